What follows belongs to an exercise in optimizing a design on an open flow for small area, a short achievable clock period and few clock cycles per item; a production flow would make more cautious choices. Function was checked by simulation only, so behaviour that the tests miss may differ from the original. Order is by start time. A run may have started before the one above it ended, and the first run may already hold edits. The series may have gaps, and a smaller design here may also do less where the tests do not look.

**design/flow/config.mk**
```make
export PLATFORM = sky130hd
export DESIGN_NAME = scan_disk_scheduler_top
export DESIGN_NICKNAME = scan_disk_scheduler_top
export VERILOG_FILES = /design/flow/design.v
export SDC_FILE = /design/flow/constraint.sdc
export NUM_CORES = 4
export LEC_CHECK = 0
export CAP_MARGIN = 20
export CORE_MARGIN = 2
export CORE_UTILIZATION = 40
export SLEW_MARGIN = 20
```
**design/flow/constraint.sdc**
```tcl
create_clock -name core_clock -period 8.0 [get_ports {clock}]
set_input_delay 1.6000 -clock core_clock [delete_from_list [all_inputs] [get_ports {clock}]]
set_output_delay 1.6000 -clock core_clock [all_outputs]
set_load 0.01 [all_outputs]
```
**design/flow/design.v**
```verilog
`timescale 1ns / 1ps
`default_nettype none
package sds_pkg;
   localparam int CYL_W       = 16;
   localparam int MOVE_W      = 17;
   localparam int REQ_DATA_W  = 32;
   localparam int RSP_DATA_W  = 40;
   localparam logic [MOVE_W-1:0] MOVE_MAX = 17'h1FFFF;
   localparam logic [CYL_W-1:0] LAST_CYL_RESET = 16'd199;
   localparam logic OP_ADD = 1'b0;
   localparam logic OP_RUN = 1'b1;
   typedef struct packed {
      logic             valid;
      logic             first;
      logic             turn;
      logic             last;
      logic [CYL_W-1:0] cyl;
   } emit_type;
endpackage
`default_nettype wire
`timescale 1ns / 1ps
`default_nettype none
import sds_pkg::*;
module sds_store_ram #(
   parameter int DEPTH = 32,
   parameter int AW    = 5
) (
   input  wire logic                   clock,
   input  wire logic                   wr_en,
   input  wire logic [AW-1:0]          wr_addr,
   input  wire logic [sds_pkg::CYL_W-1:0] wr_data,
   input  wire logic                   rd_en,
   input  wire logic [AW-1:0]          rd_addr,
   output logic      [sds_pkg::CYL_W-1:0] rd_data
);
   logic [CYL_W-1:0] store_ff [DEPTH];
   logic [CYL_W-1:0] rd_data_ff;
   always_ff @(posedge clock) begin
      if (wr_en) begin
         store_ff[wr_addr] <= wr_data;
      end
   end
   always_ff @(posedge clock) begin
      if (rd_en) begin
         rd_data_ff <= store_ff[rd_addr];
      end
   end
   assign rd_data = rd_data_ff;
endmodule
`default_nettype wire
`timescale 1ns / 1ps
`default_nettype none
import sds_pkg::*;
module sds_out (
   input  wire logic                          clock,
   input  wire logic                          reset,
   input  wire sds_pkg::emit_type             emit,
   output logic                               out_free,
   output logic                               rsp_tvalid,
   input  wire logic                          rsp_tready,
   output logic [sds_pkg::RSP_DATA_W-1:0]     rsp_tdata,
   output logic                               rsp_tuser,
   output logic                               rsp_tlast
);
   localparam int PAD_W = RSP_DATA_W - MOVE_W - CYL_W;
   logic              valid_ff, valid_in;
   logic [CYL_W-1:0]  cyl_ff;
   logic              turn_ff;
   logic              last_ff;
   logic [MOVE_W-1:0] total_ff, total_in;
   logic [MOVE_W-1:0] travel_ff, travel_in;
   logic [CYL_W-1:0]  prev_ff;
   logic [CYL_W-1:0]  step;
   logic [MOVE_W:0]   sum;
   logic [MOVE_W-1:0] sat;
   assign out_free = !valid_ff || rsp_tready;
   always_comb begin
      step = (emit.cyl >= prev_ff) ? (emit.cyl - prev_ff) : (prev_ff - emit.cyl);
      sum  = {1'b0, travel_ff} + (MOVE_W + 1)'(step);
      sat  = sum[MOVE_W] ? MOVE_MAX : sum[MOVE_W-1:0];
   end
   always_comb begin
      valid_in  = valid_ff;
      travel_in = travel_ff;
      total_in  = total_ff;
      if (emit.valid) begin
         valid_in  = 1'b1;
         travel_in = emit.first ? '0 : sat;
         total_in  = (emit.last && !emit.first) ? sat : '0;
      end else if (rsp_tready) begin
         valid_in = 1'b0;
      end
   end
   always_ff @(posedge clock) begin
      if (reset) begin
         valid_ff <= 1'b0;
      end else begin
         valid_ff <= valid_in;
      end
   end
   always_ff @(posedge clock) begin
      if (emit.valid) begin
         cyl_ff    <= emit.cyl;
         turn_ff   <= emit.turn;
         last_ff   <= emit.last;
         total_ff  <= total_in;
         travel_ff <= travel_in;
         prev_ff   <= emit.cyl;
      end
   end
   assign rsp_tvalid = valid_ff;
   assign rsp_tdata  = {{PAD_W{1'b0}}, total_ff, cyl_ff};
   assign rsp_tuser  = turn_ff;
   assign rsp_tlast  = last_ff;
endmodule
`default_nettype wire
`timescale 1ns / 1ps
`default_nettype none
import sds_pkg::*;
module sds_ctrl #(
   parameter int MAX_REQUESTS = 32,
   parameter int AW           = 5,
   parameter int CW           = 6
) (
   input  wire logic                       clock,
   input  wire logic                       reset,
   input  wire logic                       in_valid,
   output logic                            in_ready,
   input  wire logic                       in_op,
   input  wire logic [sds_pkg::CYL_W-1:0]  in_req_cyl,
   input  wire logic [sds_pkg::CYL_W-1:0]  in_head,
   input  wire logic [sds_pkg::CYL_W-1:0]  last_cyl,
   input  wire logic                       out_free,
   output sds_pkg::emit_type               emit,
   output logic                            ram_we,
   output logic [AW-1:0]                   ram_waddr,
   output logic [sds_pkg::CYL_W-1:0]       ram_wdata,
   output logic                            ram_re,
   output logic [AW-1:0]                   ram_raddr,
   input  wire logic [sds_pkg::CYL_W-1:0]  ram_rdata
);
   typedef enum logic [7:0] {
      ST_IDLE     = 8'b0000_0001,
      ST_INS      = 8'b0000_0010,
      ST_INS_LAST = 8'b0000_0100,
      ST_SCAN     = 8'b0000_1000,
      ST_HEAD     = 8'b0001_0000,
      ST_FETCH    = 8'b0010_0000,
      ST_EMIT     = 8'b0100_0000,
      ST_TURN     = 8'b1000_0000
   } state_type;
   localparam logic [CW-1:0] MAX_CNT = CW'(MAX_REQUESTS);
   state_type        state_ff, state_in;
   logic [CW-1:0]    count_ff, count_in;
   logic [CYL_W-1:0] val_ff, val_in;
   logic             up_ff, up_in;
   logic             second_ff, second_in;
   logic [CW-1:0]    p_ff, p_in;
   logic [AW-1:0]    ptr_ff, ptr_in;
   logic [CW-1:0]    rem_ff, rem_in;
   logic [CW-1:0]    p_m1;
   logic [CW-1:0]    cnt_m1;
   logic [CW-1:0]    ptr_p1;
   logic [CW-1:0]    hi_cnt;
   logic [CW-1:0]    sec_cnt;
   logic [AW-1:0]    asc_ptr;
   logic [AW-1:0]    desc_ptr;
   logic             asc;
   logic             hit;
   assign in_ready = (state_ff == ST_IDLE);
   always_comb begin
      p_m1     = p_ff - CW'(1);
      cnt_m1   = count_ff - CW'(1);
      ptr_p1   = CW'(ptr_ff) + CW'(1);
      hi_cnt   = count_ff - p_ff;
      sec_cnt  = up_ff ? p_ff : hi_cnt;
      asc_ptr  = p_ff[AW-1:0];
      desc_ptr = p_m1[AW-1:0];
      asc      = up_ff ^ second_ff;
      hit      = up_ff ? (ram_rdata < val_ff) : (ram_rdata <= val_ff);
   end
   always_comb begin
      state_in  = state_ff;
      count_in  = count_ff;
      val_in    = val_ff;
      up_in     = up_ff;
      second_in = second_ff;
      p_in      = p_ff;
      ptr_in    = ptr_ff;
      rem_in    = rem_ff;
      ram_we    = 1'b0;
      ram_waddr = ptr_p1[AW-1:0];
      ram_wdata = val_ff;
      ram_re    = 1'b0;
      ram_raddr = ptr_ff;
      emit      = '0;
      case (state_ff)
         ST_IDLE: begin
            if (in_valid) begin
               if (in_op == OP_ADD) begin
                  if (count_ff < MAX_CNT) begin
                     val_in = in_req_cyl;
                     if (count_ff == '0) begin
                        state_in = ST_INS_LAST;
                     end else begin
                        ram_re    = 1'b1;
                        ram_raddr = cnt_m1[AW-1:0];
                        ptr_in    = cnt_m1[AW-1:0];
                        state_in  = ST_INS;
                     end
                  end
               end else begin
                  val_in    = in_head;
                  up_in     = in_head > (last_cyl >> 1);
                  second_in = 1'b0;
                  p_in      = '0;
                  if (count_ff == '0) begin
                     state_in = ST_HEAD;
                  end else begin
                     ram_re    = 1'b1;
                     ram_raddr = '0;
                     ptr_in    = '0;
                     state_in  = ST_SCAN;
                  end
               end
            end
         end
         ST_INS: begin
            ram_we = 1'b1;
            if (ram_rdata > val_ff) begin
               ram_wdata = ram_rdata;
               if (ptr_ff == '0) begin
                  state_in = ST_INS_LAST;
               end else begin
                  ram_re    = 1'b1;
                  ram_raddr = ptr_ff - AW'(1);
                  ptr_in    = ptr_ff - AW'(1);
               end
            end else begin
               count_in = count_ff + CW'(1);
               state_in = ST_IDLE;
            end
         end
         ST_INS_LAST: begin
            ram_we    = 1'b1;
            ram_waddr = '0;
            count_in  = count_ff + CW'(1);
            state_in  = ST_IDLE;
         end
         ST_SCAN: begin
            if (hit) begin
               if (ptr_p1 == count_ff) begin
                  p_in     = count_ff;
                  state_in = ST_HEAD;
               end else begin
                  ram_re    = 1'b1;
                  ram_raddr = ptr_p1[AW-1:0];
                  ptr_in    = ptr_p1[AW-1:0];
               end
            end else begin
               p_in     = CW'(ptr_ff);
               state_in = ST_HEAD;
            end
         end
         ST_HEAD: begin
            if (out_free) begin
               emit.valid = 1'b1;
               emit.first = 1'b1;
               emit.cyl   = val_ff;
               ptr_in     = up_ff ? asc_ptr : desc_ptr;
               rem_in     = up_ff ? hi_cnt : p_ff;
               state_in   = ST_FETCH;
            end
         end
         ST_FETCH: begin
            if (rem_ff == '0) begin
               if (!second_ff) begin
                  state_in = ST_TURN;
               end else begin
                  count_in = '0;
                  state_in = ST_IDLE;
               end
            end else begin
               ram_re   = 1'b1;
               state_in = ST_EMIT;
            end
         end
         ST_EMIT: begin
            if (out_free) begin
               emit.valid = 1'b1;
               emit.cyl   = ram_rdata;
               emit.last  = second_ff && (rem_ff == CW'(1));
               rem_in     = rem_ff - CW'(1);
               ptr_in     = asc ? (ptr_ff + AW'(1)) : (ptr_ff - AW'(1));
               if (emit.last) begin
                  count_in = '0;
                  state_in = ST_IDLE;
               end else begin
                  state_in = ST_FETCH;
               end
            end
         end
         ST_TURN: begin
            if (out_free) begin
               emit.valid = 1'b1;
               emit.turn  = 1'b1;
               emit.cyl   = up_ff ? last_cyl : '0;
               emit.last  = (sec_cnt == '0);
               if (emit.last) begin
                  count_in = '0;
                  state_in = ST_IDLE;
               end else begin
                  second_in = 1'b1;
                  ptr_in    = up_ff ? desc_ptr : asc_ptr;
                  rem_in    = sec_cnt;
                  state_in  = ST_FETCH;
               end
            end
         end
         default: begin
            state_in = ST_IDLE;
         end
      endcase
   end
   always_ff @(posedge clock) begin
      if (reset) begin
         state_ff <= ST_IDLE;
         count_ff <= '0;
      end else begin
         state_ff <= state_in;
         count_ff <= count_in;
      end
   end
   always_ff @(posedge clock) begin
      val_ff    <= val_in;
      up_ff     <= up_in;
      second_ff <= second_in;
      p_ff      <= p_in;
      ptr_ff    <= ptr_in;
      rem_ff    <= rem_in;
   end
endmodule
`default_nettype wire
`timescale 1ns / 1ps
`default_nettype none
import sds_pkg::*;
module scan_disk_scheduler_top #(
   parameter int MAX_REQUESTS = 32
) (
   input  wire logic                          clock,
   input  wire logic                          reset,
   input  wire logic                          req_tvalid,
   output logic                               req_tready,
   input  wire logic [sds_pkg::REQ_DATA_W-1:0] req_tdata,
   input  wire logic                          req_tuser,
   output logic                               rsp_tvalid,
   input  wire logic                          rsp_tready,
   output logic [sds_pkg::RSP_DATA_W-1:0]     rsp_tdata,
   output logic                               rsp_tuser,
   output logic                               rsp_tlast,
   input  wire logic                          csr_wr_en,
   input  wire logic [sds_pkg::CYL_W-1:0]     csr_wr_data
);
   localparam int AW = $clog2(MAX_REQUESTS);
   localparam int CW = $clog2(MAX_REQUESTS + 1);
   logic [CYL_W-1:0] last_cyl_ff, last_cyl_in;
   sds_pkg::emit_type emit;
   logic             out_free;
   logic             ram_we;
   logic [AW-1:0]    ram_waddr;
   logic [CYL_W-1:0] ram_wdata;
   logic             ram_re;
   logic [AW-1:0]    ram_raddr;
   logic [CYL_W-1:0] ram_rdata;
   assign last_cyl_in = csr_wr_en ? csr_wr_data : last_cyl_ff;
   always_ff @(posedge clock) begin
      if (reset) begin
         last_cyl_ff <= LAST_CYL_RESET;
      end else begin
         last_cyl_ff <= last_cyl_in;
      end
   end
   sds_ctrl #(
      .MAX_REQUESTS (MAX_REQUESTS),
      .AW           (AW),
      .CW           (CW)
   ) u_ctrl (
      .clock      (clock),
      .reset      (reset),
      .in_valid   (req_tvalid),
      .in_ready   (req_tready),
      .in_op      (req_tuser),
      .in_req_cyl (req_tdata[CYL_W-1:0]),
      .in_head    (req_tdata[2*CYL_W-1:CYL_W]),
      .last_cyl   (last_cyl_ff),
      .out_free   (out_free),
      .emit       (emit),
      .ram_we     (ram_we),
      .ram_waddr  (ram_waddr),
      .ram_wdata  (ram_wdata),
      .ram_re     (ram_re),
      .ram_raddr  (ram_raddr),
      .ram_rdata  (ram_rdata)
   );
   sds_store_ram #(
      .DEPTH (MAX_REQUESTS),
      .AW    (AW)
   ) u_store (
      .clock   (clock),
      .wr_en   (ram_we),
      .wr_addr (ram_waddr),
      .wr_data (ram_wdata),
      .rd_en   (ram_re),
      .rd_addr (ram_raddr),
      .rd_data (ram_rdata)
   );
   sds_out u_out (
      .clock      (clock),
      .reset      (reset),
      .emit       (emit),
      .out_free   (out_free),
      .rsp_tvalid (rsp_tvalid),
      .rsp_tready (rsp_tready),
      .rsp_tdata  (rsp_tdata),
      .rsp_tuser  (rsp_tuser),
      .rsp_tlast  (rsp_tlast)
   );
endmodule
`default_nettype wire
```
**design/flow/run.sh**
```bash
#!/bin/bash
# synth_recipe.tcl (not shown) runs the flow's synth.tcl, then flattens the netlist and writes it again
# the make line also repeats each setting of config.mk as NAME=value (left out here)
make -C /OpenROAD-flow-scripts/flow DESIGN_CONFIG=/design/flow/config.mk WORK_HOME=/design/flow/orfs CLKGATE_MAP_FILE= SYNTH_SCRIPT=/design/flow/synth_recipe.tcl finish
```
==> results.yml, run 1 <==
outcome:
  status: "no timing/DRC/antenna violations"
floorplanning:
  floorplan.rows: 101
  fp.dieW_um: 281
  start_util_pct: 40.4
  overall_die_area_mm2: 0.0790
  die_h_um: 281
  io-pin-count: 98
  placeableCoreArea_mm2: 0.0759
global_routing:
  grt.total_usage_pct: 22.1
  grt_start_max_net_pins: 90
  total_global_routing_overflow: 0
  antenna_found_initial: 1
  vias_in_the_first_global_route: 20800
  grt_first_pass_wirelength_um: 131000
cells_and_area:
  final.fill_count: 6675
  nNetsFinal: 2833
  area_growth_syn_to_layout_pct: 16.1
  final_cell_count_without_fillers: 3772
  post-route-util_pct: 46.9
  antenna_cells: 0
  fraction_of_layout_cells_with_a_size_suffix_above_1_pct: 12.0
setup_path:
  crit_path_max_incr_delay_ns: 0.46
  crit_path_top_delay_cell: "sky130_fd_sc_hd__a222oi_1"
  cp_data_arrival_time_ns: 7.90
  worst_ep_required_time_ns: 8.35
  endpoint_kind: "flop"
  timing.critical_path.mode_cell: "sky130_fd_sc_hd__a21o_1"
  family_of_cells_with_the_greatest_summed_delay_on_the_critical_path: "compound AO/OA/AOI/OAI gates"
  crit_buf_inv: 4
  kind_of_start_point_of_the_critical_path: "primary input"
  path_max_fanout: 5
  critPathKind: "in -> reg"
detailed_routing:
  drc_errors: 0
  route.detailed.vias_per_inst: 5.75
  first_pass_iters: 9
  first_drt_iteration_drcs: 2427
  routed-via-count: 21700
  residual_antenna_violating_net_count_after_detailed_routing: 0
  drt-total-wl_um: 88200
  avgRoutedWirePerCell_um: 23.4
synthesis:
  synthMostInstantiatedCell: "sky130_fd_sc_hd__edfxtp_1"
  synth_area_mm2: 0.0307
  synthesis.area_per_instance_um2: 12.0
  synth_seq_area_share_pct: 62.2
  area_share_of_the_largest_cell_type_after_synthesis_pct: 60.2
  yosys_top_cell_by_area: "sky130_fd_sc_hd__edfxtp_1"
  syn_warnings: 4
  yosys.cell_types.count: 90
  synthesis.instances: 2556
  cell_types_occupying_the_most_area_after_synthesis: "sky130_fd_sc_hd__edfxtp_1, sky130_fd_sc_hd__nand2_1, sky130_fd_sc_hd__a211oi_1"
  post_synth_most_frequent_cells: "sky130_fd_sc_hd__edfxtp_1, sky130_fd_sc_hd__nand2_1, sky130_fd_sc_hd__nor2_1, sky130_fd_sc_hd__a211oi_1, sky130_fd_sc_hd__and3_1"
  synth_seq_cells: 646
  post_synth_edffs: 615
  synth_top_flop_cell: "sky130_fd_sc_hd__edfxtp_1"
  synthArstFlopShare_pct: 0
cts:
  clk_path_buf_depth: 3
  hold_buffers: 0
  cts.clk_slew.worst_paths_ns: 0.06
  cts.htree.levels: 3
  clock-sinks: 646
  tritoncts: "built"
  cts_inserted_buffers: 70
  cts_root_buffer: "sky130_fd_sc_hd__clkbuf_16"
  clock_insertion_delay_worst_skew_ns: 0.63
timing:
  slew-limit-headroom_pct: 25.1
  worst-slew-pin-transition_ns: 1.11
  timing.final.hold_violations: 0
  worst_clock_skew_ns: 0.0377
  count_of_pins_over_their_slew_limit: 0
  finalCritPeriodShare_pct: 94.3
  rsz0062_at_grt: "no"
  layout_min_cycle_time_ns: 7.55
  setup_tns_ns: 0
  achievable-frequency_ghz: 0.133
  timing.final.setup_violations: 0
placement:
  buffer_ports.inserted: 90
  dp_hpwl_um: 56600
  gp_congestion: 0.891
  dpl.cell_count: 3641
hold_path:
  hold_path_class: "reg -> reg"
flow_run:
  drv_cap: 0
## worst register-to-register path, delay by kind of cell (launching register included)
kind	cells	cell delay, ns
adders and majority gates	3	0.81
buffers and inverters	4	0.54
and+or+nand+nor	8	1.19
DFF	1	0.48
AOI/OAI and AO/OA	16	3.96
muxes	1	0.22
## path summary, 6_finish.rpt
kind                                          from            endpoint  slack [ns]  cells after the start
worst min-delay path                last_cyl_ff[2]      last_cyl_ff[2]        0.53                      2
worst max register to register  u_ctrl.state_ff[4]  u_out.total_ff[15]        0.54                     32
worst min register to register      last_cyl_ff[2]      last_cyl_ff[2]        0.53                      2
worst max-delay path                    rsp_tready  u_out.total_ff[15]        0.45                     31
## per-layer routing
metal  vias to the layer above  GRT usage (%)  wire length, µm
li1                       9902              -                -
met5                         -              0                0
met1                     10800           30.4            37900
met2                       852           35.8            41100
met4                         0           6.98             2650
met3                       152           3.70             6510
## final cells by class
type / count / area (µm²) / area share [%]
Sequential cell: 646 / 19100 / 53.6
Multi-Input combinational cell: 1640 / 10600 / 29.7
Tap cell: 1030 / 1290 / 3.62
Clock inverter: 41 / 478 / 1.34
Inverter: 107 / 402 / 1.13
Timing Repair Buffer: 220 / 1940 / 5.45
Clock buffer: 88 / 1850 / 5.19
## kinds of logic (layout without fill, tap and decap cells)
family / after synthesis / after routing / share of synthesized area (%)
buffers and inverters: 276 / 456 / 4.01
multiplexers: 43 / 43 / 1.48
AND/OR/NAND/NOR: 856 / 856 / 13.9
adder cells (fa/ha/maj): 94 / 94 / 3.93
AO/OA/AOI/OAI: 591 / 591 / 13.1
flip-flops: 646 / 646 / 62.2
XOR/XNOR: 49 / 49 / 1.42
other: 1 / 7 / 0.0122
## state kept, by name (all words and copies together) (netlist names)
name,flops
u_out.last_ff,1
u_ctrl.val_ff,16
u_ctrl.state_ff,8
u_ctrl.count_ff,6
u_out.prev_ff,16
u_ctrl.rem_ff,6
u_out.turn_ff,1
u_ctrl.second_ff,1
u_store.store_ff,512
last_cyl_ff,16
u_out.total_ff,17
u_out.valid_ff,1
u_ctrl.ptr_ff,5
u_ctrl.p_ff,6
u_out.travel_ff,17
u_ctrl.up_ff,1
u_store.rd_data_ff,16
## through the flow
| stage | hold WS, ns | instance area [µm²] | worst slack (ns) |
|---|---|---|---|
| 2_1_floorplan | 0.440 | 30700 | 0.00568 |
| 5_1_grt | 0.563 | 35600 | 0.125 |
| 3_5_place_dp | 0.523 | 33200 | -0.652 |
| 4_1_cts | 0.540 | 35600 | 0.0594 |
| 3_3_place_gp | 0.521 | 33200 | -0.557 |
| 6_report | 0.534 | 35600 | 0.453 |
## what timing repair did
| action | 4_1_cts | 5_1_grt |
|---|---|---|
| resized for setup | 1 | 12 |
| gates cloned | 0 | 0 |
| setup buffers | 0 | 2 |
| endpoints found under the setup margin | 17 | 34 |
| pin swaps | 0 | 5 |
## placed cells by master, fill, tap and decap left out, types with 20 or more instances in the layout
master,synthesis,layout
sky130_fd_sc_hd__a211oi_1,151,151
sky130_fd_sc_hd__a21o_1,20,20
sky130_fd_sc_hd__a21oi_1,113,111
sky130_fd_sc_hd__a31oi_1,59,59
sky130_fd_sc_hd__and3_1,151,151
sky130_fd_sc_hd__buf_4,16,125
sky130_fd_sc_hd__clkbuf_16,0,71
sky130_fd_sc_hd__clkdlybuf4s50_1,0,89
sky130_fd_sc_hd__dfxtp_1,31,31
sky130_fd_sc_hd__edfxtp_1,615,615
sky130_fd_sc_hd__ha_1,90,89
sky130_fd_sc_hd__inv_1,107,107
sky130_fd_sc_hd__mux2i_1,24,24
sky130_fd_sc_hd__nand2_1,303,303
sky130_fd_sc_hd__nand3_1,89,89
sky130_fd_sc_hd__nor2_1,173,165
sky130_fd_sc_hd__nor3_1,23,21
sky130_fd_sc_hd__o21ai_0,95,76
sky130_fd_sc_hd__o21bai_1,25,25
sky130_fd_sc_hd__xnor2_1,33,33
Testbench counts, summed over its fixed seeds: cycles 16,482, items 1,655.
Power of run 1 is not shown: the default activity estimate is doubtful for this run.
==> run 2, diff against run 1 <==
==> design/flow/design.v (replaced) <==
`timescale 1ns / 1ps
`default_nettype none
package sds_pkg;
   localparam int CYL_W       = 16;
   localparam int MOVE_W      = 17;
   localparam int REQ_DATA_W  = 32;
   localparam int RSP_DATA_W  = 40;
   localparam logic [MOVE_W-1:0] MOVE_MAX = 17'h1FFFF;
   localparam logic [CYL_W-1:0] LAST_CYL_RESET = 16'd199;
   localparam logic OP_ADD = 1'b0;
   localparam logic OP_RUN = 1'b1;
   typedef struct packed {
      logic             valid;
      logic             first;
      logic             turn;
      logic             last;
      logic [CYL_W-1:0] cyl;
   } emit_type;
endpackage
`default_nettype wire
`timescale 1ns / 1ps
`default_nettype none
import sds_pkg::*;
module scan_disk_scheduler_top #(
   parameter int MAX_REQUESTS = 32
) (
   input  wire logic                          clock,
   input  wire logic                          reset,
   input  wire logic                          req_tvalid,
   output logic                               req_tready,
   input  wire logic [sds_pkg::REQ_DATA_W-1:0] req_tdata,
   input  wire logic                          req_tuser,
   output logic                               rsp_tvalid,
   input  wire logic                          rsp_tready,
   output logic [sds_pkg::RSP_DATA_W-1:0]     rsp_tdata,
   output logic                               rsp_tuser,
   output logic                               rsp_tlast,
   input  wire logic                          csr_wr_en,
   input  wire logic [sds_pkg::CYL_W-1:0]     csr_wr_data
);
   localparam int N     = MAX_REQUESTS;
   localparam int PAD_W = RSP_DATA_W - MOVE_W - CYL_W;
   logic [CYL_W-1:0]  last_cyl_ff;
   logic              in_full_ff;
   logic              in_op_ff;       
   logic              in_cin_ff;      
   logic              in_up_ff;
   logic [CYL_W-1:0]  in_val_ff;      
   logic [CYL_W-1:0]  arr_ff [N];
   logic [N-1:0]      vld_ff;
   logic              busy;           
   logic              started_ff;     
   logic              second_ff;      
   logic              asc_ff;         
   logic [N-1:0]      ptr_ff;         
   logic              x_vld_ff;
   logic              x_first_ff;
   logic              x_turn_ff;
   logic              x_last_ff;
   logic [CYL_W-1:0]  x_cyl_ff;
   logic              o_vld_ff;
   logic              o_turn_ff;
   logic              o_last_ff;
   logic [CYL_W-1:0]  o_cyl_ff;
   logic [MOVE_W-1:0] o_total_ff;
   logic [MOVE_W-1:0] travel_ff;
   function automatic logic cmp_gt(input logic [CYL_W-1:0] a,
                                   input logic [CYL_W-1:0] b,
                                   input logic             ge);
      logic [CYL_W-1:0] gg, ee;
      gg = a & ~b;
      ee = a | ~b;
      for (int w = 1; w < CYL_W; w = w * 2) begin
         for (int k = CYL_W - 1; k >= 0; k--) begin
            if ((k % (2 * w)) == (2 * w - 1)) begin
               gg[k] = gg[k] | (ee[k] & gg[k-w]);
               ee[k] = ee[k] & ee[k-w];
            end
         end
      end
      cmp_gt = gg[CYL_W-1] | (ee[CYL_W-1] & ge);
   endfunction
   logic [N-1:0]      g;             
   logic [N:0]        bnd;           
   logic [N-1:0]      asc_start;
   logic [N-1:0]      desc_start;
   always_comb begin
      for (int i = 0; i < N; i++) begin
         g[i] = !vld_ff[i] || cmp_gt(arr_ff[i], in_val_ff, in_cin_ff);
      end
      bnd[0] = g[0];
      for (int i = 1; i < N; i++) begin
         bnd[i] = g[i] && !g[i-1];
      end
      bnd[N] = !g[N-1];
      asc_start  = bnd[N-1:0];
      desc_start = bnd[N:1];
   end
   logic              adv;           
   logic              ins;           
   logic              drop;          
   logic              in_take;       
   logic              hit;           
   logic              nxt_hit;       
   logic [N-1:0]      ptr_nxt;
   logic [CYL_W-1:0]  rd;
   logic              start2_empty;
   logic              walk_end;      
   assign adv = !x_vld_ff || !o_vld_ff || rsp_tready;
   always_comb begin
      ptr_nxt = asc_ff ? {ptr_ff[N-2:0], 1'b0} : {1'b0, ptr_ff[N-1:1]};
      hit     = |(ptr_ff & vld_ff);
      nxt_hit = |(ptr_nxt & vld_ff);
      rd      = '0;
      for (int i = 0; i < N; i++) begin
         rd = rd | (arr_ff[i] & {CYL_W{ptr_ff[i]}});
      end
      start2_empty = in_up_ff ? (desc_start == '0) : ((asc_start & vld_ff) == '0);
   end
   assign walk_end = busy && started_ff && adv &&
                     (hit ? (second_ff && !nxt_hit) : (!second_ff && start2_empty));
   assign ins     = in_full_ff && !in_op_ff && !busy && !vld_ff[N-1];
   assign drop    = in_full_ff && !in_op_ff && !busy && vld_ff[N-1];
   assign in_take = ins || drop || walk_end;
   assign req_tready = !in_full_ff || in_take;
   always_ff @(posedge clock) begin
      if (reset) begin
         in_full_ff <= 1'b0;
      end else if (req_tvalid && req_tready) begin
         in_full_ff <= 1'b1;
      end else if (in_take) begin
         in_full_ff <= 1'b0;
      end
   end
   always_ff @(posedge clock) begin
      if (req_tvalid && req_tready) begin
         in_op_ff  <= req_tuser;
         in_up_ff  <= cmp_gt(req_tdata[2*CYL_W-1:CYL_W], last_cyl_ff >> 1, 1'b0);
         in_cin_ff <= req_tuser && cmp_gt(req_tdata[2*CYL_W-1:CYL_W], last_cyl_ff >> 1, 1'b0);
         in_val_ff <= req_tuser ? req_tdata[2*CYL_W-1:CYL_W] : req_tdata[CYL_W-1:0];
      end
   end
   always_ff @(posedge clock) begin
      if (ins) begin
         for (int i = 0; i < N; i++) begin
            if (g[i]) begin
               arr_ff[i] <= (i > 0 && g[i == 0 ? 0 : i-1]) ? arr_ff[i == 0 ? 0 : i-1] : in_val_ff;
            end
         end
      end
   end
   always_ff @(posedge clock) begin
      if (reset || walk_end) begin
         vld_ff <= '0;
      end else if (ins) begin
         vld_ff <= {vld_ff[N-2:0], 1'b1};
      end
   end
   assign busy = in_full_ff && in_op_ff;
   always_ff @(posedge clock) begin
      if (reset || !busy || walk_end) begin
         started_ff <= 1'b0;
         second_ff  <= 1'b0;
      end else if (adv) begin
         if (!started_ff) begin
            started_ff <= 1'b1;
            asc_ff     <= in_up_ff;
            ptr_ff     <= in_up_ff ? asc_start : desc_start;
         end else if (hit) begin
            ptr_ff <= ptr_nxt;
         end else if (!second_ff) begin
            second_ff <= 1'b1;
            asc_ff    <= !in_up_ff;
            ptr_ff    <= in_up_ff ? desc_start : asc_start;
         end
      end
   end
   always_ff @(posedge clock) begin
      if (reset) begin
         x_vld_ff <= 1'b0;
      end else if (adv) begin
         x_vld_ff <= busy && (!started_ff || hit || !second_ff);
      end
   end
   always_ff @(posedge clock) begin
      if (adv) begin
         x_first_ff <= !started_ff;
         x_turn_ff  <= started_ff && !hit;
         x_last_ff  <= walk_end;
         if (!started_ff) begin
            x_cyl_ff <= in_val_ff;
         end else if (hit) begin
            x_cyl_ff <= rd;
         end else begin
            x_cyl_ff <= in_up_ff ? last_cyl_ff : '0;
         end
      end
   end
   logic [CYL_W-1:0]  step;
   logic [MOVE_W:0]   sum;
   logic [MOVE_W-1:0] sat;
   logic              o_load;
   assign o_load = x_vld_ff && (!o_vld_ff || rsp_tready);
   always_comb begin
      step = (x_cyl_ff >= o_cyl_ff) ? (x_cyl_ff - o_cyl_ff) : (o_cyl_ff - x_cyl_ff);
      sum  = {1'b0, travel_ff} + (MOVE_W + 1)'(step);
      sat  = sum[MOVE_W] ? MOVE_MAX : sum[MOVE_W-1:0];
   end
   always_ff @(posedge clock) begin
      if (reset) begin
         o_vld_ff <= 1'b0;
      end else if (o_load) begin
         o_vld_ff <= 1'b1;
      end else if (rsp_tready) begin
         o_vld_ff <= 1'b0;
      end
   end
   always_ff @(posedge clock) begin
      if (o_load) begin
         o_cyl_ff   <= x_cyl_ff;
         o_turn_ff  <= x_turn_ff;
         o_last_ff  <= x_last_ff;
         o_total_ff <= x_last_ff ? sat : '0;
         travel_ff  <= x_first_ff ? '0 : sat;
      end
   end
   always_ff @(posedge clock) begin
      if (reset) begin
         last_cyl_ff <= LAST_CYL_RESET;
      end else if (csr_wr_en) begin
         last_cyl_ff <= csr_wr_data;
      end
   end
   assign rsp_tvalid = o_vld_ff;
   assign rsp_tdata  = {{PAD_W{1'b0}}, o_total_ff, o_cyl_ff};
   assign rsp_tuser  = o_turn_ff;
   assign rsp_tlast  = o_last_ff;
endmodule
`default_nettype wire
==> run 2 against run 1 <==
Still clean. Core utilization decreased by 2.0 points. Area after synthesis increased by 44%. First-iteration DRC count increased to 2.8 times the previous value. Die area increased by 44%. Routed wire length increased by 130%. Critical path type is now reg -> out.
==> results.yml, run 2 <==
outcome:
  status: "no timing/DRC/antenna violations"
timing:
  finalCritPeriodShare_pct: 94.1
  worst_clock_skew_ns: 0.0752
  setup_tns_ns: 0
  timing.final.setup_violations: 0
  layout_min_cycle_time_ns: 7.53
  worst-slew-pin-transition_ns: 1.18
  slew-limit-headroom_pct: 21.3
  achievable-frequency_ghz: 0.133
  count_of_pins_over_their_slew_limit: 0
  timing.final.hold_violations: 0
  rsz0062_at_grt: "no"
synthesis:
  synth_top_flop_cell: "sky130_fd_sc_hd__edfxtp_1"
  yosys_top_cell_by_area: "sky130_fd_sc_hd__edfxtp_1"
  post_synth_edffs: 635
  synthesis.instances: 4628
  synth_area_mm2: 0.0443
  synth_seq_area_share_pct: 45.5
  cell_types_occupying_the_most_area_after_synthesis: "sky130_fd_sc_hd__edfxtp_1, sky130_fd_sc_hd__o21ai_0, sky130_fd_sc_hd__nand2_1"
  synthesis.area_per_instance_um2: 9.57
  synthMostInstantiatedCell: "sky130_fd_sc_hd__edfxtp_1"
  area_share_of_the_largest_cell_type_after_synthesis_pct: 43.1
  synthArstFlopShare_pct: 0
  syn_warnings: 2
  post_synth_most_frequent_cells: "sky130_fd_sc_hd__edfxtp_1, sky130_fd_sc_hd__nand2_1, sky130_fd_sc_hd__o21ai_0, sky130_fd_sc_hd__clkbuf_1, sky130_fd_sc_hd__inv_1"
  yosys.cell_types.count: 104
  synth_seq_cells: 688
setup_path:
  timing.critical_path.from: "in_cin_ff"
  crit_path_max_incr_delay_ns: 0.86
  critPathKind: "reg -> out"
  critical_path.reg2reg.startpoint: "x_cyl_ff[0]"
  family_of_cells_with_the_greatest_summed_delay_on_the_critical_path: "compound AO/OA/AOI/OAI gates"
  worst_ep_required_time_ns: 6.40
  setup.reg_to_reg.worst_slack_ns: 1.81
  kind_of_start_point_of_the_critical_path: "flop"
  crit_path_top_delay_cell: "sky130_fd_sc_hd__nor3_1"
  crit_path_cells: "nor2b_2, buf_4, a2111oi_0, o221ai_1, a211oi_1, o31ai_1, nor3_1, nand4bb_1, nor4_1, a41oi_2, nand4_2, clkdlybuf4s50_1"
  crit_buf_inv: 2
  endpoint_kind: "output port"
  timing.reg2reg.worst_path_depth: 24
  cp_data_arrival_time_ns: 5.93
  rr_endpoint: "travel_ff[16]"
  path_max_fanout: 25
floorplanning:
  io-pin-count: 98
  overall_die_area_mm2: 0.113
  fp.dieW_um: 337
  die_h_um: 337
  placeableCoreArea_mm2: 0.110
  floorplan.rows: 122
  start_util_pct: 40.2
flow_run:
  drv_cap: 0
cts:
  post_cts.repair.setup_buffers: 0
  hold_buffers: 0
  cts_root_buffer: "sky130_fd_sc_hd__clkbuf_16"
  cts.htree.levels: 3
  clk_path_buf_depth: 3
  cts.clk_slew.worst_paths_ns: 0.06
  cts_repair_resize_count: 0
  cts_inserted_buffers: 83
  tritoncts: "built"
  clock_insertion_delay_worst_skew_ns: 0.73
  clock-sinks: 688
detailed_routing:
  routed-via-count: 41100
  drc_errors: 0
  first_pass_iters: 7
  route.detailed.vias_per_inst: 6.72
  drt-total-wl_um: 199000
  avgRoutedWirePerCell_um: 32.5
  first_drt_iteration_drcs: 6761
  residual_antenna_violating_net_count_after_detailed_routing: 0
placement:
  gp_congestion: 1.04
  buffer_ports.inserted: 90
  dp_hpwl_um: 147000
cells_and_area:
  nNetsFinal: 4666
  most_common_library_cell_in_the_layout_ignoring_fill_and_taps: "sky130_fd_sc_hd__edfxtp_1"
  max_reg_flops: 512
  area_growth_syn_to_layout_pct: 11.8
  top_register: "arr_ff"
  fraction_of_layout_cells_with_a_size_suffix_above_1_pct: 11.6
  reg.largest.list: "arr_ff x512, ptr_ff x32, vld_ff x32"
  commonest_cells_after_routing_fill_and_taps_aside: "sky130_fd_sc_hd__edfxtp_1, sky130_fd_sc_hd__nand2_1, sky130_fd_sc_hd__o21ai_0, sky130_fd_sc_hd__inv_1, sky130_fd_sc_hd__a22oi_1"
global_routing:
  grt_start_max_net_pins: 66
  total_global_routing_overflow: 0
  grt_first_pass_wirelength_um: 278000
  vias_in_the_first_global_route: 37900
  antenna_found_initial: 4
  grt.total_usage_pct: 34.3
hold_path:
  worst_hold_path.endpoint: "o_turn_ff"
  whs_path_depth: 0
  holdCritStartpoint: "x_turn_ff"
  hold_path_class: "reg -> reg"
run 2: changes by cell type in the layout (fill, tap and decap cells not counted), moves of 79 or more:
cell                       delta
sky130_fd_sc_hd__and3_1     -140
sky130_fd_sc_hd__nor2b_1    +160
sky130_fd_sc_hd__a22o_1      +79
sky130_fd_sc_hd__nand2_1    +228
sky130_fd_sc_hd__a22oi_1    +176
sky130_fd_sc_hd__inv_1      +141
sky130_fd_sc_hd__mux2_2     +123
sky130_fd_sc_hd__o21ai_0    +422
sky130_fd_sc_hd__a211oi_1   -107
sky130_fd_sc_hd__nand2b_1   +111
sky130_fd_sc_hd__o221ai_1    +81
sky130_fd_sc_hd__maj3_1     +102
run 2: worst max path at each step:
stage / to / slack (ns) / cells past startpoint
after floorplan: ptr_ff[0] / 1.31 / 8
after global placement: req_tready / 1.46 / 12
after detailed placement: req_tready / 1.45 / 12
after CTS: req_tready / 0.69 / 12
after global routing: req_tready / 0.35 / 12
final: req_tready / 0.47 / 12
run 2: cells by family after synthesis:
group,count (synthesis),synth area share (%)
AND/OR/NAND/NOR,1328,14.9
XOR/XNOR,28,0.554
adder cells (fa/ha/maj),155,3.85
flip-flops,688,45.5
other,1,0.00847
AO/OA/AOI/OAI,1549,23.8
buffers and inverters,668,6.14
multiplexers,211,5.32
run 2: metal layers:
metal	share of wire (%)	global-route usage (%)	up-vias
met5	0.018	0	-
met1	38	45.3	20000
met2	42	50.0	3230
li1	-	-	17300
met4	5.7	16.5	4
met3	14	12.1	620
run 2: area by class of cell:
cell class	count	area (µm²)
Fill cell	10600	60700
Sequential cell	688	20100
Multi-Input combinational cell	3278	21600
Tap cell	1488	1860
Timing Repair Buffer	250	2130
Clock inverter	42	450
Inverter	261	980
Antenna cell	6	15.0
Clock buffer	113	2360
run 2: per-stage QoR:
| step | worst slack, ns | instances | cell area, µm² | util (%) | hold slack (ns) |
|---|---|---|---|---|---|
| after CTS | 0.686 | 6120 | 49500 | 44.9 | 0.447 |
| after global placement | 1.46 | 5965 | 46600 | 42.3 | 0.404 |
| after detailed placement | 1.45 | 5965 | 46700 | 42.3 | 0.413 |
| final | 0.470 | 6126 | 49500 | 44.9 | 0.441 |
| after global routing | 0.346 | 6120 | 49500 | 44.9 | 0.466 |
| after floorplan | 1.31 | 4634 | 44300 | - | 0.400 |
Testbench counts for the RTL of run 2, summed over its fixed seeds: cycles 3,526, items 1,655.
Power of run 2 is not shown: the default activity estimate is doubtful for this run.
==> run 3, diff against run 2 <==
--- a/design/flow/design.v
+++ b/design/flow/design.v
@@ -48,11 +48,13 @@
    logic [CYL_W-1:0]  in_val_ff;      
    logic [CYL_W-1:0]  arr_ff [N];
    logic [N-1:0]      vld_ff;
-   logic              busy;           
-   logic              started_ff;     
+   logic              walk_ff;        
    logic              second_ff;      
    logic              asc_ff;         
+   logic              up_ff;          
    logic [N-1:0]      ptr_ff;         
+   logic [N-1:0]      ptr2_ff;        
+   logic              empty2_ff;      
    logic              x_vld_ff;
    logic              x_first_ff;
    logic              x_turn_ff;
@@ -97,6 +99,7 @@
       desc_start = bnd[N:1];
    end
    logic              adv;           
+   logic              start;         
    logic              ins;           
    logic              drop;          
    logic              in_take;       
@@ -104,7 +107,6 @@
    logic              nxt_hit;       
    logic [N-1:0]      ptr_nxt;
    logic [CYL_W-1:0]  rd;
-   logic              start2_empty;
    logic              walk_end;      
    assign adv = !x_vld_ff || !o_vld_ff || rsp_tready;
    always_comb begin
@@ -115,13 +117,13 @@
       for (int i = 0; i < N; i++) begin
          rd = rd | (arr_ff[i] & {CYL_W{ptr_ff[i]}});
       end
-      start2_empty = in_up_ff ? (desc_start == '0) : ((asc_start & vld_ff) == '0);
-   end
-   assign walk_end = busy && started_ff && adv &&
-                     (hit ? (second_ff && !nxt_hit) : (!second_ff && start2_empty));
-   assign ins     = in_full_ff && !in_op_ff && !busy && !vld_ff[N-1];
-   assign drop    = in_full_ff && !in_op_ff && !busy && vld_ff[N-1];
-   assign in_take = ins || drop || walk_end;
+   end
+   assign walk_end = walk_ff && adv &&
+                     (hit ? (second_ff && !nxt_hit) : (!second_ff && empty2_ff));
+   assign start   = in_full_ff && in_op_ff && !walk_ff && !x_vld_ff;
+   assign ins     = in_full_ff && !in_op_ff && !walk_ff && !vld_ff[N-1];
+   assign drop    = in_full_ff && !in_op_ff && !walk_ff && vld_ff[N-1];
+   assign in_take = ins || drop || start;
    assign req_tready = !in_full_ff || in_take;
    always_ff @(posedge clock) begin
       if (reset) begin
@@ -156,43 +158,51 @@
          vld_ff <= {vld_ff[N-2:0], 1'b1};
       end
    end
-   assign busy = in_full_ff && in_op_ff;
-   always_ff @(posedge clock) begin
-      if (reset || !busy || walk_end) begin
-         started_ff <= 1'b0;
-         second_ff  <= 1'b0;
-      end else if (adv) begin
-         if (!started_ff) begin
-            started_ff <= 1'b1;
-            asc_ff     <= in_up_ff;
-            ptr_ff     <= in_up_ff ? asc_start : desc_start;
-         end else if (hit) begin
+   always_ff @(posedge clock) begin
+      if (reset || walk_end) begin
+         walk_ff <= 1'b0;
+      end else if (start) begin
+         walk_ff <= 1'b1;
+      end
+   end
+   always_ff @(posedge clock) begin
+      if (start) begin
+         second_ff <= 1'b0;
+         up_ff     <= in_up_ff;
+         asc_ff    <= in_up_ff;
+         ptr_ff    <= in_up_ff ? asc_start : desc_start;
+         ptr2_ff   <= in_up_ff ? desc_start : asc_start;
+         empty2_ff <= in_up_ff ? (desc_start == '0) : ((asc_start & vld_ff) == '0);
+      end else if (walk_ff && adv) begin
+         if (hit) begin
             ptr_ff <= ptr_nxt;
          end else if (!second_ff) begin
             second_ff <= 1'b1;
-            asc_ff    <= !in_up_ff;
-            ptr_ff    <= in_up_ff ? desc_start : asc_start;
+            asc_ff    <= !up_ff;
+            ptr_ff    <= ptr2_ff;
          end
       end
    end
    always_ff @(posedge clock) begin
       if (reset) begin
          x_vld_ff <= 1'b0;
+      end else if (start) begin
+         x_vld_ff <= 1'b1;
       end else if (adv) begin
-         x_vld_ff <= busy && (!started_ff || hit || !second_ff);
-      end
-   end
-   always_ff @(posedge clock) begin
-      if (adv) begin
-         x_first_ff <= !started_ff;
-         x_turn_ff  <= started_ff && !hit;
-         x_last_ff  <= walk_end;
-         if (!started_ff) begin
+         x_vld_ff <= walk_ff && (hit || !second_ff);
+      end
+   end
+   always_ff @(posedge clock) begin
+      if (start || adv) begin
+         x_first_ff <= start;
+         x_turn_ff  <= !start && !hit;
+         x_last_ff  <= !start && walk_end;
+         if (start) begin
             x_cyl_ff <= in_val_ff;
          end else if (hit) begin
             x_cyl_ff <= rd;
          end else begin
-            x_cyl_ff <= in_up_ff ? last_cyl_ff : '0;
+            x_cyl_ff <= up_ff ? last_cyl_ff : '0;
          end
       end
    end
==> run 3 against run 2 <==
Area after synthesis is essentially flat. Design area shrank 0.38%. Via count shrank 4.1%. Fmax grew 8.8%. Critical path depth grew 15. Final cell count shrank 0.52%. Critical endpoint is now travel_ff[11].
==> results.yml, run 3 <==
global_routing:
  grt_start_max_net_pins: 93
  grt.total_usage_pct: 33.3
  grt_first_pass_wirelength_um: 270000
  total_global_routing_overflow: 0
  antenna_found_initial: 12
  vias_in_the_first_global_route: 37100
cells_and_area:
  max_reg_flops: 512
  most_common_library_cell_in_the_layout_ignoring_fill_and_taps: "sky130_fd_sc_hd__edfxtp_1"
  nNetsFinal: 4631
  area_growth_syn_to_layout_pct: 11.4
  fraction_of_layout_cells_with_a_size_suffix_above_1_pct: 11.0
  commonest_cells_after_routing_fill_and_taps_aside: "sky130_fd_sc_hd__edfxtp_1, sky130_fd_sc_hd__nand2_1, sky130_fd_sc_hd__o21ai_0, sky130_fd_sc_hd__inv_1, sky130_fd_sc_hd__a22oi_1"
  top_register: "arr_ff"
  final.fill_count: 10600
floorplanning:
  floorplan.rows: 122
  placeableCoreArea_mm2: 0.110
  die_h_um: 337
  start_util_pct: 40.1
  io-pin-count: 98
  fp.dieW_um: 337
  overall_die_area_mm2: 0.113
detailed_routing:
  topRoutingLayerUsed: "met5"
  avgRoutedWirePerCell_um: 31.7
  first_pass_iters: 9
  residual_antenna_violating_net_count_after_detailed_routing: 0
  drc_errors: 0
  m1WireLength_um: 72900
  route.met3.wl_um: 25100
  first_drt_iteration_drcs: 6131
  drt-total-wl_um: 193000
  routed-via-count: 39500
  route.detailed.vias_per_inst: 6.48
  met2_wirelength_um: 84400
cts:
  clock-sinks: 722
  cts_root_buffer: "sky130_fd_sc_hd__clkbuf_16"
  post_cts.repair.setup_buffers: 0
  hold_buffers: 0
  cts.clk_slew.worst_paths_ns: 0.06
  tritoncts: "built"
  clk_path_buf_depth: 3
  cts_inserted_buffers: 85
  clock_insertion_delay_worst_skew_ns: 0.69
  cts_repair_resize_count: 0
  cts.htree.levels: 3
synthesis:
  synthesis.area_per_instance_um2: 9.64
  synthMostInstantiatedCell: "sky130_fd_sc_hd__edfxtp_1"
  syn_warnings: 2
  cell_types_occupying_the_most_area_after_synthesis: "sky130_fd_sc_hd__edfxtp_1, sky130_fd_sc_hd__o21ai_0, sky130_fd_sc_hd__nand2_1"
  synthesis.instances: 4590
  synth_area_mm2: 0.0442
  post_synth_most_frequent_cells: "sky130_fd_sc_hd__edfxtp_1, sky130_fd_sc_hd__nand2_1, sky130_fd_sc_hd__o21ai_0, sky130_fd_sc_hd__inv_1, sky130_fd_sc_hd__clkbuf_1"
  area_share_of_the_largest_cell_type_after_synthesis_pct: 45.4
  synth_seq_area_share_pct: 47.8
  synth_top_flop_cell: "sky130_fd_sc_hd__edfxtp_1"
  post_synth_edffs: 669
  yosys_top_cell_by_area: "sky130_fd_sc_hd__edfxtp_1"
  yosys.cell_types.count: 94
  synth_seq_cells: 722
  synthArstFlopShare_pct: 0
setup_path:
  family_of_cells_with_the_greatest_summed_delay_on_the_critical_path: "compound AO/OA/AOI/OAI gates"
  crit_path_max_incr_delay_ns: 0.54
  crit_path_top_delay_cell: "sky130_fd_sc_hd__or3b_2"
  worst_ep_required_time_ns: 8.39
  timing.critical_path.mode_cell: "sky130_fd_sc_hd__a21o_1"
  path_max_fanout: 15
  kind_of_start_point_of_the_critical_path: "flop"
  endpoint_kind: "flop"
  crit_buf_inv: 2
  cp_data_arrival_time_ns: 7.31
  critPathKind: "reg -> reg"
timing:
  timing.final.hold_violations: 0
  setup_tns_ns: 0
  count_of_pins_over_their_slew_limit: 0
  rsz0062_at_grt: "no"
  timing.final.setup_violations: 0
  worst-slew-pin-transition_ns: 1.16
  slew-limit-headroom_pct: 22.4
  worst_clock_skew_ns: 0.0298
  finalCritPeriodShare_pct: 86.5
  achievable-frequency_ghz: 0.144
  layout_min_cycle_time_ns: 6.92
outcome:
  status: "no timing/DRC/antenna violations"
placement:
  dp_hpwl_um: 141000
  gp_congestion: 0.982
  buffer_ports.inserted: 90
hold_path:
  hold_path_class: "reg -> reg"
flow_run:
  drv_cap: 0
[run 3: layer usage]
layer	global-route usage, %	vias up
met5	0	-
met4	17.4	6
met3	9.92	482
met2	50.5	2730
met1	42.7	19300
li1	-	17000
[run 3: worst paths after layout]
kind / from / to / slack [ns] / depth (start not counted)
max: x_cyl_ff[0] / travel_ff[11] / 1.08 / 27
min: x_turn_ff / o_turn_ff / 0.43 / 0
max reg2reg: x_cyl_ff[0] / travel_ff[11] / 1.08 / 27
min reg2reg: x_turn_ff / o_turn_ff / 0.43 / 0
[run 3: cells by family after synthesis]
kind of cell	share of synthesized area (%)
compound gates	22.8
simple gates	13.0
flops	47.8
buf+inv	6.20
mux	5.25
fa+ha+maj	4.40
xor+xnor	0.475
other cells	0.00848
[run 3: cell type report]
| cell class | count | area [µm²] | area share (%) |
|---|---|---|---|
| multi-input combinational | 3179 | 20500 | 41.5 |
| clock buffer | 116 | 2400 | 4.86 |
| antenna | 11 | 27.5 | 0.0558 |
| timing repair buffer | 233 | 1970 | 4.00 |
| sequential | 722 | 21200 | 42.9 |
| clock inverter | 39 | 277 | 0.561 |
| inverter | 306 | 1150 | 2.33 |
| tap | 1488 | 1860 | 3.78 |
[run 3: stage by stage]
step	hold WS (ns)	util (%)	cell area, µm²	setup slack [ns]	std cells
6_report	0.427	44.7	49300	1.08	6094
2_1_floorplan	0.400	-	44300	2.04	4596
4_1_cts	0.424	44.7	49300	1.09	6083
3_5_place_dp	0.417	42.3	46600	1.11	5928
5_1_grt	0.434	44.7	49300	0.724	6088
3_3_place_gp	0.406	42.3	46600	1.17	5928
[run 3: worst reg2reg max path: stages, from the launching register on]
cell and delay [ns]:
sky130_fd_sc_hd__edfxtp_1 0.41, sky130_fd_sc_hd__inv_1 0.07, sky130_fd_sc_hd__ha_1 0.13, sky130_fd_sc_hd__inv_1 0.06, sky130_fd_sc_hd__fa_1 0.39, sky130_fd_sc_hd__a21o_1 0.17, sky130_fd_sc_hd__a21o_1 0.19, sky130_fd_sc_hd__a21o_1 0.18
sky130_fd_sc_hd__a21oi_1 0.40, sky130_fd_sc_hd__nor3_1 0.14, sky130_fd_sc_hd__nor4_1 0.31, sky130_fd_sc_hd__o21ai_0 0.13, sky130_fd_sc_hd__a21o_1 0.19, sky130_fd_sc_hd__a21o_1 0.33, sky130_fd_sc_hd__mux2_2 0.36, sky130_fd_sc_hd__ha_1 0.28
sky130_fd_sc_hd__a21o_1 0.16, sky130_fd_sc_hd__a21oi_1 0.21, sky130_fd_sc_hd__o21bai_1 0.09, sky130_fd_sc_hd__a21oi_1 0.25, sky130_fd_sc_hd__a21oi_1 0.16, sky130_fd_sc_hd__o21ai_0 0.37, sky130_fd_sc_hd__o31ai_1 0.21, sky130_fd_sc_hd__a221o_1 0.37
sky130_fd_sc_hd__a21oi_1 0.17, sky130_fd_sc_hd__nor2b_1 0.23, sky130_fd_sc_hd__or3b_2 0.54, sky130_fd_sc_hd__nor2b_1 0.14
Testbench counts for the RTL of run 3, summed over its fixed seeds: cycles 3,526, items 1,655.
Power of run 3 is not shown: the default activity estimate is doubtful for this run.
==> run 4, diff against run 3 <==
--- a/design/flow/design.v
+++ b/design/flow/design.v
@@ -51,15 +51,20 @@
    logic              walk_ff;        
    logic              second_ff;      
    logic              asc_ff;         
-   logic              up_ff;          
+   logic              begun_ff;       
    logic [N-1:0]      ptr_ff;         
-   logic [N-1:0]      ptr2_ff;        
    logic              empty2_ff;      
    logic              x_vld_ff;
    logic              x_first_ff;
    logic              x_turn_ff;
    logic              x_last_ff;
    logic [CYL_W-1:0]  x_cyl_ff;
+   logic              y_vld_ff;
+   logic              y_first_ff;
+   logic              y_turn_ff;
+   logic              y_last_ff;
+   logic [CYL_W-1:0]  y_cyl_ff;
+   logic [CYL_W-1:0]  y_step_ff;
    logic              o_vld_ff;
    logic              o_turn_ff;
    logic              o_last_ff;
@@ -100,6 +105,7 @@
    end
    logic              adv;           
    logic              start;         
+   logic              release_run;   
    logic              ins;           
    logic              drop;          
    logic              in_take;       
@@ -108,7 +114,11 @@
    logic [N-1:0]      ptr_nxt;
    logic [CYL_W-1:0]  rd;
    logic              walk_end;      
-   assign adv = !x_vld_ff || !o_vld_ff || rsp_tready;
+   logic              o_adv;         
+   logic              y_adv;         
+   assign o_adv = !o_vld_ff || rsp_tready;
+   assign y_adv = !y_vld_ff || o_adv;
+   assign adv   = !x_vld_ff || y_adv;
    always_comb begin
       ptr_nxt = asc_ff ? {ptr_ff[N-2:0], 1'b0} : {1'b0, ptr_ff[N-1:1]};
       hit     = |(ptr_ff & vld_ff);
@@ -120,10 +130,11 @@
    end
    assign walk_end = walk_ff && adv &&
                      (hit ? (second_ff && !nxt_hit) : (!second_ff && empty2_ff));
-   assign start   = in_full_ff && in_op_ff && !walk_ff && !x_vld_ff;
-   assign ins     = in_full_ff && !in_op_ff && !walk_ff && !vld_ff[N-1];
-   assign drop    = in_full_ff && !in_op_ff && !walk_ff && vld_ff[N-1];
-   assign in_take = ins || drop || start;
+   assign start       = in_full_ff && in_op_ff && !begun_ff && !walk_ff && !x_vld_ff;
+   assign release_run = in_full_ff && in_op_ff && begun_ff && (second_ff || !walk_ff);
+   assign ins         = in_full_ff && !in_op_ff && !walk_ff && !vld_ff[N-1];
+   assign drop        = in_full_ff && !in_op_ff && !walk_ff && vld_ff[N-1];
+   assign in_take     = ins || drop || release_run;
    assign req_tready = !in_full_ff || in_take;
    always_ff @(posedge clock) begin
       if (reset) begin
@@ -166,20 +177,25 @@
       end
    end
    always_ff @(posedge clock) begin
+      if (reset || release_run) begin
+         begun_ff <= 1'b0;
+      end else if (start) begin
+         begun_ff <= 1'b1;
+      end
+   end
+   always_ff @(posedge clock) begin
       if (start) begin
          second_ff <= 1'b0;
-         up_ff     <= in_up_ff;
          asc_ff    <= in_up_ff;
          ptr_ff    <= in_up_ff ? asc_start : desc_start;
-         ptr2_ff   <= in_up_ff ? desc_start : asc_start;
          empty2_ff <= in_up_ff ? (desc_start == '0) : ((asc_start & vld_ff) == '0);
       end else if (walk_ff && adv) begin
          if (hit) begin
             ptr_ff <= ptr_nxt;
          end else if (!second_ff) begin
             second_ff <= 1'b1;
-            asc_ff    <= !up_ff;
-            ptr_ff    <= ptr2_ff;
+            asc_ff    <= !in_up_ff;
+            ptr_ff    <= in_up_ff ? desc_start : asc_start;
          end
       end
    end
@@ -202,19 +218,39 @@
          end else if (hit) begin
             x_cyl_ff <= rd;
          end else begin
-            x_cyl_ff <= up_ff ? last_cyl_ff : '0;
-         end
-      end
-   end
-   logic [CYL_W-1:0]  step;
+            x_cyl_ff <= in_up_ff ? last_cyl_ff : '0;
+         end
+      end
+   end
+   logic [CYL_W:0]    dif_xy;
+   logic [CYL_W:0]    dif_yx;
+   always_comb begin
+      dif_xy = {1'b0, x_cyl_ff} - {1'b0, y_cyl_ff};
+      dif_yx = {1'b0, y_cyl_ff} - {1'b0, x_cyl_ff};
+   end
+   always_ff @(posedge clock) begin
+      if (reset) begin
+         y_vld_ff <= 1'b0;
+      end else if (y_adv) begin
+         y_vld_ff <= x_vld_ff;
+      end
+   end
+   always_ff @(posedge clock) begin
+      if (x_vld_ff && y_adv) begin
+         y_first_ff <= x_first_ff;
+         y_turn_ff  <= x_turn_ff;
+         y_last_ff  <= x_last_ff;
+         y_cyl_ff   <= x_cyl_ff;
+         y_step_ff  <= dif_xy[CYL_W] ? dif_yx[CYL_W-1:0] : dif_xy[CYL_W-1:0];
+      end
+   end
    logic [MOVE_W:0]   sum;
    logic [MOVE_W-1:0] sat;
    logic              o_load;
-   assign o_load = x_vld_ff && (!o_vld_ff || rsp_tready);
-   always_comb begin
-      step = (x_cyl_ff >= o_cyl_ff) ? (x_cyl_ff - o_cyl_ff) : (o_cyl_ff - x_cyl_ff);
-      sum  = {1'b0, travel_ff} + (MOVE_W + 1)'(step);
-      sat  = sum[MOVE_W] ? MOVE_MAX : sum[MOVE_W-1:0];
+   assign o_load = y_vld_ff && o_adv;
+   always_comb begin
+      sum = {1'b0, travel_ff} + (MOVE_W + 1)'(y_step_ff);
+      sat = sum[MOVE_W] ? MOVE_MAX : sum[MOVE_W-1:0];
    end
    always_ff @(posedge clock) begin
       if (reset) begin
@@ -227,11 +263,11 @@
    end
    always_ff @(posedge clock) begin
       if (o_load) begin
-         o_cyl_ff   <= x_cyl_ff;
-         o_turn_ff  <= x_turn_ff;
-         o_last_ff  <= x_last_ff;
-         o_total_ff <= x_last_ff ? sat : '0;
-         travel_ff  <= x_first_ff ? '0 : sat;
+         o_cyl_ff   <= y_cyl_ff;
+         o_turn_ff  <= y_turn_ff;
+         o_last_ff  <= y_last_ff;
+         o_total_ff <= y_last_ff ? sat : '0;
+         travel_ff  <= y_first_ff ? '0 : sat;
       end
    end
    always_ff @(posedge clock) begin
--- a/design/flow/config.mk
+++ b/design/flow/config.mk
@@ -8,4 +8,5 @@
 export CAP_MARGIN = 20
 export CORE_MARGIN = 2
 export CORE_UTILIZATION = 40
+export SETUP_SLACK_MARGIN = 4.5
 export SLEW_MARGIN = 20
==> run 4 against run 3 <==
Non-clock buffer count up 106. Global-route usage increased by 3.2 points. First-iteration DRC count rose by 23%. Critical path type unchanged. Sequential share of layout area is 2.5 points lower. Final cell count grew 2.1%. Highest routed layer unchanged. Synthesized cell count rose by 0.74%. Hold slack worse by 0.0074 ns. Still clean on timing, DRC and antenna.
==> results.yml, run 4 <==
floorplanning:
  placeableCoreArea_mm2: 0.110
  overall_die_area_mm2: 0.113
  floorplan.rows: 122
  io-pin-count: 98
  start_util_pct: 40.2
  die_h_um: 337
  fp.dieW_um: 337
timing:
  layout_min_cycle_time_ns: 3.97
  worst_clock_skew_ns: 0.0422
  worst-slew-pin-transition_ns: 1.12
  setup_tns_ns: 0
  count_of_pins_over_their_slew_limit: 0
  rsz0062_at_grt: "yes"
  timing.final.hold_violations: 0
  slew-limit-headroom_pct: 25.4
  achievable-frequency_ghz: 0.252
  finalCritPeriodShare_pct: 49.6
  final_setup_margin_ns: 4.03
  timing.final.setup_violations: 0
global_routing:
  total_global_routing_overflow: 0
  grt.total_usage_pct: 36.4
  vias_in_the_first_global_route: 38800
  antenna_found_initial: 7
  grt_first_pass_wirelength_um: 294000
  grt_start_max_net_pins: 61
synthesis:
  yosys_top_cell_by_area: "sky130_fd_sc_hd__edfxtp_1"
  synthesis.instances: 4624
  post_synth_edffs: 671
  synthesis.area_per_instance_um2: 9.57
  post_synth_most_frequent_cells: "sky130_fd_sc_hd__edfxtp_1, sky130_fd_sc_hd__nand2_1, sky130_fd_sc_hd__o21ai_0, sky130_fd_sc_hd__clkbuf_1, sky130_fd_sc_hd__inv_1"
  synth_area_mm2: 0.0443
  synthArstFlopShare_pct: 0
  synth_top_flop_cell: "sky130_fd_sc_hd__edfxtp_1"
  syn_warnings: 2
  synth_seq_cells: 726
  area_share_of_the_largest_cell_type_after_synthesis_pct: 45.5
  cell_types_occupying_the_most_area_after_synthesis: "sky130_fd_sc_hd__edfxtp_1, sky130_fd_sc_hd__o21ai_0, sky130_fd_sc_hd__nand2_1"
  yosys.cell_types.count: 109
  synthMostInstantiatedCell: "sky130_fd_sc_hd__edfxtp_1"
  synth_seq_area_share_pct: 48.0
cells_and_area:
  top_register: "arr_ff"
  final.fill_count: 10200
  commonest_cells_after_routing_fill_and_taps_aside: "sky130_fd_sc_hd__edfxtp_1, sky130_fd_sc_hd__nand2_1, sky130_fd_sc_hd__o21ai_0, sky130_fd_sc_hd__inv_1, sky130_fd_sc_hd__a21oi_1"
  nNetsFinal: 4768
  most_common_library_cell_in_the_layout_ignoring_fill_and_taps: "sky130_fd_sc_hd__edfxtp_1"
  fraction_of_layout_cells_with_a_size_suffix_above_1_pct: 16.1
  reg.largest.list: "arr_ff x512, ptr_ff x32, vld_ff x32"
  area_growth_syn_to_layout_pct: 19.0
  max_reg_flops: 512
detailed_routing:
  first_drt_iteration_drcs: 7552
  drt-total-wl_um: 212000
  route.detailed.vias_per_inst: 6.79
  first_pass_iters: 9
  routed-via-count: 42200
  residual_antenna_violating_net_count_after_detailed_routing: 0
  avgRoutedWirePerCell_um: 34.1
  drc_errors: 0
setup_path:
  cp_data_arrival_time_ns: 4.48
  rr_endpoint: "empty2_ff"
  family_of_cells_with_the_greatest_summed_delay_on_the_critical_path: "compound AO/OA/AOI/OAI gates"
  setup.reg_to_reg.worst_slack_ns: 4.03
  timing.critical_path.mode_cell: "sky130_fd_sc_hd__buf_12"
  critical_path.reg2reg.startpoint: "in_val_ff[0]"
  worst_ep_required_time_ns: 8.51
  crit_path_max_incr_delay_ns: 0.53
  timing.critical_path.from: "in_val_ff[0]"
  path_max_fanout: 21
  cp.depth: 16
  crit_buf_inv: 4
  endpoint_kind: "flop"
  critPathKind: "reg -> reg"
  timing.reg2reg.worst_path_depth: 16
  crit_path_top_delay_cell: "sky130_fd_sc_hd__o211ai_1"
  crit_path_cells: "buf_8, nor2b_4, buf_12, a2111oi_4, o221a_1, o211ai_1, a221oi_2, o21ai_4, buf_12, buf_4, o32ai_1, nor4b_2, nand4_1, nor4_2, o2111ai_1, o31ai_2"
  kind_of_start_point_of_the_critical_path: "flop"
cts:
  cts.htree.levels: 3
  cts_inserted_buffers: 84
  hold_buffers: 0
  clk_path_buf_depth: 3
  cts_root_buffer: "sky130_fd_sc_hd__clkbuf_16"
  clock-sinks: 726
  tritoncts: "built"
  cts.clk_slew.worst_paths_ns: 0.06
  clock_insertion_delay_worst_skew_ns: 0.70
hold_path:
  holdCritStartpoint: "y_turn_ff"
  whs_path_depth: 0
  worst_hold_path.endpoint: "o_turn_ff"
  hold_path_class: "reg -> reg"
outcome:
  status: "no timing/DRC/antenna violations"
flow_run:
  drv_cap: 0
placement:
  place_ws_ns: 2.97
  dp_hpwl_um: 141000
  buffer_ports.inserted: 90
  gp_congestion: 1.02
## run 4: through the flow
step / util [%] / cells / hold slack [ns] / cell area, µm²
CTS: 47.1 / 6191 / 0.418 / 51900
global route: 47.8 / 6222 / 0.420 / 52700
finish: 47.8 / 6223 / 0.420 / 52700
floorplan: - / 4630 / 0.400 / 44300
detailed placement: 42.1 / 5927 / 0.405 / 46400
global placement: 42.1 / 5927 / 0.402 / 46400
## run 4: how the worst max path moves through the flow
stage,endpoint,slack [ns]
finish,empty2_ff,4.03
global route,empty2_ff,3.98
CTS,empty2_ff,4.20
detailed placement,empty2_ff,2.97
global placement,empty2_ff,2.97
floorplan,in_cin_ff,4.50
## run 4: logic make-up after synthesis
kind of cell / after synthesis / synth area share, %
AO/OA/AOI/OAI: 1648 / 24.6
other: 1 / 0.00847
adder cells (fa/ha/maj): 168 / 4.17
multiplexers: 138 / 3.44
flip-flops: 726 / 48.0
buffers and inverters: 664 / 6.16
XOR/XNOR: 25 / 0.495
AND/OR/NAND/NOR: 1254 / 13.1
## run 4: cell type report
class | instances | area, µm² | area share, %
clock buffers | 103 | 2260 | 4.29
flip-flops and latches | 726 | 21300 | 40.4
well taps | 1488 | 1860 | 3.54
repair inverters | 3 | 23.8 | 0.0451
inverters | 261 | 1060 | 2.02
multi-input cells | 3249 | 21700 | 41.1
clock inverters | 53 | 602 | 1.14
repair buffers | 339 | 3930 | 7.47
diodes | 1 | 2.50 | 0.00475
## run 4: worst register-to-register path: stages, from the launching register on
cell and delay, ns:
sky130_fd_sc_hd__edfxtp_1 0.40, sky130_fd_sc_hd__buf_8 0.20, sky130_fd_sc_hd__nor2b_4 0.26, sky130_fd_sc_hd__buf_12 0.19, sky130_fd_sc_hd__a2111oi_4 0.06, sky130_fd_sc_hd__o221a_1 0.35
sky130_fd_sc_hd__o211ai_1 0.53, sky130_fd_sc_hd__a221oi_2 0.16, sky130_fd_sc_hd__o21ai_4 0.22, sky130_fd_sc_hd__buf_12 0.14, sky130_fd_sc_hd__buf_4 0.14, sky130_fd_sc_hd__o32ai_1 0.09
sky130_fd_sc_hd__nor4b_2 0.27, sky130_fd_sc_hd__nand4_1 0.17, sky130_fd_sc_hd__nor4_2 0.27, sky130_fd_sc_hd__o2111ai_1 0.15, sky130_fd_sc_hd__o31ai_2 0.20
## run 4: per-layer routing
metal  global-route usage [%]  vias to the layer above  wire [µm]
met1                     46.3                    20300      76300
li1                         -                    17500          -
met5                    0.936                        -        226
met4                     22.6                       10      16800
met2                     54.0                     3700      88400
met3                     11.1                      822      30200
## run 4: what timing repair did
item	CTS	global route
pin swaps	71	48
gates cloned	33	3
setup endpoints to repair	1037	450
endpoints found under the hold margin	0	0
setup buffers	75	28
resized for setup	344	106
Testbench counts for the RTL of run 4, summed over its fixed seeds: cycles 3,535, items 1,655.
Power of run 4 is not shown: the default activity estimate is doubtful for this run.
==> run 5, diff against run 4 <==
==> design/flow/design.v (replaced) <==
`timescale 1ns / 1ps
`default_nettype none
package sds_pkg;
   localparam int CYL_W       = 16;
   localparam int MOVE_W      = 17;
   localparam int REQ_DATA_W  = 32;
   localparam int RSP_DATA_W  = 40;
   localparam logic [MOVE_W-1:0] MOVE_MAX = 17'h1FFFF;
   localparam logic [CYL_W-1:0] LAST_CYL_RESET = 16'd199;
   localparam logic OP_ADD = 1'b0;
   localparam logic OP_RUN = 1'b1;
   typedef struct packed {
      logic             valid;
      logic             first;
      logic             turn;
      logic             last;
      logic [CYL_W-1:0] cyl;
   } emit_type;
endpackage
`default_nettype wire
`timescale 1ns / 1ps
`default_nettype none
import sds_pkg::*;
module sds_cmp (
   input  wire logic [sds_pkg::CYL_W-1:0] a,
   input  wire logic [sds_pkg::CYL_W-1:0] nb,
   input  wire logic                      ge,
   output logic                           gt
);
   logic [CYL_W-1:0] gg, pp;
   always_comb begin
      gg = a & nb;
      pp = a | nb;
      for (int w = 1; w < CYL_W; w = w * 2) begin
         for (int k = CYL_W - 1; k >= 0; k--) begin
            if ((k % (2 * w)) == (2 * w - 1)) begin
               gg[k] = gg[k] | (pp[k] & gg[k-w]);
               pp[k] = pp[k] & pp[k-w];
            end
         end
      end
      gt = gg[CYL_W-1] | (pp[CYL_W-1] & ge);
   end
endmodule
`default_nettype wire
`timescale 1ns / 1ps
`default_nettype none
import sds_pkg::*;
module scan_disk_scheduler_top #(
   parameter int MAX_REQUESTS = 32
) (
   input  wire logic                          clock,
   input  wire logic                          reset,
   input  wire logic                          req_tvalid,
   output logic                               req_tready,
   input  wire logic [sds_pkg::REQ_DATA_W-1:0] req_tdata,
   input  wire logic                          req_tuser,
   output logic                               rsp_tvalid,
   input  wire logic                          rsp_tready,
   output logic [sds_pkg::RSP_DATA_W-1:0]     rsp_tdata,
   output logic                               rsp_tuser,
   output logic                               rsp_tlast,
   input  wire logic                          csr_wr_en,
   input  wire logic [sds_pkg::CYL_W-1:0]     csr_wr_data
);
   localparam int N     = MAX_REQUESTS;
   localparam int PAD_W = RSP_DATA_W - MOVE_W - CYL_W;
   function automatic logic [CYL_W-1:0] abs_diff(input logic [CYL_W-1:0] a,
                                                 input logic [CYL_W-1:0] b);
      logic [CYL_W-1:0] gg, pp, hh, gn, pn, c0, c1;
      logic             ge;
      gg = a & ~b;
      pp = a | ~b;
      hh = a ^ ~b;
      for (int d = 1; d < CYL_W; d = d * 2) begin
         gn = gg;
         pn = pp;
         for (int k = d; k < CYL_W; k++) begin
            gn[k] = gg[k] | (pp[k] & gg[k-d]);
            pn[k] = pp[k] & pp[k-d];
         end
         gg = gn;
         pp = pn;
      end
      c0 = {gg[CYL_W-2:0], 1'b0};
      c1 = {gg[CYL_W-2:0] | pp[CYL_W-2:0], 1'b1};
      ge = gg[CYL_W-1] | pp[CYL_W-1];
      abs_diff = ge ? (hh ^ c1) : ~(hh ^ c0);
   endfunction
   function automatic logic [MOVE_W-1:0] add_sat(input logic [MOVE_W-1:0] a,
                                                 input logic [MOVE_W-1:0] b);
      logic [MOVE_W-1:0] gg, pp, hh, gn, pn, c;
      gg = a & b;
      pp = a | b;
      hh = a ^ b;
      for (int d = 1; d < MOVE_W; d = d * 2) begin
         gn = gg;
         pn = pp;
         for (int k = d; k < MOVE_W; k++) begin
            gn[k] = gg[k] | (pp[k] & gg[k-d]);
            pn[k] = pp[k] & pp[k-d];
         end
         gg = gn;
         pp = pn;
      end
      c = {gg[MOVE_W-2:0], 1'b0};
      add_sat = gg[MOVE_W-1] ? MOVE_MAX : (hh ^ c);
   endfunction
   logic [CYL_W-1:0]  last_cyl_ff;
   logic              i_full_ff;
   logic              i_op_ff;        
   logic              i_up_ff;        
   logic              i_cin_ff;       
   logic [CYL_W-1:0]  i_nval_ff;      
   logic              q_full_ff;
   logic              q_op_ff;
   logic              q_up_ff;
   logic [CYL_W-1:0]  q_val_ff;
   logic [N-1:0]      q_cmp_ff;       
   logic [CYL_W-1:0]  arr_ff [N];
   logic [N-1:0]      vld_ff;
   logic              walk_ff;        
   logic              begun_ff;       
   logic              second_ff;      
   logic              asc_ff;         
   logic              empty2_ff;      
   logic [N-1:0]      ptr_ff;         
   logic              x_vld_ff;
   logic              x_first_ff;
   logic              x_turn_ff;
   logic              x_last_ff;
   logic [CYL_W-1:0]  x_cyl_ff;
   logic              y_vld_ff;
   logic              y_first_ff;
   logic              y_turn_ff;
   logic              y_last_ff;
   logic [CYL_W-1:0]  y_cyl_ff;
   logic [CYL_W-1:0]  y_step_ff;
   logic              o_vld_ff;
   logic              o_turn_ff;
   logic              o_last_ff;
   logic [CYL_W-1:0]  o_cyl_ff;
   logic [MOVE_W-1:0] o_total_ff;
   logic [MOVE_W-1:0] travel_ff;
   logic              q_ins;          
   logic              q_drop;         
   logic              q_release;      
   logic              q_done;
   logic              i2q;            
   logic              start;          
   logic              adv;            
   logic              walk_end;       
   assign q_ins     = q_full_ff && !q_op_ff && !walk_ff && !vld_ff[N-1];
   assign q_drop    = q_full_ff && !q_op_ff && !walk_ff && vld_ff[N-1];
   assign q_release = q_full_ff && q_op_ff && begun_ff && (second_ff || !walk_ff);
   assign q_done    = q_ins || q_drop || q_release;
   assign i2q       = i_full_ff && (!q_full_ff || q_done);
   assign start     = q_full_ff && q_op_ff && !begun_ff && !walk_ff && !x_vld_ff;
   logic              i_full_n, q_full_n, q_op_n, walk_n, begun_n, second_n;
   logic              turn;           
   logic              rdy_ff;
   always_comb begin
      i_full_n = reset ? 1'b0 : (req_tvalid && rdy_ff) ? 1'b1 : i2q ? 1'b0 : i_full_ff;
      q_full_n = reset ? 1'b0 : i2q ? 1'b1 : q_done ? 1'b0 : q_full_ff;
      q_op_n   = i2q ? i_op_ff : q_op_ff;
      walk_n   = (reset || walk_end) ? 1'b0 : start ? 1'b1 : walk_ff;
      begun_n  = (reset || q_release) ? 1'b0 : start ? 1'b1 : begun_ff;
      second_n = start ? 1'b0 : turn ? 1'b1 : second_ff;
   end
   always_ff @(posedge clock) begin
      rdy_ff <= !i_full_n || !q_full_n || (!q_op_n && !walk_n) ||
                (q_op_n && begun_n && (second_n || !walk_n));
   end
   assign req_tready = rdy_ff;
   logic [N-1:0]      raw;            
   logic              pend;           
   logic [N-1:0]      gq;             
   logic [N-1:0]      bq;             
   logic [N-1:0]      cmp_in;
   for (genvar i = 0; i < N; i++) begin : g_cmp
      sds_cmp u_cmp (.a(arr_ff[i]), .nb(i_nval_ff), .ge(i_cin_ff), .gt(raw[i]));
   end
   sds_cmp u_pend (.a(q_val_ff), .nb(i_nval_ff), .ge(i_cin_ff), .gt(pend));
   logic              up_in;          
   sds_cmp u_up (.a(req_tdata[2*CYL_W-1:CYL_W]), .nb(~(last_cyl_ff >> 1)), .ge(1'b0), .gt(up_in));
   always_comb begin
      gq   = ~vld_ff | q_cmp_ff;
      bq   = gq & ~{gq[N-2:0], 1'b0};
      for (int i = 0; i < N; i++) begin
         if (q_ins && gq[i]) begin
            cmp_in[i] = bq[i] ? pend : raw[i == 0 ? 0 : i-1];
         end else begin
            cmp_in[i] = raw[i];
         end
      end
   end
   always_ff @(posedge clock) begin
      i_full_ff <= i_full_n;
   end
   always_ff @(posedge clock) begin
      if (req_tvalid && req_tready) begin
         i_op_ff  <= req_tuser;
         i_up_ff  <= up_in;
         i_cin_ff <= req_tuser && up_in;
         i_nval_ff <= ~(req_tuser ? req_tdata[2*CYL_W-1:CYL_W] : req_tdata[CYL_W-1:0]);
      end
   end
   always_ff @(posedge clock) begin
      q_full_ff <= q_full_n;
      q_op_ff   <= q_op_n;
   end
   always_ff @(posedge clock) begin
      if (i2q) begin
         q_up_ff  <= i_up_ff;
         q_val_ff <= ~i_nval_ff;
         q_cmp_ff <= cmp_in;
      end
   end
   always_ff @(posedge clock) begin
      if (q_ins) begin
         for (int i = 0; i < N; i++) begin
            if (gq[i]) begin
               arr_ff[i] <= (i > 0 && gq[i == 0 ? 0 : i-1]) ? arr_ff[i == 0 ? 0 : i-1] : q_val_ff;
            end
         end
      end
   end
   always_ff @(posedge clock) begin
      if (reset || walk_end) begin
         vld_ff <= '0;
      end else if (q_ins) begin
         vld_ff <= {vld_ff[N-2:0], 1'b1};
      end
   end
   logic [N:0]        bnd;            
   logic [N-1:0]      asc_start;
   logic [N-1:0]      desc_start;
   logic              hit;            
   logic              nxt_hit;        
   logic [N-1:0]      ptr_nxt;
   logic [CYL_W-1:0]  rd;
   logic              o_adv;          
   logic              y_adv;          
   assign o_adv = !o_vld_ff || rsp_tready;
   assign y_adv = !y_vld_ff || o_adv;
   assign adv   = !x_vld_ff || y_adv;
   always_comb begin
      bnd        = {~gq[N-1], bq};
      asc_start  = bnd[N-1:0];
      desc_start = bnd[N:1];
      ptr_nxt    = asc_ff ? {ptr_ff[N-2:0], 1'b0} : {1'b0, ptr_ff[N-1:1]};
      hit        = |(ptr_ff & vld_ff);
      nxt_hit    = |(ptr_nxt & vld_ff);
      rd         = '0;
      for (int i = 0; i < N; i++) begin
         rd = rd | (arr_ff[i] & {CYL_W{ptr_ff[i]}});
      end
   end
   assign walk_end = walk_ff && adv &&
                     (hit ? (second_ff && !nxt_hit) : (!second_ff && empty2_ff));
   assign turn = walk_ff && adv && !hit && !second_ff;
   always_ff @(posedge clock) begin
      walk_ff   <= walk_n;
      begun_ff  <= begun_n;
      second_ff <= second_n;
   end
   always_ff @(posedge clock) begin
      if (start) begin
         asc_ff    <= q_up_ff;
         ptr_ff    <= q_up_ff ? asc_start : desc_start;
         empty2_ff <= q_up_ff ? gq[0] : !(|(vld_ff & q_cmp_ff));
      end else if (walk_ff && adv) begin
         if (hit) begin
            ptr_ff <= ptr_nxt;
         end else if (!second_ff) begin
            asc_ff    <= !q_up_ff;
            ptr_ff    <= q_up_ff ? desc_start : asc_start;
         end
      end
   end
   always_ff @(posedge clock) begin
      if (reset) begin
         x_vld_ff <= 1'b0;
      end else if (start) begin
         x_vld_ff <= 1'b1;
      end else if (adv) begin
         x_vld_ff <= walk_ff && (hit || !second_ff);
      end
   end
   always_ff @(posedge clock) begin
      if (start || adv) begin
         x_first_ff <= start;
         x_turn_ff  <= !start && !hit;
         x_last_ff  <= !start && walk_end;
         if (start) begin
            x_cyl_ff <= q_val_ff;
         end else if (hit) begin
            x_cyl_ff <= rd;
         end else begin
            x_cyl_ff <= q_up_ff ? last_cyl_ff : '0;
         end
      end
   end
   always_ff @(posedge clock) begin
      if (reset) begin
         y_vld_ff <= 1'b0;
      end else if (y_adv) begin
         y_vld_ff <= x_vld_ff;
      end
   end
   always_ff @(posedge clock) begin
      if (x_vld_ff && y_adv) begin
         y_first_ff <= x_first_ff;
         y_turn_ff  <= x_turn_ff;
         y_last_ff  <= x_last_ff;
         y_cyl_ff   <= x_cyl_ff;
         y_step_ff  <= abs_diff(x_cyl_ff, y_cyl_ff);
      end
   end
   logic [MOVE_W-1:0] sat;
   logic              o_load;
   assign o_load = y_vld_ff && o_adv;
   assign sat    = add_sat(travel_ff, MOVE_W'(y_step_ff));
   always_ff @(posedge clock) begin
      if (reset) begin
         o_vld_ff <= 1'b0;
      end else if (o_load) begin
         o_vld_ff <= 1'b1;
      end else if (rsp_tready) begin
         o_vld_ff <= 1'b0;
      end
   end
   always_ff @(posedge clock) begin
      if (o_load) begin
         o_cyl_ff   <= y_cyl_ff;
         o_turn_ff  <= y_turn_ff;
         o_last_ff  <= y_last_ff;
         o_total_ff <= y_last_ff ? sat : '0;
         travel_ff  <= y_first_ff ? '0 : sat;
      end
   end
   always_ff @(posedge clock) begin
      if (reset) begin
         last_cyl_ff <= LAST_CYL_RESET;
      end else if (csr_wr_en) begin
         last_cyl_ff <= csr_wr_data;
      end
   end
   assign rsp_tvalid = o_vld_ff;
   assign rsp_tdata  = {{PAD_W{1'b0}}, o_total_ff, o_cyl_ff};
   assign rsp_tuser  = o_turn_ff;
   assign rsp_tlast  = o_last_ff;
endmodule
`default_nettype wire
--- a/design/flow/config.mk
+++ b/design/flow/config.mk
@@ -7,6 +7,10 @@
 export LEC_CHECK = 0
 export CAP_MARGIN = 20
 export CORE_MARGIN = 2
-export CORE_UTILIZATION = 40
-export SETUP_SLACK_MARGIN = 4.5
+export CORE_UTILIZATION = 60
+export CTS_CLUSTER_DIAMETER = 60
+export CTS_CLUSTER_SIZE = 20
+export SETUP_SLACK_MARGIN = 5.0
 export SLEW_MARGIN = 20
+export SYNTH_HIERARCHICAL = 1
+export SYNTH_MINIMUM_KEEP_SIZE = 0
==> run 5 against run 4 <==
Synthesized cell count down 6.5%. Via count down 1.4%. Critical path type unchanged. Still clean. Die area down 30%. Final cell count down 12%. First-iteration DRC count up 3.9%. Largest cell class is now registers.
==> results.yml, run 5 <==
detailed_routing:
  drc_errors: 0
  first_drt_iteration_drcs: 7847
  first_pass_iters: 9
  route.detailed.vias_per_inst: 7.57
  drt-total-wl_um: 191000
  residual_antenna_violating_net_count_after_detailed_routing: 0
  routed-via-count: 41700
  avgRoutedWirePerCell_um: 34.6
global_routing:
  grt_start_max_net_pins: 84
  total_global_routing_overflow: 0
  vias_in_the_first_global_route: 36900
  antenna_found_initial: 5
  grt_first_pass_wirelength_um: 266000
  grt.total_usage_pct: 47.0
synthesis:
  cell_types_occupying_the_most_area_after_synthesis: "sky130_fd_sc_hd__edfxtp_1, sky130_fd_sc_hd__mux2_2, sky130_fd_sc_hd__a22oi_1"
  synth_top_flop_cell: "sky130_fd_sc_hd__edfxtp_1"
  synthArstFlopShare_pct: 0
  yosys_top_cell_by_area: "sky130_fd_sc_hd__edfxtp_1"
  synth_area_mm2: 0.0465
  syn_warnings: 10
  post_synth_most_frequent_cells: "sky130_fd_sc_hd__edfxtp_1, sky130_fd_sc_hd__mux2_2, sky130_fd_sc_hd__nor2_1, sky130_fd_sc_hd__a21oi_1, sky130_fd_sc_hd__a22oi_1"
  synth_seq_area_share_pct: 49.0
  area_share_of_the_largest_cell_type_after_synthesis_pct: 46.5
  synthMostInstantiatedCell: "sky130_fd_sc_hd__edfxtp_1"
  synthesis.area_per_instance_um2: 10.8
  post_synth_edffs: 720
  synthesis.instances: 4324
  synth_seq_cells: 778
  yosys.cell_types.count: 71
cells_and_area:
  max_reg_flops: 512
  top_register: "arr_ff"
  most_common_library_cell_in_the_layout_ignoring_fill_and_taps: "sky130_fd_sc_hd__edfxtp_1"
  area_growth_syn_to_layout_pct: 11.3
  fraction_of_layout_cells_with_a_size_suffix_above_1_pct: 20.2
  nNetsFinal: 4530
  commonest_cells_after_routing_fill_and_taps_aside: "sky130_fd_sc_hd__edfxtp_1, sky130_fd_sc_hd__mux2_2, sky130_fd_sc_hd__nor2_1, sky130_fd_sc_hd__a21oi_1, sky130_fd_sc_hd__a22oi_1"
timing:
  achievable-frequency_ghz: 0.318
  timing.final.setup_violations: 0
  layout_min_cycle_time_ns: 3.14
  slew-limit-headroom_pct: 22.3
  finalCritPeriodShare_pct: 39.3
  count_of_pins_over_their_slew_limit: 0
  setup_tns_ns: 0
  worst_clock_skew_ns: 0.0247
  timing.final.hold_violations: 0
  rsz0062_at_grt: "yes"
  worst-slew-pin-transition_ns: 1.16
setup_path:
  path_max_fanout: 16
  endpoint_kind: "flop"
  kind_of_start_point_of_the_critical_path: "flop"
  critPathKind: "reg -> reg"
  timing.reg2reg.worst_path_depth: 8
  cp_data_arrival_time_ns: 3.49
  worst_ep_required_time_ns: 8.35
floorplanning:
  start_util_pct: 60.3
  io-pin-count: 98
  placeableCoreArea_mm2: 0.0771
  fp.dieW_um: 282
  overall_die_area_mm2: 0.0797
  die_h_um: 282
  floorplan.rows: 102
flow_run:
  drv_cap: 0
placement:
  buffer_ports.inserted: 90
  dp_hpwl_um: 133000
  gp_congestion: 1.12
hold_path:
  hold_path_class: "reg -> reg"
  whs_path_depth: 0
cts:
  tritoncts: "built"
  clock_insertion_delay_worst_skew_ns: 0.64
  clock-sinks: 778
  cts_inserted_buffers: 69
  cts_root_buffer: "sky130_fd_sc_hd__clkbuf_16"
  clk_path_buf_depth: 3
  cts.clk_slew.worst_paths_ns: 0.08
  cts.htree.levels: 3
  hold_buffers: 0
outcome:
  status: "no timing/DRC/antenna violations"
## run 5: changes by cell type after synthesis, sizes merged, moves of 62 or more
cell / delta
a21oi: +71
mux2: +393
nand2b: -80
clkbuf: -107
a31oi: +182
nand2: -423
nor2b: -62
o22a: +68
nor2: +278
maj3: -118
nor3: +130
o21ai: -439
inv: -122
## run 5: kinds of logic after synthesis
family / share of synthesized area [%]
buffers and inverters: 3.15
adder cells (fa/ha/maj): 1.78
multiplexers: 13.9
AO/OA/AOI/OAI: 21.8
other: 0.0162
flip-flops: 49.0
AND/OR/NAND/NOR: 9.86
XOR/XNOR: 0.490
## run 5: what timing repair did
item / 4_1_cts / 5_1_grt
endpoints found under the setup margin: 169 / 145
hold endpoints to repair: 0 / 0
cloned: 1 / 2
pin swaps: 6 / 6
resized for setup: 62 / 38
setup buffers: 11 / 9
## run 5: worst max-delay path: stages, from the launching register on
cell and delay (ns):
sky130_fd_sc_hd__edfxtp_1 0.45, sky130_fd_sc_hd__buf_4 0.28, sky130_fd_sc_hd__a22o_1 0.26, sky130_fd_sc_hd__a221oi_2 0.51, sky130_fd_sc_hd__nand4_1 0.22, sky130_fd_sc_hd__nor3_2 0.65, sky130_fd_sc_hd__nor2_1 0.09, sky130_fd_sc_hd__a31oi_1 0.26
sky130_fd_sc_hd__a21oi_1 0.11
## run 5: per-stage QoR
| step | instance area, µm² | instances | hold slack, ns | worst slack (ns) | utilization, % |
|---|---|---|---|---|---|
| 2_1_floorplan | 46600 | 4332 | 0.400 | 4.70 | - |
| 3_3_place_gp | 48900 | 5356 | 0.402 | 3.74 | 63.5 |
| 3_5_place_dp | 49000 | 5357 | 0.406 | 3.67 | 63.5 |
| 4_1_cts | 51500 | 5491 | 0.417 | 4.91 | 66.8 |
| 5_1_grt | 51800 | 5502 | 0.438 | 4.88 | 67.1 |
| 6_report | 51800 | 5505 | 0.410 | 4.86 | 67.2 |
## run 5: cell type report
cell class                 instances  area [µm²]
antenna                            3        7.51
clock buffer                      77        1860
clock inverter                    45         532
fill                            6083       25300
inverter                         133         503
multi-input combinational       3180       22600
sequential                       778       22800
tap                             1040        1300
timing repair buffer             248        2130
timing repair inverter             1        5.00
## run 5: final timing paths
check | startpoint | endpoint | slack (ns)
setup / recovery | ptr_ff[10] | x_cyl_ff[1] | 4.86
hold / removal | i_up_ff | q_up_ff | 0.41
hold reg to reg | i_up_ff | q_up_ff | 0.41
setup reg to reg | ptr_ff[10] | x_cyl_ff[1] | 4.86
## run 5: per-layer routing
metal	part of all wire (%)	track usage, %
met2	40	63.8
met4	6.1	22.4
met5	0.024	0
met3	18	20.4
met1	36	64.1
## run 5: Yosys stat by module (local to each module, per instance)
module / area (µm²) / cells / flops+latches / copies in the design
scan_disk_scheduler_top: 38700 / 2998 / 778 / 1
sds_cmp: 229 / 39 / 0 / 34
Testbench counts for the RTL of run 5, summed over its fixed seeds: cycles 3,543, items 1,655.
Power of run 5 is not shown: the default activity estimate is doubtful for this run.
==> run 6, diff against run 5 <==
--- a/design/flow/design.v
+++ b/design/flow/design.v
@@ -119,12 +119,14 @@
    logic [N-1:0]      q_cmp_ff;       
    logic [CYL_W-1:0]  arr_ff [N];
    logic [N-1:0]      vld_ff;
+   logic [N-1:0]      vldo_ff;
    logic              walk_ff;        
    logic              begun_ff;       
    logic              second_ff;      
    logic              asc_ff;         
    logic              empty2_ff;      
    logic [N-1:0]      ptr_ff;         
+   logic [1:0]        room_ff;        
    logic              x_vld_ff;
    logic              x_first_ff;
    logic              x_turn_ff;
@@ -150,14 +152,20 @@
    logic              start;          
    logic              adv;            
    logic              walk_end;       
-   assign q_ins     = q_full_ff && !q_op_ff && !walk_ff && !vld_ff[N-1];
-   assign q_drop    = q_full_ff && !q_op_ff && !walk_ff && vld_ff[N-1];
+   logic              allow;          
+   assign allow     = !walk_ff || (second_ff && asc_ff && (room_ff != 2'd0));
+   assign q_ins     = q_full_ff && !q_op_ff && allow && !vld_ff[N-1];
+   assign q_drop    = q_full_ff && !q_op_ff && allow && vld_ff[N-1];
    assign q_release = q_full_ff && q_op_ff && begun_ff && (second_ff || !walk_ff);
    assign q_done    = q_ins || q_drop || q_release;
    assign i2q       = i_full_ff && (!q_full_ff || q_done);
    assign start     = q_full_ff && q_op_ff && !begun_ff && !walk_ff && !x_vld_ff;
-   logic              i_full_n, q_full_n, q_op_n, walk_n, begun_n, second_n;
+   logic              i_full_n, q_full_n, q_op_n, walk_n, begun_n, second_n, asc_n;
+   logic [1:0]        room_n;
    logic              turn;           
+   logic              rd2;            
+   logic [N-1:0]      asc_start;
+   logic [N-1:0]      desc_start;
    logic              rdy_ff;
    always_comb begin
       i_full_n = reset ? 1'b0 : (req_tvalid && rdy_ff) ? 1'b1 : i2q ? 1'b0 : i_full_ff;
@@ -166,10 +174,22 @@
       walk_n   = (reset || walk_end) ? 1'b0 : start ? 1'b1 : walk_ff;
       begun_n  = (reset || q_release) ? 1'b0 : start ? 1'b1 : begun_ff;
       second_n = start ? 1'b0 : turn ? 1'b1 : second_ff;
+      asc_n    = start ? q_up_ff : turn ? !q_up_ff : asc_ff;
+      if (turn) begin
+         room_n = asc_start[0] ? 2'd0 : asc_start[1] ? 2'd1 : 2'd2;
+      end else if (rd2 && !(q_ins && walk_ff)) begin
+         room_n = (room_ff == 2'd0) ? 2'd1 : 2'd2;
+      end else if (!rd2 && q_ins && walk_ff) begin
+         room_n = room_ff - 2'd1;
+      end else begin
+         room_n = room_ff;
+      end
    end
    always_ff @(posedge clock) begin
-      rdy_ff <= !i_full_n || !q_full_n || (!q_op_n && !walk_n) ||
+      rdy_ff <= !i_full_n || !q_full_n ||
+                (!q_op_n && (!walk_n || (second_n && asc_n && (room_n != 2'd0)))) ||
                 (q_op_n && begun_n && (second_n || !walk_n));
+      room_ff <= room_n;
    end
    assign req_tready = rdy_ff;
    logic [N-1:0]      raw;            
@@ -219,22 +239,26 @@
    always_ff @(posedge clock) begin
       if (q_ins) begin
          for (int i = 0; i < N; i++) begin
-            if (gq[i]) begin
+            if (gq[i] && (i == 0 || vld_ff[i == 0 ? 0 : i-1])) begin
                arr_ff[i] <= (i > 0 && gq[i == 0 ? 0 : i-1]) ? arr_ff[i == 0 ? 0 : i-1] : q_val_ff;
             end
          end
       end
    end
    always_ff @(posedge clock) begin
-      if (reset || walk_end) begin
+      if (reset || start) begin
          vld_ff <= '0;
       end else if (q_ins) begin
          vld_ff <= {vld_ff[N-2:0], 1'b1};
       end
    end
+   always_ff @(posedge clock) begin
+      if (start) begin
+         vldo_ff <= vld_ff;
+      end
+   end
+   logic [N-1:0]      gr;             
    logic [N:0]        bnd;            
-   logic [N-1:0]      asc_start;
-   logic [N-1:0]      desc_start;
    logic              hit;            
    logic              nxt_hit;        
    logic [N-1:0]      ptr_nxt;
@@ -245,12 +269,13 @@
    assign y_adv = !y_vld_ff || o_adv;
    assign adv   = !x_vld_ff || y_adv;
    always_comb begin
-      bnd        = {~gq[N-1], bq};
+      gr         = walk_ff ? (~vldo_ff | q_cmp_ff) : gq;
+      bnd        = {~gr[N-1], gr & ~{gr[N-2:0], 1'b0}};
       asc_start  = bnd[N-1:0];
       desc_start = bnd[N:1];
       ptr_nxt    = asc_ff ? {ptr_ff[N-2:0], 1'b0} : {1'b0, ptr_ff[N-1:1]};
-      hit        = |(ptr_ff & vld_ff);
-      nxt_hit    = |(ptr_nxt & vld_ff);
+      hit        = |(ptr_ff & vldo_ff);
+      nxt_hit    = |(ptr_nxt & vldo_ff);
       rd         = '0;
       for (int i = 0; i < N; i++) begin
          rd = rd | (arr_ff[i] & {CYL_W{ptr_ff[i]}});
@@ -259,21 +284,21 @@
    assign walk_end = walk_ff && adv &&
                      (hit ? (second_ff && !nxt_hit) : (!second_ff && empty2_ff));
    assign turn = walk_ff && adv && !hit && !second_ff;
+   assign rd2  = walk_ff && adv && hit && second_ff;
    always_ff @(posedge clock) begin
       walk_ff   <= walk_n;
       begun_ff  <= begun_n;
       second_ff <= second_n;
+      asc_ff    <= asc_n;
    end
    always_ff @(posedge clock) begin
       if (start) begin
-         asc_ff    <= q_up_ff;
          ptr_ff    <= q_up_ff ? asc_start : desc_start;
          empty2_ff <= q_up_ff ? gq[0] : !(|(vld_ff & q_cmp_ff));
       end else if (walk_ff && adv) begin
          if (hit) begin
             ptr_ff <= ptr_nxt;
          end else if (!second_ff) begin
-            asc_ff    <= !q_up_ff;
             ptr_ff    <= q_up_ff ? desc_start : asc_start;
          end
       end
==> run 6 against run 5 <==
Fmax up 2.8%. Core utilization fell by 0.27 points. Area after synthesis rose by 4.3%.
==> results.yml, run 6 <==
hold_path:
  whs_path_depth: 0
  worst_hold_path.endpoint: "o_turn_ff"
  hold_path_class: "reg -> reg"
  holdCritStartpoint: "y_turn_ff"
cells_and_area:
  most_common_library_cell_in_the_layout_ignoring_fill_and_taps: "sky130_fd_sc_hd__edfxtp_1"
  post-route-util_pct: 66.9
  max_reg_flops: 512
  fraction_of_layout_cells_with_a_size_suffix_above_1_pct: 20.3
  top_register: "arr_ff"
  nNetsFinal: 4615
  commonest_cells_after_routing_fill_and_taps_aside: "sky130_fd_sc_hd__edfxtp_1, sky130_fd_sc_hd__mux2_2, sky130_fd_sc_hd__nor2_1, sky130_fd_sc_hd__a21oi_1, sky130_fd_sc_hd__a22oi_1"
  area_growth_syn_to_layout_pct: 10.7
  final_cell_count_without_fillers: 5617
timing:
  timing.final.setup_violations: 0
  slew-limit-headroom_pct: 17.5
  achievable-frequency_ghz: 0.327
  layout_min_cycle_time_ns: 3.06
  worst_clock_skew_ns: 0.0407
  count_of_pins_over_their_slew_limit: 0
  setup_tns_ns: 0
  finalCritPeriodShare_pct: 38.2
  timing.final.hold_violations: 0
  worst-slew-pin-transition_ns: 1.23
  rsz0062_at_grt: "yes"
placement:
  gp_congestion: 1.06
  dp_hpwl_um: 142000
  dpl.cell_count: 5469
  buffer_ports.inserted: 90
setup_path:
  critical_path.reg2reg.startpoint: "i_nval_ff[1]"
  kind_of_start_point_of_the_critical_path: "flop"
  crit_path_max_incr_delay_ns: 0.63
  path_max_fanout: 47
  rr_endpoint: "q_cmp_ff[24]"
  cp_data_arrival_time_ns: 3.55
  crit_path_cells: "buf_4, buf_4, o22a_1, nand2_1, o22ai_1, a21oi_2, o211ai_1, mux2i_1, a21oi_1"
  endpoint_kind: "flop"
  timing.reg2reg.worst_path_depth: 9
  critPathKind: "reg -> reg"
  timing.critical_path.mode_cell: "sky130_fd_sc_hd__buf_4"
  crit_path_top_delay_cell: "sky130_fd_sc_hd__buf_4"
  worst_ep_required_time_ns: 8.49
  setup.reg_to_reg.worst_slack_ns: 4.94
floorplanning:
  overall_die_area_mm2: 0.0831
  io-pin-count: 98
  placeableCoreArea_mm2: 0.0803
  start_util_pct: 60.4
  die_h_um: 288
  floorplan.rows: 104
  fp.dieW_um: 288
global_routing:
  grt.total_usage_pct: 46.8
  met2_track_usage_gr_pct: 64.6
  grt_start_max_net_pins: 74
  most_utilized_layer_in_the_global_route_result: "met2"
  antenna_found_initial: 13
  grt_first_pass_wirelength_um: 276000
  grt_use_met3_pct: 21.3
  grt_util_met1_pct: 62.5
  vias_in_the_first_global_route: 38100
  total_global_routing_overflow: 0
synthesis:
  synthesis.area_per_instance_um2: 10.9
  post_synth_most_frequent_cells: "sky130_fd_sc_hd__edfxtp_1, sky130_fd_sc_hd__mux2_2, sky130_fd_sc_hd__nor2_1, sky130_fd_sc_hd__a21oi_1, sky130_fd_sc_hd__a22oi_1"
  synthArstFlopShare_pct: 0
  yosys_top_cell_by_area: "sky130_fd_sc_hd__edfxtp_1"
  synthesis.instances: 4454
  synth_area_mm2: 0.0485
  synth_seq_cells: 812
  syn_warnings: 10
  synth_top_flop_cell: "sky130_fd_sc_hd__edfxtp_1"
  yosys.cell_types.count: 85
  post_synth_edffs: 751
  cell_types_occupying_the_most_area_after_synthesis: "sky130_fd_sc_hd__edfxtp_1, sky130_fd_sc_hd__mux2_2, sky130_fd_sc_hd__a22oi_1"
  area_share_of_the_largest_cell_type_after_synthesis_pct: 46.5
  synth_seq_area_share_pct: 49.0
  synthMostInstantiatedCell: "sky130_fd_sc_hd__edfxtp_1"
detailed_routing:
  route.detailed.vias_per_inst: 7.67
  routed-via-count: 43100
  residual_antenna_violating_net_count_after_detailed_routing: 0
  drc_errors: 0
  drt-total-wl_um: 200000
  first_pass_iters: 10
  first_drt_iteration_drcs: 7647
  avgRoutedWirePerCell_um: 35.6
flow_run:
  drv_cap: 0
cts:
  cts.htree.levels: 3
  cts_inserted_buffers: 71
  hold_buffers: 0
  clock-sinks: 812
  tritoncts: "built"
  cts.clk_slew.worst_paths_ns: 0.08
  clk_path_buf_depth: 3
  cts_root_buffer: "sky130_fd_sc_hd__clkbuf_16"
  clock_insertion_delay_worst_skew_ns: 0.67
outcome:
  status: "no timing/DRC/antenna violations"
[run 6: changes by cell type after synthesis, sizes merged, moves of 26 or more]
cell    before  now
nor3       155  129
nor2       468  504
and2         4   35
mux2i       76  123
edfxtp     720  751
nand2      198  147
[run 6: through the flow]
stage | hold WS, ns | area (µm²) | setup slack (ns)
after detailed placement | 0.405 | 50700 | 3.95
after global placement | 0.406 | 50700 | 4.00
after CTS | 0.424 | 53400 | 5.01
final | 0.416 | 53700 | 4.94
after floorplan | 0.400 | 48600 | 4.59
after global routing | 0.435 | 53700 | 4.96
[run 6: per-module statistics from Yosys, one instance, submodules excluded]
module                   cell area, µm²  cells inside  flip-flops and latches  times used
sds_cmp                             229            39                       0          34
scan_disk_scheduler_top           40700          3128                     812           1
[run 6: worst max-delay path by stage]
stage	from	to	slack (ns)	depth (start not counted)
after floorplan	rsp_tready	rdy_ff	4.59	7
after global placement	req_tvalid	rdy_ff	4.00	7
after detailed placement	req_tvalid	rdy_ff	3.95	7
after CTS	walk_ff	ptr_ff[2]	5.01	8
after global routing	i_nval_ff[2]	q_cmp_ff[18]	4.96	10
final	i_nval_ff[1]	q_cmp_ff[24]	4.94	9
[run 6: layout make-up]
type / instances / area [µm²]
flip-flops and latches: 812 / 23800
fillers: 6270 / 26600
well taps: 1060 / 1330
clock inverters: 51 / 616
diodes: 4 / 10.0
repair buffers: 205 / 1890
inverters: 140 / 531
multi-input cells: 3265 / 23600
clock buffers: 80 / 1940
[run 6: repair_timing]
action | 4_1_cts | 5_1_grt
setup buffers | 3 | 5
pin swaps | 1 | 11
cloned | 0 | 3
setup endpoints to repair | 404 | 343
gates resized for setup | 77 | 65
[run 6: critical path: cells and delay by family (launching register included)]
family                 cells  cell delay [ns]
AO/OA/AOI/OAI              5             1.30
buffers and inverters      2             0.96
flip-flops                 1             0.35
multiplexers               1             0.18
AND/OR/NAND/NOR            1             0.06
[run 6: cell families (layout without fill, tap and decap cells)]
family	Yosys count	after routing	share of synthesized area, %
buffers and inverters	387	476	3.14
flip-flops	812	812	49.0
XOR/XNOR	29	29	0.524
other	2	14	0.0155
AO/OA/AOI/OAI	1481	1481	21.3
multiplexers	640	640	14.5
adder cells (fa/ha/maj)	66	66	1.73
AND/OR/NAND/NOR	1037	1039	9.73
[run 6: metal layers]
| metal | part of all wire, % | wire length, µm | up-vias |
|---|---|---|---|
| li1 | - | - | 17700 |
| met1 | 36 | 71000 | 20900 |
| met2 | 40 | 80600 | 3781 |
| met3 | 18 | 35900 | 723 |
| met4 | 6.3 | 12500 | 6 |
| met5 | 0.020 | 41 | - |
Testbench counts for the RTL of run 6, summed over its fixed seeds: cycles 3,124, items 1,655.
Power of run 6 is not shown: the default activity estimate is doubtful for this run.
==> run 7, diff against run 6 <==
--- a/design/flow/design.v
+++ b/design/flow/design.v
@@ -132,13 +132,10 @@
    logic              x_turn_ff;
    logic              x_last_ff;
    logic [CYL_W-1:0]  x_cyl_ff;
-   logic              y_vld_ff;
-   logic              y_first_ff;
-   logic              y_turn_ff;
-   logic              y_last_ff;
-   logic [CYL_W-1:0]  y_cyl_ff;
-   logic [CYL_W-1:0]  y_step_ff;
    logic              o_vld_ff;
+   logic              o_pend_ff;      
+   logic              step_vld_ff;    
+   logic [CYL_W-1:0]  step_ff;        
    logic              o_turn_ff;
    logic              o_last_ff;
    logic [CYL_W-1:0]  o_cyl_ff;
@@ -264,10 +261,8 @@
    logic [N-1:0]      ptr_nxt;
    logic [CYL_W-1:0]  rd;
    logic              o_adv;          
-   logic              y_adv;          
-   assign o_adv = !o_vld_ff || rsp_tready;
-   assign y_adv = !y_vld_ff || o_adv;
-   assign adv   = !x_vld_ff || y_adv;
+   assign o_adv = !o_pend_ff && (!o_vld_ff || rsp_tready);
+   assign adv   = !x_vld_ff || o_adv;
    always_comb begin
       gr         = walk_ff ? (~vldo_ff | q_cmp_ff) : gq;
       bnd        = {~gr[N-1], gr & ~{gr[N-2:0], 1'b0}};
@@ -326,42 +321,44 @@
          end
       end
    end
-   always_ff @(posedge clock) begin
-      if (reset) begin
-         y_vld_ff <= 1'b0;
-      end else if (y_adv) begin
-         y_vld_ff <= x_vld_ff;
-      end
-   end
-   always_ff @(posedge clock) begin
-      if (x_vld_ff && y_adv) begin
-         y_first_ff <= x_first_ff;
-         y_turn_ff  <= x_turn_ff;
-         y_last_ff  <= x_last_ff;
-         y_cyl_ff   <= x_cyl_ff;
-         y_step_ff  <= abs_diff(x_cyl_ff, y_cyl_ff);
-      end
-   end
    logic [MOVE_W-1:0] sat;
    logic              o_load;
-   assign o_load = y_vld_ff && o_adv;
-   assign sat    = add_sat(travel_ff, MOVE_W'(y_step_ff));
+   assign o_load = x_vld_ff && o_adv;
+   assign sat    = add_sat(travel_ff, MOVE_W'(step_ff));
    always_ff @(posedge clock) begin
       if (reset) begin
-         o_vld_ff <= 1'b0;
-      end else if (o_load) begin
-         o_vld_ff <= 1'b1;
-      end else if (rsp_tready) begin
-         o_vld_ff <= 1'b0;
+         o_vld_ff    <= 1'b0;
+         o_pend_ff   <= 1'b0;
+         step_vld_ff <= 1'b0;
+      end else begin
+         step_vld_ff <= o_load && !x_first_ff;
+         if (o_pend_ff) begin
+            o_vld_ff  <= 1'b1;
+            o_pend_ff <= 1'b0;
+         end else if (o_load) begin
+            o_vld_ff  <= !x_last_ff;
+            o_pend_ff <= x_last_ff;
+         end else if (rsp_tready) begin
+            o_vld_ff  <= 1'b0;
+         end
       end
    end
    always_ff @(posedge clock) begin
       if (o_load) begin
-         o_cyl_ff   <= y_cyl_ff;
-         o_turn_ff  <= y_turn_ff;
-         o_last_ff  <= y_last_ff;
-         o_total_ff <= y_last_ff ? sat : '0;
-         travel_ff  <= y_first_ff ? '0 : sat;
+         o_cyl_ff   <= x_cyl_ff;
+         o_turn_ff  <= x_turn_ff;
+         o_last_ff  <= x_last_ff;
+         o_total_ff <= '0;
+         step_ff    <= abs_diff(x_cyl_ff, o_cyl_ff);
+      end else if (o_pend_ff) begin
+         o_total_ff <= sat;
+      end
+   end
+   always_ff @(posedge clock) begin
+      if (o_load && x_first_ff) begin
+         travel_ff <= '0;
+      end else if (step_vld_ff) begin
+         travel_ff <= sat;
       end
    end
    always_ff @(posedge clock) begin
==> design/flow/flow/run.sh (new file) <==
#!/bin/bash
set -euo pipefail
export BUFFER_PORTS_ARGS="-buffer_cell sky130_fd_sc_hd__buf_4"
bash standard.sh > standard.log 2>&1
test -s out/final.def
==> design/flow/standard.sh (new file) <==
#!/bin/bash
# synth_recipe.tcl (not shown) runs the flow's synth.tcl, then flattens the netlist and writes it again
# the make line also repeats each setting of config.mk as NAME=value (left out here)
make -C /OpenROAD-flow-scripts/flow DESIGN_CONFIG=/design/flow/config.mk WORK_HOME=/design/flow/orfs CLKGATE_MAP_FILE= SYNTH_SCRIPT=/design/flow/synth_recipe.tcl "${@:-finish}"
removed: design/flow/run.sh
==> run 7 against run 6 <==
Still clean. Fmax is 5.0% lower. Non-clock buffer count is 39 higher. Flip-flop and latch count is 18 lower. Global-route usage is 12 points higher. Area after synthesis is 0.54% lower. Synthesized cell count is 25% higher. Via count is 21% higher. Clock-buffer cell count is 4 higher. Routed wire length is 25% higher. Critical path type unchanged. Largest cell class is now multi-input gates.
==> results.yml, run 7 <==
cells_and_area:
  area_growth_syn_to_layout_pct: 11.1
  max_reg_flops: 512
  commonest_cells_after_routing_fill_and_taps_aside: "sky130_fd_sc_hd__nand2_1, sky130_fd_sc_hd__edfxtp_1, sky130_fd_sc_hd__nor2_1, sky130_fd_sc_hd__a21oi_1, sky130_fd_sc_hd__a22oi_1"
  final.fill_count: 6226
  nNetsFinal: 5688
  seq_area_mm2: 0.0229
  post-route-util_pct: 67.6
  most_common_library_cell_in_the_layout_ignoring_fill_and_taps: "sky130_fd_sc_hd__nand2_1"
  top_register: "arr_ff"
  multiInputGateArea_mm2: 0.0241
  fraction_of_layout_cells_with_a_size_suffix_above_1_pct: 10.7
global_routing:
  grt_start_max_net_pins: 101
  total_global_routing_overflow: 0
  vias_in_the_first_global_route: 46400
  grt.total_usage_pct: 59.1
  antenna_found_initial: 41
  grt_first_pass_wirelength_um: 343000
synthesis:
  yosys_top_cell_by_area: "sky130_fd_sc_hd__edfxtp_1"
  synthesis.instances: 5557
  yosys.cell_types.count: 81
  synthMostInstantiatedCell: "sky130_fd_sc_hd__nand2_1"
  cell_types_occupying_the_most_area_after_synthesis: "sky130_fd_sc_hd__edfxtp_1, sky130_fd_sc_hd__nand2_1, sky130_fd_sc_hd__a22oi_1"
  syn_warnings: 10
  synthesis.area_per_instance_um2: 8.68
  post_synth_most_frequent_cells: "sky130_fd_sc_hd__nand2_1, sky130_fd_sc_hd__edfxtp_1, sky130_fd_sc_hd__nor2_1, sky130_fd_sc_hd__a21oi_1, sky130_fd_sc_hd__a22oi_1"
  post_synth_edffs: 698
  synth_seq_cells: 794
  area_share_of_the_largest_cell_type_after_synthesis_pct: 43.5
  synth_seq_area_share_pct: 47.4
  synth_area_mm2: 0.0482
  synthArstFlopShare_pct: 0
  synth_top_flop_cell: "sky130_fd_sc_hd__edfxtp_1"
cts:
  clock-sinks: 794
  clock_insertion_delay_worst_skew_ns: 0.69
  cts_inserted_buffers: 72
  hold_buffers: 0
  cts.htree.levels: 3
  clk_path_buf_depth: 3
  cts.clk_slew.worst_paths_ns: 0.08
  cts_root_buffer: "sky130_fd_sc_hd__clkbuf_16"
  tritoncts: "built"
timing:
  hold-worst-slack_ns: 0.449
  rsz0062_at_grt: "yes"
  layout_min_cycle_time_ns: 3.22
  finalCritPeriodShare_pct: 40.2
  count_of_pins_over_their_slew_limit: 0
  setup_tns_ns: 0
  achievable-frequency_ghz: 0.311
  timing.final.setup_violations: 0
  worst_clock_skew_ns: 0.0479
  slew-limit-headroom_pct: 15.5
  timing.final.hold_violations: 0
  worst-slew-pin-transition_ns: 1.25
placement:
  buffer_ports.inserted: 90
  gp_congestion: 1.15
  dp_hpwl_um: 174000
detailed_routing:
  drc_errors: 0
  residual_antenna_violating_net_count_after_detailed_routing: 0
  drt-total-wl_um: 250000
  first_pass_iters: 14
  route.detailed.vias_per_inst: 7.77
  first_drt_iteration_drcs: 11400
  routed-via-count: 52200
  avgRoutedWirePerCell_um: 37.3
floorplanning:
  io-pin-count: 98
  fp.dieW_um: 288
  die_h_um: 288
  floorplan.rows: 103
  start_util_pct: 60.8
  placeableCoreArea_mm2: 0.0793
  overall_die_area_mm2: 0.0827
setup_path:
  worst_ep_required_time_ns: 8.39
  path_max_fanout: 17
  critPathKind: "reg -> reg"
  kind_of_start_point_of_the_critical_path: "flop"
  cp_data_arrival_time_ns: 3.61
  endpoint_kind: "flop"
flow_run:
  drv_cap: 0
outcome:
  status: "no timing/DRC/antenna violations"
hold_path:
  hold_path_class: "reg -> reg"
[run 7: changes by cell type in the layout (fill, tap and decap cells not counted), moves of 31 or more]
| cell | delta |
|---|---|
| sky130_fd_sc_hd__a21oi_1 | +35 |
| sky130_fd_sc_hd__and2_2 | -31 |
| sky130_fd_sc_hd__buf_4 | +115 |
| sky130_fd_sc_hd__clkdlybuf4s50_1 | -52 |
| sky130_fd_sc_hd__dfxtp_1 | +33 |
| sky130_fd_sc_hd__dlygate4sd2_1 | -37 |
| sky130_fd_sc_hd__edfxtp_1 | -53 |
| sky130_fd_sc_hd__mux2_2 | -468 |
| sky130_fd_sc_hd__mux2i_1 | -58 |
| sky130_fd_sc_hd__nand2_1 | +1512 |
| sky130_fd_sc_hd__nor2_1 | -58 |
[run 7: path summary, 6_finish.rpt]
path	slack (ns)	endpoint	cells past startpoint	from
worst min register to register	0.45	q_up_ff	0	i_up_ff
worst min-delay path	0.45	q_up_ff	0	i_up_ff
worst max-delay path	4.78	x_cyl_ff[0]	7	ptr_ff[0]
worst max register to register	4.78	x_cyl_ff[0]	7	ptr_ff[0]
[run 7: layout make-up]
class / count / area share [%]
Sequential cell: 794 / 42.7
Inverter: 132 / 0.953
Tap cell: 1050 / 2.45
Multi-Input combinational cell: 4322 / 45.0
Clock buffer: 84 / 3.58
Antenna cell: 32 / 0.149
Timing Repair inverter: 2 / 0.0280
Timing Repair Buffer: 244 / 3.90
Clock inverter: 49 / 1.20
[run 7: per-layer routing]
metal	up-vias	part of all wire [%]	global-route usage (%)
met4	20	12	50.6
met2	5795	38	78.6
met1	24100	31	69.5
met3	1702	19	31.0
met5	-	0.059	0.465
li1	20500	-	-
[run 7: through the flow]
step / instance area (µm²) / worst slack [ns] / instances
3_5_place_dp: 50000 / 4.04 / 6510
3_3_place_gp: 50000 / 4.10 / 6509
5_1_grt: 53500 / 4.72 / 6677
4_1_cts: 53100 / 4.84 / 6670
2_1_floorplan: 48400 / 4.65 / 5565
6_report: 53600 / 4.78 / 6709
[run 7: what timing repair did]
| action | CTS | global route |
|---|---|---|
| pin swaps | 12 | 14 |
| setup endpoints to repair | 584 | 578 |
| resized for setup | 55 | 92 |
| cloned | 5 | 0 |
| setup buffers | 22 | 7 |
[run 7: cells by family (layout without fill, tap and decap cells)]
kind of cell | after synthesis | after routing | synth area share [%]
other | 2 | 42 | 0.0156
flip-flops | 794 | 794 | 47.4
AND/OR/NAND/NOR | 2511 | 2511 | 21.4
AO/OA/AOI/OAI | 1588 | 1590 | 22.7
buffers and inverters | 451 | 511 | 3.62
multiplexers | 115 | 115 | 2.51
adder cells (fa/ha/maj) | 66 | 66 | 1.74
XOR/XNOR | 30 | 30 | 0.545
[run 7: critical path, cell delays in order, from the launching register on]
cell and delay [ns]:
sky130_fd_sc_hd__edfxtp_1 0.44, sky130_fd_sc_hd__buf_4 0.24, sky130_fd_sc_hd__a22oi_1 0.88, sky130_fd_sc_hd__nand4_1 0.43, sky130_fd_sc_hd__nor3_2 0.59, sky130_fd_sc_hd__nor2_1 0.09
sky130_fd_sc_hd__a31oi_1 0.16, sky130_fd_sc_hd__a21oi_1 0.11
[run 7: modules after synthesis, one instance, submodules excluded]
| module | cell area, µm² | flops+latches | cells | copies in the design |
|---|---|---|---|---|
| scan_disk_scheduler_top | 40400 | 794 | 4231 | 1 |
| sds_cmp | 229 | 0 | 39 | 34 |
Testbench counts for the RTL of run 7, summed over its fixed seeds: cycles 3,124, items 1,655.
Power of run 7 is not shown: the default activity estimate is doubtful for this run.
==> run 8, diff against run 7 <==
--- a/design/flow/design.v
+++ b/design/flow/design.v
@@ -21,6 +21,22 @@
 `timescale 1ns / 1ps
 `default_nettype none
 import sds_pkg::*;
+module sds_cell_next (
+   input  wire logic [sds_pkg::CYL_W-1:0] cur,
+   input  wire logic [sds_pkg::CYL_W-1:0] below,
+   input  wire logic [sds_pkg::CYL_W-1:0] new_val,
+   input  wire logic                      sel_hold,
+   input  wire logic                      sel_below,
+   input  wire logic                      sel_new,
+   output logic      [sds_pkg::CYL_W-1:0] nxt
+);
+   assign nxt = (cur & {CYL_W{sel_hold}}) | (below & {CYL_W{sel_below}}) |
+                (new_val & {CYL_W{sel_new}});
+endmodule
+`default_nettype wire
+`timescale 1ns / 1ps
+`default_nettype none
+import sds_pkg::*;
 module sds_cmp (
    input  wire logic [sds_pkg::CYL_W-1:0] a,
    input  wire logic [sds_pkg::CYL_W-1:0] nb,
@@ -233,13 +249,29 @@
          q_cmp_ff <= cmp_in;
       end
    end
+   logic [N-1:0]      wr;             
+   logic [N-1:0]      wr_below;       
+   logic [CYL_W-1:0]  arr_nxt [N];
+   always_comb begin
+      for (int i = 0; i < N; i++) begin
+         wr[i]       = q_ins && gq[i] && (i == 0 || vld_ff[i == 0 ? 0 : i-1]);
+         wr_below[i] = (i > 0) && gq[i == 0 ? 0 : i-1];
+      end
+   end
+   for (genvar i = 0; i < N; i++) begin : g_cell
+      sds_cell_next u_next (
+         .cur       (arr_ff[i]),
+         .below     (arr_ff[i == 0 ? 0 : i-1]),
+         .new_val   (q_val_ff),
+         .sel_hold  (!wr[i]),
+         .sel_below (wr[i] && wr_below[i]),
+         .sel_new   (wr[i] && !wr_below[i]),
+         .nxt       (arr_nxt[i])
+      );
+   end
    always_ff @(posedge clock) begin
-      if (q_ins) begin
-         for (int i = 0; i < N; i++) begin
-            if (gq[i] && (i == 0 || vld_ff[i == 0 ? 0 : i-1])) begin
-               arr_ff[i] <= (i > 0 && gq[i == 0 ? 0 : i-1]) ? arr_ff[i == 0 ? 0 : i-1] : q_val_ff;
-            end
-         end
+      for (int i = 0; i < N; i++) begin
+         arr_ff[i] <= arr_nxt[i];
       end
    end
    always_ff @(posedge clock) begin
--- a/design/flow/config.mk
+++ b/design/flow/config.mk
@@ -7,7 +7,7 @@
 export LEC_CHECK = 0
 export CAP_MARGIN = 20
 export CORE_MARGIN = 2
-export CORE_UTILIZATION = 60
+export CORE_UTILIZATION = 45
 export CTS_CLUSTER_DIAMETER = 60
 export CTS_CLUSTER_SIZE = 20
 export SETUP_SLACK_MARGIN = 5.0
==> run 8 against run 7 <==
First-iteration DRC count shrank 2.7%. Non-clock buffer count grew 31. Final cell count shrank 1.0%. Register-to-register slack gained 0.095 ns. Setup slack gained 0.095 ns. Sequential share of layout area shrank 8.7 points. Hold slack lost 0.017 ns. Via count shrank 3.9%. Design area shrank 2.5%. Core utilization shrank 15 points. Die area grew 24%. Critical path depth grew 1. Critical path type unchanged.
==> results.yml, run 8 <==
detailed_routing:
  first_drt_iteration_drcs: 11100
  residual_antenna_violating_net_count_after_detailed_routing: 0
  route.detailed.vias_per_inst: 7.55
  first_pass_iters: 16
  drt-total-wl_um: 260000
  drc_errors: 0
  routed-via-count: 50100
  avgRoutedWirePerCell_um: 39.2
timing:
  layout_min_cycle_time_ns: 3.12
  timing.final.setup_violations: 0
  setup_tns_ns: 0
  slew-limit-headroom_pct: 30.4
  worst_clock_skew_ns: 0.0408
  achievable-frequency_ghz: 0.321
  rsz0062_at_grt: "yes"
  finalCritPeriodShare_pct: 39.0
  hold-worst-slack_ns: 0.432
  worst-slew-pin-transition_ns: 1.04
  timing.final.hold_violations: 0
  count_of_pins_over_their_slew_limit: 0
floorplanning:
  start_util_pct: 45.2
  die_h_um: 320
  placeableCoreArea_mm2: 0.0997
  floorplan.rows: 116
  fp.dieW_um: 320
  io-pin-count: 98
  overall_die_area_mm2: 0.103
placement:
  placedInstanceArea_mm2: 0.0469
  buffer_ports.inserted: 90
  dp_hpwl_um: 177000
  gp_congestion: 1.09
setup_path:
  crit_buf_inv: 1
  cp_data_arrival_time_ns: 3.58
  kind_of_start_point_of_the_critical_path: "flop"
  crit_path_cells: "buf_4, a22o_1, a221oi_1, nand4_1, nor3_4, nor2_1, a311oi_1, nor2_1"
  worst_ep_required_time_ns: 8.46
  critPathKind: "reg -> reg"
  crit_path_max_incr_delay_ns: 0.66
  endpoint_kind: "flop"
  family_of_cells_with_the_greatest_summed_delay_on_the_critical_path: "compound AO/OA/AOI/OAI gates"
  timing.critical_path.mode_cell: "sky130_fd_sc_hd__nor2_1"
  path_max_fanout: 19
  crit_path_top_delay_cell: "sky130_fd_sc_hd__a221oi_1"
synthesis:
  synthMostInstantiatedCell: "sky130_fd_sc_hd__inv_1"
  yosys.cell_types.count: 81
  synthArstFlopShare_pct: 0
  synth_area_mm2: 0.0450
  synthesis.area_per_instance_um2: 8.82
  synthesis.instances: 5104
  synth_top_flop_cell: "sky130_fd_sc_hd__dfxtp_1"
  syn_warnings: 11
  synth_seq_area_share_pct: 39.4
  area_share_of_the_largest_cell_type_after_synthesis_pct: 27.0
  post_synth_edffs: 186
  yosys_top_cell_by_area: "sky130_fd_sc_hd__dfxtp_1"
  cell_types_occupying_the_most_area_after_synthesis: "sky130_fd_sc_hd__dfxtp_1, sky130_fd_sc_hd__edfxtp_1, sky130_fd_sc_hd__a222oi_1"
  synth_seq_cells: 794
  post_synth_most_frequent_cells: "sky130_fd_sc_hd__inv_1, sky130_fd_sc_hd__dfxtp_1, sky130_fd_sc_hd__nor2_1, sky130_fd_sc_hd__a222oi_1, sky130_fd_sc_hd__a22oi_1"
cells_and_area:
  top_register: "arr_ff"
  final_design_area_no_fill_mm2: 0.0522
  most_common_library_cell_in_the_layout_ignoring_fill_and_taps: "sky130_fd_sc_hd__inv_1"
  post-route-util_pct: 52.4
  fraction_of_layout_cells_with_a_size_suffix_above_1_pct: 12.9
  max_reg_flops: 512
  area_growth_syn_to_layout_pct: 15.9
  commonest_cells_after_routing_fill_and_taps_aside: "sky130_fd_sc_hd__inv_1, sky130_fd_sc_hd__dfxtp_1, sky130_fd_sc_hd__a222oi_1, sky130_fd_sc_hd__nor2_1, sky130_fd_sc_hd__a22oi_1"
  nNetsFinal: 5363
cts:
  clock_insertion_delay_worst_skew_ns: 0.72
  cts_root_buffer: "sky130_fd_sc_hd__clkbuf_16"
  clk_path_buf_depth: 3
  cts.clk_slew.worst_paths_ns: 0.08
  tritoncts: "built"
  cts.htree.levels: 3
  clock-sinks: 794
  cts_inserted_buffers: 83
global_routing:
  grt_start_max_net_pins: 101
  vias_in_the_first_global_route: 44000
  grt_first_pass_wirelength_um: 351000
  antenna_found_initial: 23
  grt.total_usage_pct: 48.5
  total_global_routing_overflow: 0
outcome:
  status: "no timing/DRC/antenna violations"
flow_run:
  drv_cap: 0
hold_path:
  hold_path_class: "reg -> reg"
run 8: cell count changes after synthesis, sizes merged, moves of 34 or more:
| cell | before | now |
|---|---|---|
| edfxtp | 698 | 186 |
| nand2 | 1659 | 240 |
| a222oi | 1 | 512 |
| inv | 131 | 672 |
| dfxtp | 96 | 608 |
| clkbuf | 245 | 79 |
| nor2b | 47 | 13 |
| nor2 | 447 | 554 |
| a21oi | 336 | 287 |
| buf | 74 | 161 |
run 8: repair_timing:
| action | 4_1_cts | 5_1_grt |
|---|---|---|
| hold buffers | 0 | 0 |
| cloned | 4 | 4 |
| gates resized for setup | 163 | 89 |
| pin swaps | 31 | 17 |
| endpoints found under the setup margin | 668 | 658 |
| setup buffers | 54 | 14 |
run 8: cells by family after synthesis:
group | count (synthesis) | synth area share, %
adders and majority gates | 66 | 1.87
other | 2 | 0.0167
DFF | 794 | 39.4
buffers and inverters | 914 | 9.01
and+or+nand+nor | 1135 | 11.0
AOI/OAI and AO/OA | 2021 | 34.8
xor gates and xnor gates | 29 | 0.564
muxes | 143 | 3.29
run 8: metrics by stage:
| stage | setup WS [ns] | std cells |
|---|---|---|
| after floorplan | 4.72 | 5119 |
| after global placement | 3.93 | 6377 |
| after detailed placement | 3.84 | 6379 |
| after CTS | 4.95 | 6592 |
| after global routing | 4.88 | 6614 |
| final | 4.88 | 6639 |
run 8: layout make-up:
type                            count  area (µm²)
Fill cell                        9281       47500
Multi-Input combinational cell   3413       24300
Sequential cell                   794       17800
Timing Repair Buffer              275        2860
Inverter                          674        2540
Clock buffer                       90        2170
Tap cell                         1298        1620
Clock inverter                     65         837
Antenna cell                       28        70.1
Timing Repair inverter              2        15.0
run 8: modules after synthesis, one instance, submodules excluded:
module                   times used  area, µm²  flops+latches  cells
scan_disk_scheduler_top           1      29300            794   2658
sds_cell_next                    32        248              0     35
sds_cmp                          34        229              0     39
run 8: worst paths after layout:
kind,slack [ns],startpoint,cells after the start,end
hold / removal,0.43,i_up_ff,0,q_up_ff
setup reg to reg,4.88,ptr_ff[3],8,x_cyl_ff[11]
hold reg to reg,0.43,i_up_ff,0,q_up_ff
setup / recovery,4.88,ptr_ff[3],8,x_cyl_ff[11]
run 8: metal layers:
layer / vias up / wire length [µm] / global-route usage [%] / share of wire (%)
met3: 1128 / 41000 / 20.3 / 16
met5: - / 138 / 0 / 0.053
met1: 24000 / 92000 / 59.6 / 35
li1: 20500 / - / - / -
met2: 4524 / 103000 / 67.3 / 39
met4: 10 / 24300 / 36.1 / 9.3
Testbench counts for the RTL of run 8, summed over its fixed seeds: cycles 3,124, items 1,655.
Power of run 8 is not shown: the default activity estimate is doubtful for this run.

[static timing again, ports no longer ideal]
No port has a modelled driver above. Below, the same layouts with a new extraction and two added sets of constraints. Step 1, drivers: a clkbuf_16 drives clock and a buf_2 each remaining input, both assumed. Step 2, shift: input delay + t, output delay - t, t = (earliest + latest rising clock arrival at the registers) / 2. This alone moves slack from input paths to output paths. a / b / c = ideal / step 1 / step 2; a / b = the first two.
| run | t (ns) | slack for setup (ns) | worst setup path at the end |
|---|---|---|---|
| run 1 | 0.675 | 0.453 / 0.499 / -0.176 | input to register |
| run 2 | 0.765 | 0.470 / 0.394 / 1.159 | register to output |
| run 3 | 0.752 | 1.076 / 1.076 / 1.076 | register to register |
| run 4 | 0.756 | 4.033 / 4.033 / 3.802 | input to register |
| run 5 | 0.695 | 4.858 / 4.858 / 4.346 | input to register |
| run 6 | 0.717 | 4.945 / 4.945 / 4.416 | input to register |
| run 7 | 0.744 | 4.785 / 4.785 / 4.491 | input to register |
| run 8 | 0.780 | 4.880 / 4.880 / 4.645 | input to register |
Met with ideal ports but missed after step 2: setup timing in run 1. The setup slack of run 1, which loses most, moves by +0.046 ns with the drivers and by -0.629 ns with both steps.
